This is an optimization exercise on Yosys and OpenROAD, whose aim is small area and a short achievable clock period, not a production implementation.
In this exercise RTL edits were held to simulation tests only and were not proved equivalent to the original.
Order is by start time. A run may have started before the one above it ended, and the first run may already hold edits.
The series may have gaps, and a smaller design here may also do less where the tests do not look.
Power and IR drop assume default switching activity.

===== design/flow/config.mk =====
export PLATFORM = sky130hd
export DESIGN_NAME = rv_alu_pipe
export DESIGN_NICKNAME = rv_alu_pipe
export VERILOG_FILES = /design/flow/design.v
export SDC_FILE = /design/flow/constraint.sdc
export NUM_CORES = 4
export LEC_CHECK = 0
export CAP_MARGIN = 20
export CORE_MARGIN = 2
export CORE_UTILIZATION = 35
export GPL_ROUTABILITY_DRIVEN = 1
export SLEW_MARGIN = 20

===== design/flow/constraint.sdc =====
create_clock -name core_clock -period 7.0 [get_ports {clk}]
set_input_delay 1.4000 -clock core_clock [delete_from_list [all_inputs] [get_ports {clk}]]
set_output_delay 1.4000 -clock core_clock [all_outputs]
set_load 0.01 [all_outputs]

===== design/flow/design.v =====
module rv_alu_pipe #(
  parameter int XLEN     = 32,
  parameter int NREGS    = 32,
  parameter int IQ_DEPTH = 4,
  parameter int FWD_EN   = 1,
  parameter int CNT_W    = 32
) (
  input  logic                      clk,
  input  logic                      rst,
  input  logic                      in_valid,
  output logic                      in_ready,
  input  logic [31:0]               in_instr,
  input  logic                      hold,
  input  logic [4:0]                dbg_raddr,
  output logic [XLEN-1:0]           dbg_rdata,
  output logic [CNT_W-1:0]          retired_cnt,
  output logic                      illegal,
  output logic [31:0]               illegal_instr,
  output logic [$clog2(IQ_DEPTH):0] iq_count,
  output logic                      busy
);
  localparam int PW  = $clog2(IQ_DEPTH);
  localparam int CW  = PW + 1;
  localparam int SHW = $clog2(XLEN);
  localparam int RW  = $clog2(NREGS);
  typedef enum logic [3:0] {
    OP_ADD, OP_SUB, OP_SLL, OP_SLT, OP_SLTU, OP_XOR,
    OP_SRL, OP_SRA, OP_OR, OP_AND, OP_LUI
  } alu_op_t;
  logic [31:0]   q_mem [IQ_DEPTH];
  logic [PW-1:0] q_wr;
  logic [PW-1:0] q_rd;
  logic [CW-1:0] q_cnt;
  logic          push;
  logic          pop;
  logic          q_empty;
  logic [XLEN-1:0] gpr [NREGS];
  logic            d_vld;
  logic [31:0]     d_instr;
  logic            x_vld;
  logic [4:0]      x_rd;
  logic [XLEN-1:0] x_res;
  assign in_ready = (q_cnt != CW'(IQ_DEPTH));
  assign push     = in_valid & in_ready;
  assign q_empty  = (q_cnt == '0);
  assign iq_count = q_cnt;
  assign busy     = !q_empty || d_vld || x_vld;
  function automatic logic reg_ok(input logic [4:0] r);
    reg_ok = ({1'b0, r} < 6'(NREGS));
  endfunction
  function automatic logic [XLEN-1:0] rd_gpr(input logic [4:0] r);
    if (r == 5'd0 || !reg_ok(r)) rd_gpr = '0;
    else rd_gpr = gpr[r[RW-1:0]];
  endfunction
  logic [6:0]      opc;
  logic [2:0]      f3;
  logic [6:0]      f7;
  logic [4:0]      rd;
  logic [4:0]      rs1;
  logic [4:0]      rs2;
  logic            sh_zero;
  logic            sh_sra;
  logic [XLEN-1:0] imm;
  logic [XLEN-1:0] lui_imm;
  alu_op_t         op;
  logic            use_rs1;
  logic            use_rs2;
  logic            use_imm;
  logic            dec_ok;
  logic            d_legal;
  assign opc = d_instr[6:0];
  assign rd  = d_instr[11:7];
  assign f3  = d_instr[14:12];
  assign rs1 = d_instr[19:15];
  assign rs2 = d_instr[24:20];
  assign f7  = d_instr[31:25];
  assign sh_zero = (XLEN == 64) ? (d_instr[31:26] == 6'b000000) : (d_instr[31:25] == 7'b0000000);
  assign sh_sra  = (XLEN == 64) ? (d_instr[31:26] == 6'b010000) : (d_instr[31:25] == 7'b0100000);
  assign imm     = XLEN'($signed(d_instr[31:20]));
  assign lui_imm = XLEN'($signed({d_instr[31:12], 12'h000}));
  always_comb begin
    op      = OP_ADD;
    use_rs1 = 1'b0;
    use_rs2 = 1'b0;
    use_imm = 1'b0;
    dec_ok  = 1'b0;
    case (opc)
      7'b0110011: begin
        use_rs1 = 1'b1;
        use_rs2 = 1'b1;
        dec_ok  = 1'b1;
        case ({f7, f3})
          {7'b0000000, 3'b000}: op = OP_ADD;
          {7'b0100000, 3'b000}: op = OP_SUB;
          {7'b0000000, 3'b001}: op = OP_SLL;
          {7'b0000000, 3'b010}: op = OP_SLT;
          {7'b0000000, 3'b011}: op = OP_SLTU;
          {7'b0000000, 3'b100}: op = OP_XOR;
          {7'b0000000, 3'b101}: op = OP_SRL;
          {7'b0100000, 3'b101}: op = OP_SRA;
          {7'b0000000, 3'b110}: op = OP_OR;
          {7'b0000000, 3'b111}: op = OP_AND;
          default:              dec_ok = 1'b0;
        endcase
      end
      7'b0010011: begin
        use_rs1 = 1'b1;
        use_imm = 1'b1;
        dec_ok  = 1'b1;
        case (f3)
          3'b000: op = OP_ADD;
          3'b010: op = OP_SLT;
          3'b011: op = OP_SLTU;
          3'b100: op = OP_XOR;
          3'b110: op = OP_OR;
          3'b111: op = OP_AND;
          3'b001: begin
            op     = OP_SLL;
            dec_ok = sh_zero;
          end
          3'b101: begin
            op     = sh_sra ? OP_SRA : OP_SRL;
            dec_ok = sh_zero || sh_sra;
          end
        endcase
      end
      7'b0110111: begin
        op     = OP_LUI;
        dec_ok = 1'b1;
      end
      default: dec_ok = 1'b0;
    endcase
  end
  assign d_legal = dec_ok && reg_ok(rd)
                && (!use_rs1 || reg_ok(rs1))
                && (!use_rs2 || reg_ok(rs2));
  logic            fwd1;
  logic            fwd2;
  logic [XLEN-1:0] opa;
  logic [XLEN-1:0] opb_reg;
  logic [XLEN-1:0] opb;
  logic [SHW-1:0]  shamt;
  logic [XLEN-1:0] alu_res;
  logic            raw;
  logic            stall;
  logic            d_leave;
  assign fwd1    = (FWD_EN != 0) && x_vld && (x_rd == rs1) && (rs1 != 5'd0);
  assign fwd2    = (FWD_EN != 0) && x_vld && (x_rd == rs2) && (rs2 != 5'd0);
  assign opa     = fwd1 ? x_res : rd_gpr(rs1);
  assign opb_reg = fwd2 ? x_res : rd_gpr(rs2);
  assign opb     = use_imm ? imm : opb_reg;
  assign shamt   = opb[SHW-1:0];
  assign raw   = x_vld && (x_rd != 5'd0)
              && ((use_rs1 && x_rd == rs1) || (use_rs2 && x_rd == rs2));
  assign stall = (FWD_EN == 0) && d_vld && d_legal && raw;
  assign d_leave = d_vld && !hold && !stall;
  assign pop     = !hold && !q_empty && (!d_vld || d_leave);
  always_comb begin
    alu_res = '0;
    case (op)
      OP_ADD:  alu_res = opa + opb;
      OP_SUB:  alu_res = opa - opb;
      OP_SLL:  alu_res = opa << shamt;
      OP_SLT:  alu_res = XLEN'($signed(opa) < $signed(opb));
      OP_SLTU: alu_res = XLEN'(opa < opb);
      OP_XOR:  alu_res = opa ^ opb;
      OP_SRL:  alu_res = opa >> shamt;
      OP_SRA:  alu_res = XLEN'($signed(opa) >>> shamt);
      OP_OR:   alu_res = opa | opb;
      OP_AND:  alu_res = opa & opb;
      OP_LUI:  alu_res = lui_imm;
      default: alu_res = '0;
    endcase
  end
  assign dbg_rdata = rd_gpr(dbg_raddr);
  always_ff @(posedge clk) begin
    if (push) q_mem[q_wr] <= in_instr;
  end
  always_ff @(posedge clk) begin
    if (rst) begin
      q_wr          <= '0;
      q_rd          <= '0;
      q_cnt         <= '0;
      d_vld         <= 1'b0;
      d_instr       <= '0;
      x_vld         <= 1'b0;
      x_rd          <= '0;
      x_res         <= '0;
      retired_cnt   <= '0;
      illegal       <= 1'b0;
      illegal_instr <= '0;
      for (int i = 0; i < NREGS; i++) gpr[i] <= '0;
    end else begin
      if (push) q_wr <= q_wr + 1'b1;
      if (pop) begin
        q_rd    <= q_rd + 1'b1;
        d_instr <= q_mem[q_rd];
      end
      q_cnt <= q_cnt + CW'(push) - CW'(pop);
      if (pop)          d_vld <= 1'b1;
      else if (d_leave) d_vld <= 1'b0;
      illegal <= d_leave && !d_legal;
      if (d_leave && !d_legal) illegal_instr <= d_instr;
      if (!hold) begin
        x_vld <= d_leave && d_legal;
        x_rd  <= rd;
        x_res <= alu_res;
        if (x_vld) begin
          retired_cnt <= retired_cnt + 1'b1;
          if (x_rd != 5'd0) gpr[x_rd[RW-1:0]] <= x_res;
        end
      end
    end
  end
endmodule

===== design/flow/run.sh =====
#!/bin/bash
# synth_recipe.tcl (not shown) runs the flow's synth.tcl, then flattens the netlist and writes it again
# the make line also repeats each setting of config.mk as NAME=value (left out here)
make -C /OpenROAD-flow-scripts/flow DESIGN_CONFIG=/design/flow/config.mk WORK_HOME=/design/flow/orfs CLKGATE_MAP_FILE= SYNTH_SCRIPT=/design/flow/synth_recipe.tcl finish

==> impl_metrics.csv, run 1 <==
group,metric,value,unit
clocking,clock_latency,0.84,ns
grt,first_global_vias,63461,
floorplan,initial_core_util,35.2,%
run,drv_cap,0,
final_layout,postLayoutCoreUtil,39.9,%
detailed_routing,drt-initial-drc-count,10934,
floorplan,die_w,488,µm
power_and_ir_drop,finalPower,35.1,mW
power_and_ir_drop,p_per_area,378,mW/mm²
yosys,ys_warn_count,1,
final_layout,nets,6700,
yosys,yosysMostFrequentCell,"edfxtp_1",
timing,setup_viol,0,
detailed_routing,via_per_inst,6.66,
detailed_routing,via_count,65351,
detailed_routing,ant_nets,0,
power_and_ir_drop,peakVddDrop,305,µV
worst_setup_path,crit_fanout,27,
yosys,synth_common_cells,"1152 x edfxtp_1, 765 x mux4_2, 669 x nor3_1",
yosys,syn_area,0.0819,mm²
clocking,tritoncts,"done",
floorplan,core-area,0.233,mm²
floorplan,dieArea,0.238,mm²
clocking,cts.sinks,1295,
placement,gp_routability_congestion,0.980,
worst_setup_path,critPathArrivalTime,7.37,ns
worst_setup_path,startpoint_type,"flop",
grt,grt_max_degree,108,
worst_setup_path,path_common_cell,"buf_4",
clocking,root_buffer,"clkbuf_16",
yosys,yosys.area.top_type,"edfxtp_1",
clocking,cts_max_level,4,
worst_setup_path,cp.buffers_inverters,3,
worst_setup_path,crit_type,"reg2reg",
grt,grt_pass1_wl,497000,µm
final_layout,drive_above_1_share,23.4,%
timing,worst_pin_slew,1.29,ns
floorplan,pin_count,143,
placement,dp_hpwl,235000,µm
yosys,yosys_most_used_dff,"edfxtp_1",
timing,timing.fmax,0.150,GHz
timing,relSlewSlack,14.0,%
yosys,avgSynthCellArea,12.5,µm²
hold_path,hp-class,"reg2reg",
yosys,ys_types,111,
worst_setup_path,end_kind,"flop",
worst_setup_path,cp_top_family,"compound AO/OA/AOI/OAI gates",
outcome,status,"finished clean",
yosys,netlist_instances,6569,
clocking,clkTransAtPathRegs,0.06,ns
yosys,synth_edf_count,1152,
power_and_ir_drop,leakagePower,30.4,nW
worst_setup_path,cp_cell_sequence,"buf_4 > mux4_2 > a32o_1 > a211oi_1 > or4_1 > and2_2 > buf_4 > ha_1 > nor2b_1 > o21ai_0 > nand3_1 > a211o_1 > a21oi_1 > nand2b_1 > o21bai_1 > xnor2_1 > nor2_1 > nor4_1 > buf_4 > a31oi_1",
yosys,async_flop_share,0,%
timing,drv_slew,0,
yosys,synth_top_area_share,42.2,%
clocking,cts_buffers,145,
clocking,clk_path_buf_depth,3,
yosys,synth-seq-cells,1295,
grt,grt_util_all_layers,29.3,%
clocking,holdBufCountCts,0,
worst_setup_path,slowest_delay,0.76,ns
yosys,seq_area_frac_synth,45.7,%
worst_setup_path,cp.required,7.70,ns
grt,globalRouteOverflowTotal,0,
floorplan,rows,177,
timing,hold_ws,0.453,ns
placement,io_buffers,142,
timing,tns,0,ns
worst_setup_path,cp_slowest_cell,"dfxtp_4",
timing,post-route-period-util,95.3,%
detailed_routing,routed_wl,357000,µm
final_layout,layout-area-overhead-vs-synth,13.3,%
detailed_routing,wire_per_inst,36.4,µm
detailed_routing,drc,0,
floorplan,die_h,488,µm
timing,finalClockSkew,0.0495,ns
grt,antenna_found_initial,20,
detailed_routing,first_pass_iters,6,
timing,rsz0062_at_grt,"false",
timing,min_period,6.67,ns
yosys,synth_area_leaders,"edfxtp_1 42%, mux4_2 21%, nor3_1 4.1%",
timing,hold_violations,0,
-- registers in the layout, indices dropped and copies added, names as in the netlist --
register	flops
x_rd	5
gpr	1024
q_cnt	3
q_mem	128
q_wr	2
x_vld	1
illegal	1
x_res	32
q_rd	2
d_vld	1
d_instr	32
retired_cnt	32
illegal_instr	32
-- placed cells by master (no fill, tap or decap), types with 36 or more instances in the layout --
cell type	n
clkinv_1	36
and2_1	408
clkbuf_16	150
nor2_1	223
clkdlybuf4s50_1	135
buf_4	347
o21ai_0	168
o221ai_1	42
nand2_1	370
ha_1	107
or2_2	38
dfxtp_1	132
a31oi_1	37
o211ai_1	45
o22a_1	57
buf_12	42
a22oi_1	73
edfxtp_1	1152
inv_1	114
a221oi_1	55
nand3_1	82
nor3_1	667
nand4_1	71
mux4_2	765
mux2_2	49
mux2i_1	316
a21oi_1	248
-- metal layers --
| metal | vias to the layer above | share of wire (%) | GRT usage [%] |
|---|---|---|---|
| li1 | 25873 | - | - |
| met1 | 33146 | 35 | 37.0 |
| met2 | 5154 | 44 | 44.4 |
| met3 | 1160 | 13 | 8.89 |
| met4 | 18 | 6.8 | 17.4 |
| met5 | - | 0.032 | 0 |
-- metrics by stage --
step	instances	worst slack [ns]	area (µm²)
global route	9801	0.0316	92800
detailed placement	9529	0.317	87900
floorplan	6600	0.928	82100
global placement	9529	0.266	87900
finish	9806	0.326	92800
CTS	9795	0.288	92700
-- layout make-up --
| cell class | count | area (µm²) |
|---|---|---|
| Tap cell | 3132 | 3920 |
| Clock inverter | 87 | 848 |
| Sequential cell | 1295 | 37500 |
| Inverter | 132 | 495 |
| Clock buffer | 179 | 3930 |
| Antenna cell | 6 | 15.0 |
| Fill cell | 21683 | 140000 |
| Multi-Input combinational cell | 4444 | 41200 |
| Timing Repair Buffer | 531 | 4890 |
-- power by group --
part,internal (mW),switching (mW)
Sequential,8.85,0.559
Combinational,6.02,11.8
Clock,4.36,3.46
-- worst min-delay path, stage by stage (launching register included) --
cell	delay [ns]
dfxtp_1	0.31
nand2_1	0.05
a21oi_1	0.05
-- worst paths after layout --
path	from	to	slack, ns	cells after the start
setup reg to reg	d_instr[20]$_SDFFE_PP0P_	x_res[19]$_SDFFE_PP0N_	0.33	20
hold reg to reg	illegal_instr[0]$_SDFFE_PP0P_	illegal_instr[0]$_SDFFE_PP0P_	0.45	2
hold / removal	illegal_instr[0]$_SDFFE_PP0P_	illegal_instr[0]$_SDFFE_PP0P_	0.45	2
setup / recovery	d_instr[20]$_SDFFE_PP0P_	x_res[19]$_SDFFE_PP0N_	0.33	20
-- kinds of logic (layout without fill, tap and decap cells) --
group / count (synthesis) / count (layout) / share of synthesized area, %
and+or+nand+nor: 2034 / 2034 / 12.7
buffers and inverters: 861 / 929 / 4.35
xor gates and xnor gates: 68 / 68 / 0.727
muxes: 1138 / 1138 / 25.8
other: 1 / 38 / 0.00458
adders and majority gates: 110 / 110 / 1.71
AOI/OAI and AO/OA: 1062 / 1062 / 8.98
DFF: 1295 / 1295 / 45.7
-- repair_timing --
item                                    CTS  global route
endpoints found under the setup margin    0             4
hold endpoints to repair                  0             0
resized for setup                         0             4
setup buffers                             0             1
==> inputs of run 2 (changes only) <==
==> design/flow/design.v (replaced) <==
module rv_alu_pipe #(
  parameter int XLEN     = 32,
  parameter int NREGS    = 32,
  parameter int IQ_DEPTH = 4,
  parameter int FWD_EN   = 1,
  parameter int CNT_W    = 32
) (
  input  logic                      clk,
  input  logic                      rst,
  input  logic                      in_valid,
  output logic                      in_ready,
  input  logic [31:0]               in_instr,
  input  logic                      hold,
  input  logic [4:0]                dbg_raddr,
  output logic [XLEN-1:0]           dbg_rdata,
  output logic [CNT_W-1:0]          retired_cnt,
  output logic                      illegal,
  output logic [31:0]               illegal_instr,
  output logic [$clog2(IQ_DEPTH):0] iq_count,
  output logic                      busy
);
  logic [31:0] q_mem [4];
  logic [1:0]  q_wr;
  logic [1:0]  q_rd;
  logic [2:0]  q_cnt;
  logic [4:0]  hd_rs1;
  logic [4:0]  hd_rs2;
  logic        hd_imm;
  logic [31:0] gpr [1:31];
  logic        d_vld;
  logic [31:0] d_instr;
  logic [31:0] d_opa;
  logic [31:0] d_opb;
  logic        x_vld;
  logic [4:0]  x_rd;
  logic [31:0] x_res;
  logic        d_sub;
  logic        d_shl;
  logic push, pop, q_empty;
  assign in_ready = ~q_cnt[2];
  assign push     = in_valid & in_ready;
  assign q_empty  = (q_cnt == 3'd0);
  assign iq_count = q_cnt;
  assign busy     = !q_empty || d_vld || x_vld;
  assign pop      = !hold && !q_empty;
  logic [6:0] opc;
  logic [2:0] f3;
  logic [6:0] f7;
  logic [4:0] rd;
  assign opc = d_instr[6:0];
  assign rd  = d_instr[11:7];
  assign f3  = d_instr[14:12];
  assign f7  = d_instr[31:25];
  logic is_r, is_i, is_lui, f7_zero, f7_alt;
  assign is_r    = (opc == 7'b0110011);
  assign is_i    = (opc == 7'b0010011);
  assign is_lui  = (opc == 7'b0110111);
  assign f7_zero = (f7 == 7'b0000000);
  assign f7_alt  = (f7 == 7'b0100000);
  logic d_legal;
  always_comb begin
    d_legal = 1'b0;
    if (is_lui) d_legal = 1'b1;
    else if (is_i) begin
      if (f3 == 3'b001)      d_legal = f7_zero;
      else if (f3 == 3'b101) d_legal = f7_zero | f7_alt;
      else                   d_legal = 1'b1;
    end else if (is_r) begin
      if (f3 == 3'b000 || f3 == 3'b101) d_legal = f7_zero | f7_alt;
      else                              d_legal = f7_zero;
    end
  end
  logic alt, do_sub, sh_left;
  assign alt     = f7[5];
  assign do_sub  = d_sub;
  assign sh_left = d_shl;
  logic [33:0] sum_x;
  logic [31:0] sum;
  logic        cout, lt_s, lt_u;
  assign sum_x = {1'b0, d_opa, 1'b1} + {1'b0, d_opb ^ {32{do_sub}}, do_sub};
  assign sum   = sum_x[32:1];
  assign cout  = sum_x[33];
  assign lt_u  = ~cout;
  assign lt_s  = (d_opa[31] ^ d_opb[31]) ? d_opa[31] : sum[31];
  logic [31:0] sh_in, sh_out, sh_rev;
  logic [63:0] sh_ext;
  always_comb begin
    for (int i = 0; i < 32; i++) sh_in[i] = sh_left ? d_opa[31-i] : d_opa[i];
  end
  assign sh_ext = {{32{alt & d_opa[31] & ~sh_left}}, sh_in} >> d_opb[4:0];
  assign sh_out = sh_ext[31:0];
  always_comb begin
    for (int i = 0; i < 32; i++) sh_rev[i] = sh_out[31-i];
  end
  logic [31:0] alu_res;
  always_comb begin
    if (is_lui) alu_res = {d_instr[31:12], 12'h000};
    else begin
      case (f3)
        3'b000:  alu_res = sum;
        3'b001:  alu_res = sh_rev;
        3'b010:  alu_res = {31'd0, lt_s};
        3'b011:  alu_res = {31'd0, lt_u};
        3'b100:  alu_res = d_opa ^ d_opb;
        3'b101:  alu_res = sh_out;
        3'b110:  alu_res = d_opa | d_opb;
        default: alu_res = d_opa & d_opb;
      endcase
    end
  end
  logic [31:0] q_head;
  assign q_head = q_mem[q_rd];
  logic fwd1, fwd2;
  assign fwd1 = d_vld && d_legal && (rd == hd_rs1) && (hd_rs1 != 5'd0);
  assign fwd2 = d_vld && d_legal && (rd == hd_rs2) && (hd_rs2 != 5'd0) && !hd_imm;
  logic [31:0] xm;
  always_comb begin
    for (int i = 0; i < 32; i++) xm[i] = x_vld && (x_rd == 5'(i));
  end
  logic [33*32-1:0] slots;
  always_comb begin
    slots[31:0] = x_res;
    for (int i = 1; i < 32; i++) slots[32*i +: 32] = gpr[i];
    slots[32*32 +: 32] = {{20{q_head[31]}}, q_head[31:20]};
  end
  logic [31:0] s1;
  logic [32:0] s2;
  always_comb begin
    for (int i = 1; i < 32; i++) begin
      s1[i] = (hd_rs1 == 5'(i)) && !xm[i];
      s2[i] = (hd_rs2 == 5'(i)) && !xm[i] && !hd_imm;
    end
    s1[0]  = x_vld && (x_rd == hd_rs1) && (hd_rs1 != 5'd0);
    s2[0]  = x_vld && (x_rd == hd_rs2) && (hd_rs2 != 5'd0) && !hd_imm;
    s2[32] = hd_imm;
  end
  logic [31:0] rd_a, rd_b;
  rv_alu_pipe_rport #(.N(32)) u_rp1 (.s(s1), .g(slots[32*32-1:0]), .q(rd_a));
  rv_alu_pipe_rport #(.N(33)) u_rp2 (.s(s2), .g(slots),            .q(rd_b));
  logic [7:0] sdh;
  always_comb begin
    for (int i = 0; i < 8; i++) sdh[i] = (dbg_raddr[4:2] == 3'(i));
  end
  rv_alu_pipe_dport u_rpd (.a(dbg_raddr[1:0]), .sh(sdh), .g(slots[32*32-1:32]), .q(dbg_rdata));
  logic [1:0]  q_rd_n;
  logic [31:0] nh;
  assign q_rd_n = pop ? q_rd + 2'd1 : q_rd;
  assign nh     = (push && q_wr == q_rd_n) ? in_instr : q_mem[q_rd_n];
  logic        d_leave, wb;
  logic [31:0] wdata;
  assign d_leave = d_vld && !hold;
  assign wb      = x_vld && !hold;
  assign wdata   = rst ? 32'd0 : x_res;
  always_ff @(posedge clk) begin
    if (push) q_mem[q_wr] <= in_instr;
  end
  always_ff @(posedge clk) begin
    hd_rs1 <= nh[19:15];
    hd_rs2 <= nh[24:20];
    hd_imm <= ~nh[5];
  end
  always_ff @(posedge clk) begin
    if (pop) begin
      d_instr <= q_head;
      d_sub   <= (q_head[14:12] == 3'b010) || (q_head[14:12] == 3'b011)
              || (q_head[14:12] == 3'b000 && q_head[5] && q_head[30]);
      d_shl   <= (q_head[14:12] == 3'b001);
      d_opa   <= fwd1 ? alu_res : rd_a;
      d_opb   <= fwd2 ? alu_res : rd_b;
    end
  end
  always_ff @(posedge clk) begin
    if (!hold) begin
      x_rd  <= rd;
      x_res <= alu_res;
    end
  end
  always_ff @(posedge clk) begin
    for (int i = 1; i < 32; i++)
      if (rst || (wb && x_rd == 5'(i))) gpr[i] <= wdata;
  end
  always_ff @(posedge clk) begin
    if (rst) begin
      q_wr          <= '0;
      q_rd          <= '0;
      q_cnt         <= '0;
      d_vld         <= 1'b0;
      x_vld         <= 1'b0;
      retired_cnt   <= '0;
      illegal       <= 1'b0;
      illegal_instr <= '0;
    end else begin
      if (push) q_wr <= q_wr + 1'b1;
      if (pop)  q_rd <= q_rd + 1'b1;
      q_cnt <= q_cnt + 3'(push) - 3'(pop);
      if (pop)          d_vld <= 1'b1;
      else if (d_leave) d_vld <= 1'b0;
      illegal <= d_leave && !d_legal;
      if (d_leave && !d_legal) illegal_instr <= d_instr;
      if (!hold) x_vld <= d_leave && d_legal;
      if (wb) retired_cnt <= retired_cnt + 1'b1;
    end
  end
endmodule
module rv_alu_pipe_ao3n (
  input  logic [2:0] s,
  input  logic [2:0] d,
  output logic       y
);
  assign y = ~|(s & d);
endmodule
module rv_alu_pipe_ao2n (
  input  logic [1:0] s,
  input  logic [1:0] d,
  output logic       y
);
  assign y = ~|(s & d);
endmodule
module rv_alu_pipe_mux4 (
  input  logic [1:0] a,
  input  logic [3:0] d,
  output logic       y
);
  assign y = d[a];
endmodule
module rv_alu_pipe_rport #(
  parameter int N = 32
) (
  input  logic [N-1:0]    s,
  input  logic [N*32-1:0] g,
  output logic [31:0]     q
);
  localparam int N3 = N / 3;
  localparam int NR = N - 3 * N3;
  localparam int NP = N3 + (NR != 0 ? 1 : 0);
  for (genvar b = 0; b < 32; b++) begin : g_bit
    logic [NP-1:0] p;
    for (genvar k = 0; k < N3; k++) begin : g_grp
      rv_alu_pipe_ao3n u_ao (
        .s(s[3*k +: 3]),
        .d({g[32*(3*k+2) + b], g[32*(3*k+1) + b], g[32*(3*k) + b]}),
        .y(p[k]));
    end
    if (NR == 2) begin : g_r2
      rv_alu_pipe_ao2n u_ao (
        .s(s[3*N3 +: 2]),
        .d({g[32*(3*N3+1) + b], g[32*(3*N3) + b]}),
        .y(p[N3]));
    end else if (NR == 1) begin : g_r1
      assign p[N3] = ~(s[3*N3] & g[32*(3*N3) + b]);
    end
    assign q[b] = ~&p;
  end
endmodule
module rv_alu_pipe_dport (
  input  logic [1:0]       a,
  input  logic [7:0]       sh,
  input  logic [31*32-1:0] g,
  output logic [31:0]      q
);
  logic [32*32-1:0] gz;
  assign gz = {g, 32'd0};
  for (genvar b = 0; b < 32; b++) begin : g_bit
    logic [7:0] m;
    logic [3:0] p;
    for (genvar k = 0; k < 8; k++) begin : g_m
      rv_alu_pipe_mux4 u_m (
        .a(a),
        .d({gz[32*(4*k+3) + b], gz[32*(4*k+2) + b], gz[32*(4*k+1) + b], gz[32*(4*k) + b]}),
        .y(m[k]));
    end
    for (genvar k = 0; k < 4; k++) begin : g_ao
      rv_alu_pipe_ao2n u_ao (.s(sh[2*k +: 2]), .d(m[2*k +: 2]), .y(p[k]));
    end
    assign q[b] = ~&p;
  end
endmodule
--- a/design/flow/config.mk
+++ b/design/flow/config.mk
@@ -7,6 +7,11 @@
 export LEC_CHECK = 0
 export CAP_MARGIN = 20
 export CORE_MARGIN = 2
-export CORE_UTILIZATION = 35
+export CORE_UTILIZATION = 45
+export CTS_CLUSTER_DIAMETER = 80
+export CTS_CLUSTER_SIZE = 30
 export GPL_ROUTABILITY_DRIVEN = 1
+export SETUP_SLACK_MARGIN = 2.6
 export SLEW_MARGIN = 20
+export SYNTH_HIERARCHICAL = 1
+export SYNTH_MINIMUM_KEEP_SIZE = 0
==> impl_metrics.csv, run 2 <==
group,metric,value,unit
final_layout,final_cells,7143,
worst_setup_path,critPathArrivalTime,3.36,ns
placement,pre_cts_slack,1.28,ns
outcome,status,"finished clean",
power_and_ir_drop,leakagePower,26.4,nW
timing,timing.fmax,0.210,GHz
clocking,tritoncts,"done",
placement,dp_hpwl,176000,µm
grt,antenna_found_initial,20,
floorplan,core-area,0.152,mm²
worst_setup_path,cp_slowest_cell,"mux4_2",
final_layout,nets,5190,
clocking,cts_buffers,72,
clocking,cts_max_level,3,
detailed_routing,first_pass_iters,15,
worst_setup_path,cp.required,5.60,ns
grt,grt_pass1_wl,427000,µm
placement,io_buffers,142,
placement,dpl.cell_count,6899,
yosys,async_flop_share,0,%
timing,setup_viol,0,
timing,worst_pin_slew,1.22,ns
detailed_routing,via_per_inst,8.17,
grt,grt_util_all_layers,39.0,%
worst_setup_path,end_kind,"primary output",
worst_setup_path,startpoint_type,"input pin",
power_and_ir_drop,peakVddDrop,211,µV
timing,relSlewSlack,18.6,%
hold_path,hp-start,"illegal_instr[4]$_SDFFE_PP0P_",
timing,drv_slew,0,
timing,hold_ws,0.462,ns
floorplan,dieArea,0.157,mm²
worst_setup_path,path_common_cell,"buf_16",
final_layout,layout_common_cells,"1255 x edfxtp_1, 673 x a222oi_1, 352 x mux4_2",
clocking,clock_latency,0.75,ns
hold_path,hp-class,"reg2reg",
yosys,seq_area_frac_synth,57.0,%
floorplan,initial_core_util,45.5,%
detailed_routing,drt-initial-drc-count,15463,
yosys,yosys.area.top_type,"edfxtp_1",
timing,tns,0,ns
detailed_routing,routed_wl,316000,µm
final_layout,regMostFlops,"gpr",
grt,globalRouteOverflowTotal,0,
worst_setup_path,r2r-start,"d_opb[2]$_DFFE_PP_",
placement,gp_routability_congestion,1.00,
yosys,synth-seq-cells,1342,
placement,dpl-instance-area,0.0752,mm²
timing,post-route-period-util,68.0,%
worst_setup_path,critPathLaunch,"dbg_raddr[0]",
detailed_routing,wire_per_inst,44.3,µm
yosys,yosys_most_used_dff,"edfxtp_1",
clocking,clkTransAtPathRegs,0.10,ns
detailed_routing,drc,0,
yosys,synth_common_cells,"1255 x edfxtp_1, 673 x a222oi_1, 353 x mux4_2",
worst_setup_path,crit_fanout,5,
yosys,netlist_instances,4645,
final_layout,layout-area-overhead-vs-synth,15.3,%
worst_setup_path,cp_cell_sequence,"buf_16 > buf_8 > buf_12 > buf_16 > mux4_2 > a22oi_2 > nand4_1 > buf_2",
yosys,ys_warn_count,8,
power_and_ir_drop,p_per_area,419,mW/mm²
yosys,synth_area_leaders,"edfxtp_1 54%, mux4_2 11%, a222oi_1 9.7%",
worst_setup_path,slowest_delay,0.50,ns
run,drv_cap,0,
grt,grt_max_degree,58,
detailed_routing,via_count,58336,
floorplan,die_h,396,µm
timing,min_period,4.76,ns
timing,finalClockSkew,0.0449,ns
final_layout,fin_area,0.0798,mm²
yosys,avgSynthCellArea,14.9,µm²
final_layout,drive_above_1_share,23.6,%
final_layout,reg_top3,"gpr: 992 flops, q_mem: 128 flops",
floorplan,die_w,396,µm
grt,first_global_vias,54594,
floorplan,pin_count,143,
floorplan,rows,143,
yosys,yosysMostFrequentCell,"edfxtp_1",
final_layout,postLayoutCoreUtil,52.4,%
clocking,root_buffer,"clkbuf_16",
final_layout,largest_reg_flops,992,
yosys,ys_types,79,
yosys,synth_edf_count,1255,
timing,setup_slack,2.24,ns
detailed_routing,ant_nets,0,
power_and_ir_drop,finalPower,33.4,mW
final_layout,layout_commonest_cell,"edfxtp_1",
worst_setup_path,crit_type,"in2out",
clocking,cts.sinks,1342,
clocking,clk_path_buf_depth,3,
yosys,synth_top_area_share,54.5,%
timing,hold_violations,0,
timing,rsz0062_at_grt,"true",
yosys,syn_area,0.0692,mm²
==> run 2: cell types whose count changed in the layout (fill, tap and decap cells not counted), moves of 98 or more <==
| cell | previous run | this run |
|---|---|---|
| mux4_2 | 765 | 352 |
| a21oi_1 | 248 | 150 |
| nor3_1 | 667 | 38 |
| nand4_1 | 71 | 185 |
| a222oi_1 | 6 | 673 |
| nand2_1 | 370 | 219 |
| buf_4 | 347 | 203 |
| mux2i_1 | 316 | 41 |
| and2_1 | 408 | 20 |
| a22oi_2 | 0 | 160 |
| edfxtp_1 | 1152 | 1255 |
==> run 2: timing repair <==
item	in CTS	in global routing
gates cloned	35	4
hold buffers	0	0
pin swaps	29	27
setup buffers	32	28
endpoints found under the setup margin	69	49
gates resized for setup	185	37
hold endpoints to repair	0	0
==> run 2: report_power, final <==
| group | total (mW) | internal (mW) | switching, mW | leakage (nW) |
|---|---|---|---|---|
| registers | 13.2 | 11.2 | 2.00 | 13.3 |
| logic | 15.0 | 5.26 | 9.76 | 11.9 |
| clock network | 5.25 | 2.25 | 3.00 | 1.26 |
==> run 2: final timing paths <==
| path | endpoint | slack, ns | cells past startpoint |
|---|---|---|---|
| worst min register to register | illegal_instr[4]$_SDFFE_PP0P_ | 0.46 | 2 |
| worst min-delay path | illegal_instr[4]$_SDFFE_PP0P_ | 0.46 | 2 |
| worst max register to register | d_opa[21]$_DFFE_PP_ | 2.69 | 9 |
| worst max-delay path | dbg_rdata[0] | 2.24 | 8 |
==> run 2: cells by family (layout without fill, tap and decap cells) <==
logic type | after synthesis | in the layout | synth area share [%]
and+or+nand+nor | 1028 | 1028 | 7.60
DFF | 1342 | 1342 | 57.0
xor gates and xnor gates | 96 | 96 | 1.21
other | 1 | 45 | 0.00542
buffers and inverters | 234 | 658 | 1.31
AOI/OAI and AO/OA | 1349 | 1349 | 17.3
adders and majority gates | 107 | 107 | 1.95
muxes | 488 | 488 | 13.6
==> run 2: routing by layer <==
| layer | GRT usage [%] | vias to the layer above | routed length [µm] |
|---|---|---|---|
| li1 | - | 21745 | - |
| met2 | 53.4 | 6489 | 127000 |
| met3 | 17.1 | 1578 | 56700 |
| met1 | 50.1 | 28496 | 106000 |
| met4 | 25.1 | 28 | 26900 |
| met5 | 0.585 | - | 289 |
==> run 2: area by class of cell <==
class,instances,area (µm²)
Antenna cell,13,32.5
Clock buffer,81,1880
Clock inverter,51,742
Fill cell,12458,72500
Inverter,88,334
Multi-Input combinational cell,3100,29800
Sequential cell,1342,39400
Tap cell,2030,2540
Timing Repair Buffer,437,4980
Timing Repair inverter,1,5.00
==> run 2: modules after synthesis (local to each module, per instance), excerpt <==
module / cells / cell area, µm²
rv_alu_pipe_ao2n: 1 / 12.5
rv_alu_pipe_dport: 33 / 204
rv_alu_pipe_ao3n: 1 / 10.0
rv_alu_pipe: 3268 / 53000
rv_alu_pipe_mux4: 1 / 22.5
==> run 2: critical path, delay by kind of cell <==
kind	cells	cell delay, ns
muxes	1	0.50
buffers and inverters	5	0.79
AOI/OAI and AO/OA	1	0.17
and+or+nand+nor	1	0.49
==> inputs of run 3 (changes only) <==
--- a/design/flow/design.v
+++ b/design/flow/design.v
@@ -36,6 +36,7 @@
   logic [31:0] x_res;
   logic        d_sub;
   logic        d_shl;
+  logic [4:0]  d_sha;
   logic push, pop, q_empty;
   assign in_ready = ~q_cnt[2];
   assign push     = in_valid & in_ready;
@@ -87,7 +88,7 @@
   always_comb begin
     for (int i = 0; i < 32; i++) sh_in[i] = sh_left ? d_opa[31-i] : d_opa[i];
   end
-  assign sh_ext = {{32{alt & d_opa[31] & ~sh_left}}, sh_in} >> d_opb[4:0];
+  assign sh_ext = {{32{alt & d_opa[31] & ~sh_left}}, sh_in} >> d_sha;
   assign sh_out = sh_ext[31:0];
   always_comb begin
     for (int i = 0; i < 32; i++) sh_rev[i] = sh_out[31-i];
@@ -168,6 +169,9 @@
       d_opa   <= fwd1 ? alu_res : rd_a;
       d_opb   <= fwd2 ? alu_res : rd_b;
     end
+  end
+  always_ff @(posedge clk) begin
+    if (pop && q_head[13:12] == 2'b01) d_sha <= fwd2 ? alu_res[4:0] : rd_b[4:0];
   end
   always_ff @(posedge clk) begin
     if (!hold) begin
@@ -216,6 +220,13 @@
 );
   assign y = ~|(s & d);
 endmodule
+module rv_alu_pipe_ao8 (
+  input  logic [7:0] s,
+  input  logic [7:0] d,
+  output logic       y
+);
+  assign y = |(s & d);
+endmodule
 module rv_alu_pipe_mux4 (
   input  logic [1:0] a,
   input  logic [3:0] d,
@@ -261,17 +272,14 @@
   logic [32*32-1:0] gz;
   assign gz = {g, 32'd0};
   for (genvar b = 0; b < 32; b++) begin : g_bit
-    logic [7:0] m;
-    logic [3:0] p;
-    for (genvar k = 0; k < 8; k++) begin : g_m
-      rv_alu_pipe_mux4 u_m (
-        .a(a),
-        .d({gz[32*(4*k+3) + b], gz[32*(4*k+2) + b], gz[32*(4*k+1) + b], gz[32*(4*k) + b]}),
-        .y(m[k]));
-    end
-    for (genvar k = 0; k < 4; k++) begin : g_ao
-      rv_alu_pipe_ao2n u_ao (.s(sh[2*k +: 2]), .d(m[2*k +: 2]), .y(p[k]));
-    end
-    assign q[b] = ~&p;
-  end
-endmodule
+    logic [3:0] m;
+    for (genvar c = 0; c < 4; c++) begin : g_c
+      logic [7:0] dd;
+      for (genvar k = 0; k < 8; k++) begin : g_k
+        assign dd[k] = gz[32*(4*k+c) + b];
+      end
+      rv_alu_pipe_ao8 u_ao (.s(sh), .d(dd), .y(m[c]));
+    end
+    rv_alu_pipe_mux4 u_m (.a(a), .d(m), .y(q[b]));
+  end
+endmodule
--- a/design/flow/config.mk
+++ b/design/flow/config.mk
@@ -7,7 +7,7 @@
 export LEC_CHECK = 0
 export CAP_MARGIN = 20
 export CORE_MARGIN = 2
-export CORE_UTILIZATION = 45
+export CORE_UTILIZATION = 38
 export CTS_CLUSTER_DIAMETER = 80
 export CTS_CLUSTER_SIZE = 30
 export GPL_ROUTABILITY_DRIVEN = 1
==> impl_metrics.csv, run 3 <==
group,metric,value,unit
yosys,async_flop_share,0,%
grt,grt_pass1_wl,472000,µm
timing,finalClockSkew,0.110,ns
yosys,synth-seq-cells,1347,
yosys,avgSynthCellArea,13.7,µm²
timing,timing.fmax,0.210,GHz
run,drv_cap,0,
floorplan,initial_core_util,38.2,%
final_layout,reg_top3,"gpr: 992 flops, q_mem: 128 flops",
timing,rsz0062_at_grt,"true",
timing,post-route-period-util,67.9,%
worst_setup_path,cp.required,5.60,ns
clocking,cts.sinks,1347,
worst_setup_path,r2r_end,"d_opb[15]$_DFFE_PP_",
grt,grt_util_all_layers,37.8,%
clocking,tritoncts,"done",
grt,grt_max_degree,70,
floorplan,dieArea,0.180,mm²
power_and_ir_drop,peakVddDrop,246,µV
placement,dp_hpwl,187000,µm
placement,io_buffers,142,
timing,relSlewSlack,9.92,%
detailed_routing,wire_per_inst,46.5,µm
detailed_routing,via_count,62571,
yosys,yosysMostFrequentCell,"edfxtp_1",
final_layout,nFillCells,15587,
worst_setup_path,r2r-start,"hd_imm$_DFF_P_",
yosys,ys_warn_count,8,
placement,dpl-instance-area,0.0737,mm²
final_layout,drive_above_1_share,18.7,%
detailed_routing,first_pass_iters,22,
yosys,netlist_instances,4888,
yosys,ys_types,80,
yosys,synth_edf_count,1260,
final_layout,layout_common_cells,"1260 x edfxtp_1, 674 x a222oi_1, 363 x a22oi_1",
clocking,clkTransAtPathRegs,0.10,ns
timing,min_period,4.75,ns
detailed_routing,ant_nets,0,
hold_path,whs_path_depth,2,
final_layout,largest_reg_flops,992,
timing,drv_slew,0,
detailed_routing,routed_wl,358000,µm
detailed_routing,drt-initial-drc-count,18423,
worst_setup_path,crit_fanout,16,
detailed_routing,via_per_inst,8.13,
clocking,root_buffer,"clkbuf_16",
hold_path,hp-start,"illegal_instr[6]$_SDFFE_PP0P_",
final_layout,nets,5426,
worst_setup_path,critPathArrivalTime,3.35,ns
clocking,cts_buffers,76,
timing,worst_pin_slew,1.35,ns
floorplan,core-area,0.176,mm²
grt,first_global_vias,57536,
clocking,clock_latency,0.79,ns
final_layout,fin_area,0.0791,mm²
yosys,syn_area,0.0672,mm²
yosys,seq_area_frac_synth,58.9,%
detailed_routing,drc,0,
yosys,synth_area_leaders,"edfxtp_1 56%, a222oi_1 10%, a22oi_1 5.8%",
final_layout,layout-area-overhead-vs-synth,17.7,%
grt,globalRouteOverflowTotal,0,
worst_setup_path,ff2ff_setup_slack,2.59,ns
clocking,holdBufCountCts,0,
floorplan,rows,154,
floorplan,die_h,425,µm
clocking,clk_path_buf_depth,3,
power_and_ir_drop,p_per_area,416,mW/mm²
yosys,yosys.area.top_type,"edfxtp_1",
timing,setup_viol,0,
worst_setup_path,crit_type,"in2out",
floorplan,pin_count,143,
final_layout,layout_commonest_cell,"edfxtp_1",
yosys,synth_top_area_share,56.3,%
grt,antenna_found_initial,19,
power_and_ir_drop,leakagePower,25.9,nW
worst_setup_path,startpoint_type,"input pin",
floorplan,die_w,425,µm
worst_setup_path,reg2reg_depth,9,
yosys,yosys_most_used_dff,"edfxtp_1",
outcome,status,"finished clean",
clocking,cts_max_level,3,
hold_path,hp-class,"reg2reg",
worst_setup_path,end_kind,"primary output",
yosys,synth_common_cells,"1260 x edfxtp_1, 674 x a222oi_1, 516 x a22oi_1",
hold_path,min_to,"illegal_instr[6]$_SDFFE_PP0P_",
final_layout,regMostFlops,"gpr",
placement,gp_routability_congestion,0.999,
timing,hold_violations,0,
timing,tns,0,ns
## run 3: cell count changes after synthesis, moves of 12 or more
cell,delta
a22oi_1,+502
mux4_2,-208
a22oi_2,-128
nand4_1,+85
mux2_2,-33
nand2_1,+16
a21o_1,+14
and2_1,-13
o21ai_0,-12
## run 3: kinds of logic after synthesis
| family | synth area share [%] |
|---|---|
| flops | 58.9 |
| compound gates | 20.9 |
| other cells | 0.00558 |
| simple gates | 8.62 |
| mux | 6.77 |
| xor+xnor | 1.36 |
| buf+inv | 1.49 |
| fa+ha+maj | 2.00 |
## run 3: per-layer routing
metal  global-route usage [%]  share of wire, %  vias up
li1                         -                 -    22697
met1                     47.1                33    30544
met2                     50.7                39     7307
met3                     18.9                18     1999
met4                     25.9               9.2       24
met5                     1.03              0.17        -
## run 3: what timing repair did
item                                    in CTS  in global routing
setup buffers                               31                 17
gates cloned                                30                  9
gates resized for setup                    281                116
pin swaps                                   20                 40
endpoints found under the setup margin      75                 41
hold endpoints to repair                     0                  0
## run 3: modules after synthesis (local to each module, per instance), excerpt
module             cells  cell area [µm²]  times used
rv_alu_pipe         3255            53200           1
rv_alu_pipe_ao2n       1             12.5          32
rv_alu_pipe_ao3n       1             10.0         672
rv_alu_pipe_ao8        5             36.3         128
rv_alu_pipe_dport      1             3.75           1
rv_alu_pipe_mux4       1             22.5          32
## run 3: critical path, stage by stage
cell and delay [ns]:
buf_16 0.12, nor3b_4 0.17, buf_6 0.14, clkbuf_16 0.18
buf_16 0.20, a22oi_2 0.17, nand4_1 0.14, mux4_2 0.63
buf_6 0.18
## run 3: metrics by stage
step | setup WS, ns | utilization [%] | hold slack [ns] | instances | power (mW)
after floorplan | 1.10 | - | 0.481 | 4919 | 19.9
after global routing | 2.28 | 44.9 | 0.492 | 7682 | 33.4
after global placement | 1.14 | 41.9 | 0.447 | 7453 | 26.3
after detailed placement | 1.06 | 41.9 | 0.450 | 7453 | 26.3
after CTS | 2.33 | 44.4 | 0.464 | 7653 | 31.8
final | 2.25 | 44.9 | 0.461 | 7701 | 32.9
## run 3: report_power, final
group	switching [mW]	total, mW	internal [mW]
Sequential	2.26	13.4	11.1
Combinational	9.39	14.0	4.63
Clock	3.18	5.48	2.30
Total	14.8	32.9	18.1
## run 3: final cells by class
class,instances,area [µm²],share of cell area (%)
Multi-Input combinational cell,3324,28400,35.9
Sequential cell,1347,39600,50.1
Inverter,95,357,0.451
Antenna cell,22,55.1,0.0696
Tap cell,2340,2930,3.70
Timing Repair Buffer,434,4970,6.28
Clock buffer,81,1940,2.46
Clock inverter,58,852,1.08
## run 3: how the worst max path moves through the flow
stage / startpoint / to / cells after the start
floorplan: dbg_raddr[3] / dbg_rdata[0] / 4
global placement: dbg_raddr[3] / dbg_rdata[20] / 7
global route: dbg_raddr[2] / dbg_rdata[8] / 9
CTS: dbg_raddr[2] / dbg_rdata[20] / 8
finish: dbg_raddr[2] / dbg_rdata[8] / 9
detailed placement: dbg_raddr[3] / dbg_rdata[0] / 7
==> inputs of run 4 (changes only) <==
--- a/design/flow/design.v
+++ b/design/flow/design.v
@@ -37,6 +37,7 @@
   logic        d_sub;
   logic        d_shl;
   logic [4:0]  d_sha;
+  logic        d_s_add, d_s_sll, d_s_slt, d_s_sltu, d_s_xor, d_s_srx, d_s_or, d_s_and, d_s_lui;
   logic push, pop, q_empty;
   assign in_ready = ~q_cnt[2];
   assign push     = in_valid & in_ready;
@@ -78,11 +79,11 @@
   logic [33:0] sum_x;
   logic [31:0] sum;
   logic        cout, lt_s, lt_u;
-  assign sum_x = {1'b0, d_opa, 1'b1} + {1'b0, d_opb ^ {32{do_sub}}, do_sub};
+  assign sum_x = {1'b0, d_opa, 1'b1} + {1'b0, d_opb, do_sub};
   assign sum   = sum_x[32:1];
   assign cout  = sum_x[33];
   assign lt_u  = ~cout;
-  assign lt_s  = (d_opa[31] ^ d_opb[31]) ? d_opa[31] : sum[31];
+  assign lt_s  = (d_opa[31] ^ ~d_opb[31]) ? d_opa[31] : sum[31];
   logic [31:0] sh_in, sh_out, sh_rev;
   logic [63:0] sh_ext;
   always_comb begin
@@ -94,21 +95,14 @@
     for (int i = 0; i < 32; i++) sh_rev[i] = sh_out[31-i];
   end
   logic [31:0] alu_res;
-  always_comb begin
-    if (is_lui) alu_res = {d_instr[31:12], 12'h000};
-    else begin
-      case (f3)
-        3'b000:  alu_res = sum;
-        3'b001:  alu_res = sh_rev;
-        3'b010:  alu_res = {31'd0, lt_s};
-        3'b011:  alu_res = {31'd0, lt_u};
-        3'b100:  alu_res = d_opa ^ d_opb;
-        3'b101:  alu_res = sh_out;
-        3'b110:  alu_res = d_opa | d_opb;
-        default: alu_res = d_opa & d_opb;
-      endcase
-    end
-  end
+  assign alu_res = ({32{d_s_add}} & sum)
+                 | ({32{d_s_sll}} & sh_rev)
+                 | ({32{d_s_srx}} & sh_out)
+                 | ({32{d_s_xor}} & (d_opa ^ d_opb))
+                 | ({32{d_s_or}}  & (d_opa | d_opb))
+                 | ({32{d_s_and}} & (d_opa & d_opb))
+                 | ({32{d_s_lui}} & {d_instr[31:12], 12'h000})
+                 | {31'd0, (d_s_slt & lt_s) | (d_s_sltu & lt_u)};
   logic [31:0] q_head;
   assign q_head = q_mem[q_rd];
   logic fwd1, fwd2;
@@ -138,11 +132,16 @@
   logic [31:0] rd_a, rd_b;
   rv_alu_pipe_rport #(.N(32)) u_rp1 (.s(s1), .g(slots[32*32-1:0]), .q(rd_a));
   rv_alu_pipe_rport #(.N(33)) u_rp2 (.s(s2), .g(slots),            .q(rd_b));
-  logic [7:0] sdh;
-  always_comb begin
-    for (int i = 0; i < 8; i++) sdh[i] = (dbg_raddr[4:2] == 3'(i));
-  end
-  rv_alu_pipe_dport u_rpd (.a(dbg_raddr[1:0]), .sh(sdh), .g(slots[32*32-1:32]), .q(dbg_rdata));
+  for (genvar k = 0; k < 4; k++) begin : g_dsl
+    logic [31*8-1:0] gs;
+    for (genvar r = 1; r < 32; r++) begin : g_r
+      assign gs[8*(r-1) +: 8] = gpr[r][8*k +: 8];
+    end
+    rv_alu_pipe_dport u_rpd (.a(dbg_raddr), .g(gs), .q(dbg_rdata[8*k +: 8]));
+  end
+  logic n_sub;
+  assign n_sub = (q_head[14:12] == 3'b010) || (q_head[14:12] == 3'b011)
+              || (q_head[14:12] == 3'b000 && q_head[5] && q_head[30]);
   logic [1:0]  q_rd_n;
   logic [31:0] nh;
   assign q_rd_n = pop ? q_rd + 2'd1 : q_rd;
@@ -163,11 +162,19 @@
   always_ff @(posedge clk) begin
     if (pop) begin
       d_instr <= q_head;
-      d_sub   <= (q_head[14:12] == 3'b010) || (q_head[14:12] == 3'b011)
-              || (q_head[14:12] == 3'b000 && q_head[5] && q_head[30]);
+      d_sub   <= n_sub;
       d_shl   <= (q_head[14:12] == 3'b001);
+      d_s_lui  <= (q_head[6:0] == 7'b0110111);
+      d_s_add  <= (q_head[6:0] != 7'b0110111) && (q_head[14:12] == 3'b000);
+      d_s_sll  <= (q_head[6:0] != 7'b0110111) && (q_head[14:12] == 3'b001);
+      d_s_slt  <= (q_head[6:0] != 7'b0110111) && (q_head[14:12] == 3'b010);
+      d_s_sltu <= (q_head[6:0] != 7'b0110111) && (q_head[14:12] == 3'b011);
+      d_s_xor  <= (q_head[6:0] != 7'b0110111) && (q_head[14:12] == 3'b100);
+      d_s_srx  <= (q_head[6:0] != 7'b0110111) && (q_head[14:12] == 3'b101);
+      d_s_or   <= (q_head[6:0] != 7'b0110111) && (q_head[14:12] == 3'b110);
+      d_s_and  <= (q_head[6:0] != 7'b0110111) && (q_head[14:12] == 3'b111);
       d_opa   <= fwd1 ? alu_res : rd_a;
-      d_opb   <= fwd2 ? alu_res : rd_b;
+      d_opb   <= (fwd2 ? alu_res : rd_b) ^ {32{n_sub}};
     end
   end
   always_ff @(posedge clk) begin
@@ -227,12 +234,12 @@
 );
   assign y = |(s & d);
 endmodule
-module rv_alu_pipe_mux4 (
-  input  logic [1:0] a,
+module rv_alu_pipe_ao4 (
+  input  logic [3:0] s,
   input  logic [3:0] d,
   output logic       y
 );
-  assign y = d[a];
+  assign y = |(s & d);
 endmodule
 module rv_alu_pipe_rport #(
   parameter int N = 32
@@ -264,22 +271,27 @@
   end
 endmodule
 module rv_alu_pipe_dport (
-  input  logic [1:0]       a,
-  input  logic [7:0]       sh,
-  input  logic [31*32-1:0] g,
-  output logic [31:0]      q
-);
-  logic [32*32-1:0] gz;
-  assign gz = {g, 32'd0};
-  for (genvar b = 0; b < 32; b++) begin : g_bit
+  input  logic [4:0]      a,
+  input  logic [31*8-1:0] g,
+  output logic [7:0]      q
+);
+  logic [32*8-1:0] gz;
+  assign gz = {g, 8'd0};
+  logic [7:0] sh;
+  logic [3:0] sl;
+  always_comb begin
+    for (int i = 0; i < 8; i++) sh[i] = (a[4:2] == 3'(i));
+    for (int i = 0; i < 4; i++) sl[i] = (a[1:0] == 2'(i));
+  end
+  for (genvar b = 0; b < 8; b++) begin : g_bit
     logic [3:0] m;
     for (genvar c = 0; c < 4; c++) begin : g_c
       logic [7:0] dd;
       for (genvar k = 0; k < 8; k++) begin : g_k
-        assign dd[k] = gz[32*(4*k+c) + b];
+        assign dd[k] = gz[8*(4*k+c) + b];
       end
       rv_alu_pipe_ao8 u_ao (.s(sh), .d(dd), .y(m[c]));
     end
-    rv_alu_pipe_mux4 u_m (.a(a), .d(m), .y(q[b]));
-  end
-endmodule
+    rv_alu_pipe_ao4 u_m (.s(sl), .d(m), .y(q[b]));
+  end
+endmodule
==> design/flow/config.mk (replaced) <==
export PLATFORM = sky130hd
export DESIGN_NAME = rv_alu_pipe
export DESIGN_NICKNAME = rv_alu_pipe
export VERILOG_FILES = /design/flow/design.v
export SDC_FILE = /design/flow/constraint.sdc
export NUM_CORES = 4
export LEC_CHECK = 0
export CAP_MARGIN = 20
export CELL_PAD_IN_SITES_DETAIL_PLACEMENT = 1
export CELL_PAD_IN_SITES_GLOBAL_PLACEMENT = 1
export CORE_MARGIN = 2
export CORE_UTILIZATION = 40
export CTS_CLUSTER_DIAMETER = 60
export CTS_CLUSTER_SIZE = 24
export GPL_ROUTABILITY_DRIVEN = 1
export SETUP_SLACK_MARGIN = 3.0
export SLEW_MARGIN = 20
export SYNTH_HIERARCHICAL = 1
export SYNTH_MINIMUM_KEEP_SIZE = 0
export TNS_END_PERCENT = 10
==> impl_metrics.csv, run 4 <==
group,metric,value,unit
worst_setup_path,critPathArrivalTime,3.04,ns
final_layout,nFillCells,16550,
clocking,cts_max_level,3,
yosys,synth_top_area_share,56.5,%
yosys,yosys_most_used_dff,"edfxtp_1",
yosys,yosys.area.top_type,"edfxtp_1",
floorplan,initial_core_util,40.3,%
floorplan,pin_count,143,
run,drv_cap,0,
timing,setup_slack,2.56,ns
timing,drv_slew,0,
clocking,cts_buffers,118,
placement,io_buffers,142,
power_and_ir_drop,p_per_area,443,mW/mm²
detailed_routing,first_pass_iters,15,
detailed_routing,drc,0,
timing,finalClockSkew,0.0898,ns
timing,relSlewSlack,12.1,%
worst_setup_path,crit_type,"in2out",
timing,setup_viol,0,
floorplan,die_w,415,µm
clocking,tritoncts,"done",
final_layout,largest_reg_flops,992,
floorplan,die_h,415,µm
final_layout,layout_common_cells,"1269 x edfxtp_1, 675 x a222oi_1, 442 x a22oi_1",
final_layout,layout_commonest_cell,"edfxtp_1",
yosys,avgSynthCellArea,13.7,µm²
detailed_routing,via_per_inst,8.16,
final_layout,nets,5609,
placement,gp_routability_congestion,0.988,
timing,rsz0062_at_grt,"true",
detailed_routing,wire_per_inst,50.0,µm
yosys,syn_area,0.0674,mm²
clocking,cts.sinks,1356,
hold_path,hp-class,"reg2reg",
clocking,root_buffer,"clkbuf_16",
placement,pre_cts_slack,1.07,ns
floorplan,dieArea,0.172,mm²
floorplan,core-area,0.167,mm²
final_layout,final_cells,7833,
placement,dp_hpwl,218000,µm
power_and_ir_drop,finalPower,36.3,mW
final_layout,regMostFlops,"gpr",
worst_setup_path,crit_fanout,16,
grt,globalRouteOverflowTotal,0,
timing,worst_pin_slew,1.32,ns
worst_setup_path,cp.required,5.60,ns
yosys,synth_common_cells,"1269 x edfxtp_1, 675 x a222oi_1, 597 x a22oi_1",
floorplan,rows,150,
yosys,netlist_instances,4924,
yosys,synth-seq-cells,1356,
final_layout,multiInputGateArea,0.0292,mm²
final_layout,postLayoutCoreUtil,49.1,%
timing,timing.fmax,0.225,GHz
clocking,clk_path_buf_depth,3,
timing,min_period,4.44,ns
final_layout,layout-area-overhead-vs-synth,21.8,%
final_layout,reg_top3,"gpr: 992 flops, q_mem: 128 flops",
final_layout,drive_above_1_share,23.9,%
power_and_ir_drop,peakVddDrop,290,µV
yosys,yosysMostFrequentCell,"edfxtp_1",
timing,post-route-period-util,63.4,%
placement,dpl.cell_count,7396,
yosys,synth_area_leaders,"edfxtp_1 57%, a222oi_1 10%, a22oi_1 6.6%",
grt,antenna_found_initial,24,
power_and_ir_drop,leakagePower,27.0,nW
clocking,clkTransAtPathRegs,0.08,ns
yosys,ys_warn_count,9,
detailed_routing,routed_wl,392000,µm
grt,first_global_vias,60991,
outcome,status,"finished clean",
grt,grt_pass1_wl,521000,µm
grt,grt_max_degree,73,
detailed_routing,via_count,63924,
timing,tns,0,ns
grt,grt_util_all_layers,43.9,%
yosys,async_flop_share,0,%
yosys,ys_types,87,
yosys,synth_edf_count,1269,
yosys,seq_area_frac_synth,59.1,%
detailed_routing,drt-initial-drc-count,14330,
timing,hold_violations,0,
final_layout,regArea,0.0399,mm²
detailed_routing,ant_nets,0,
clocking,clock_latency,0.86,ns
worst_setup_path,end_kind,"primary output",
worst_setup_path,startpoint_type,"input pin",
-- run 4: changes by cell type in the layout (fill, tap and decap cells not counted), moves of 30 or more --
cell / before / now
buf_4: 210 / 326
a22oi_1: 363 / 442
nand2_1: 234 / 162
a21oi_1: 140 / 69
ha_1: 106 / 41
mux4_2: 145 / 93
mux2i_1: 42 / 89
clkbuf_16: 84 / 119
xor2_1: 74 / 44
-- run 4: Yosys stat by module, one instance, submodules excluded, a selection --
module,cells inside,flip-flops and latches
rv_alu_pipe_ao2n,1,0
rv_alu_pipe_ao8,5,0
rv_alu_pipe_ao4,3,0
rv_alu_pipe_dport,13,0
rv_alu_pipe,3176,1356
rv_alu_pipe_ao3n,1,0
-- run 4: path summary, 6_finish.rpt --
| check | from | end | slack [ns] | cells past startpoint |
|---|---|---|---|---|
| setup / recovery | dbg_raddr[3] | dbg_rdata[15] | 2.56 | 9 |
| hold / removal | illegal_instr[18]$_SDFFE_PP0P_ | illegal_instr[18]$_SDFFE_PP0P_ | 0.50 | 2 |
| setup reg to reg | d_sha[2]$_DFFE_PP_ | d_opb[18]$_DFFE_PP_ | 2.59 | 10 |
| hold reg to reg | illegal_instr[18]$_SDFFE_PP0P_ | illegal_instr[18]$_SDFFE_PP0P_ | 0.50 | 2 |
-- run 4: final cells by class --
class / instances / share of cell area [%]
Antenna cell: 30 / 0.0915
Clock buffer: 122 / 3.63
Clock inverter: 103 / 1.50
Inverter: 97 / 0.448
Multi-Input combinational cell: 3358 / 35.6
Sequential cell: 1356 / 48.6
Tap cell: 2204 / 3.36
Timing Repair Buffer: 563 / 6.84
-- run 4: critical path, cell delays in order --
cell,delay (ns)
buf_16,0.13
buf_12,0.14
nor3b_4,0.16
buf_12,0.18
a22oi_1,0.33
nand4_1,0.18
a22oi_2,0.22
nand2_2,0.14
buf_6,0.15
-- run 4: cells by family after synthesis --
| logic type | Yosys count | synth area share [%] |
|---|---|---|
| XOR/XNOR | 94 | 1.22 |
| AO/OA/AOI/OAI | 1717 | 21.4 |
| adder cells (fa/ha/maj) | 74 | 1.41 |
| flip-flops | 1356 | 59.1 |
| AND/OR/NAND/NOR | 1154 | 9.15 |
| other | 4 | 0.0223 |
| multiplexers | 269 | 6.11 |
| buffers and inverters | 256 | 1.60 |
-- run 4: timing repair --
item | in CTS | in global routing
setup endpoints to repair | 119 | 110
hold buffers | 0 | 0
gates resized for setup | 468 | 151
setup buffers | 102 | 39
cloned | 36 | 1
pin swaps | 101 | 49
-- run 4: routing by layer --
layer / up-vias / GRT usage, % / part of all wire, %
li1: 23330 / - / -
met1: 32126 / 53.0 / 34
met2: 6528 / 61.3 / 41
met3: 1916 / 20.5 / 16
met4: 24 / 31.5 / 9.2
met5: - / 0 / 0.059
-- run 4: report_power, final --
part / internal [mW] / leakage, nW / switching, mW
Sequential: 11.3 / 13.2 / 1.71
Clock: 3.44 / 2.04 / 3.80
Combinational: 5.28 / 11.7 / 10.9
Total: 20.0 / 27.0 / 16.4
-- run 4: through the flow --
step                      area, µm²  hold slack, ns
after global placement        73900           0.472
after global routing          82000           0.534
after CTS                     80900           0.504
final                         82100           0.502
after detailed placement      73900           0.484
after floorplan               67600           0.473
==> inputs of run 5 (changes only) <==
--- a/design/flow/design.v
+++ b/design/flow/design.v
@@ -23,6 +23,7 @@
   logic [1:0]  q_wr;
   logic [1:0]  q_rd;
   logic [2:0]  q_cnt;
+  logic        busy_r;
   logic [4:0]  hd_rs1;
   logic [4:0]  hd_rs2;
   logic        hd_imm;
@@ -35,7 +36,6 @@
   logic [4:0]  x_rd;
   logic [31:0] x_res;
   logic        d_sub;
-  logic        d_shl;
   logic [4:0]  d_sha;
   logic        d_s_add, d_s_sll, d_s_slt, d_s_sltu, d_s_xor, d_s_srx, d_s_or, d_s_and, d_s_lui;
   logic push, pop, q_empty;
@@ -43,7 +43,7 @@
   assign push     = in_valid & in_ready;
   assign q_empty  = (q_cnt == 3'd0);
   assign iq_count = q_cnt;
-  assign busy     = !q_empty || d_vld || x_vld;
+  assign busy     = busy_r;
   assign pop      = !hold && !q_empty;
   logic [6:0] opc;
   logic [2:0] f3;
@@ -72,10 +72,9 @@
       else                              d_legal = f7_zero;
     end
   end
-  logic alt, do_sub, sh_left;
+  logic alt, do_sub;
   assign alt     = f7[5];
   assign do_sub  = d_sub;
-  assign sh_left = d_shl;
   logic [33:0] sum_x;
   logic [31:0] sum;
   logic        cout, lt_s, lt_u;
@@ -84,16 +83,11 @@
   assign cout  = sum_x[33];
   assign lt_u  = ~cout;
   assign lt_s  = (d_opa[31] ^ ~d_opb[31]) ? d_opa[31] : sum[31];
-  logic [31:0] sh_in, sh_out, sh_rev;
+  logic [31:0] sh_out, sh_rev;
   logic [63:0] sh_ext;
-  always_comb begin
-    for (int i = 0; i < 32; i++) sh_in[i] = sh_left ? d_opa[31-i] : d_opa[i];
-  end
-  assign sh_ext = {{32{alt & d_opa[31] & ~sh_left}}, sh_in} >> d_sha;
+  assign sh_ext = {{32{alt & d_opa[31]}}, d_opa} >> d_sha;
   assign sh_out = sh_ext[31:0];
-  always_comb begin
-    for (int i = 0; i < 32; i++) sh_rev[i] = sh_out[31-i];
-  end
+  assign sh_rev = d_opa << d_sha;
   logic [31:0] alu_res;
   assign alu_res = ({32{d_s_add}} & sum)
                  | ({32{d_s_sll}} & sh_rev)
@@ -163,7 +157,6 @@
     if (pop) begin
       d_instr <= q_head;
       d_sub   <= n_sub;
-      d_shl   <= (q_head[14:12] == 3'b001);
       d_s_lui  <= (q_head[6:0] == 7'b0110111);
       d_s_add  <= (q_head[6:0] != 7'b0110111) && (q_head[14:12] == 3'b000);
       d_s_sll  <= (q_head[6:0] != 7'b0110111) && (q_head[14:12] == 3'b001);
@@ -189,6 +182,17 @@
   always_ff @(posedge clk) begin
     for (int i = 1; i < 32; i++)
       if (rst || (wb && x_rd == 5'(i))) gpr[i] <= wdata;
+  end
+  logic [2:0] q_cnt_n;
+  logic       d_vld_n, x_vld_n;
+  always_comb begin
+    q_cnt_n = q_cnt + 3'(push) - 3'(pop);
+    d_vld_n = pop ? 1'b1 : (d_leave ? 1'b0 : d_vld);
+    x_vld_n = hold ? x_vld : (d_leave && d_legal);
+  end
+  always_ff @(posedge clk) begin
+    if (rst) busy_r <= 1'b0;
+    else     busy_r <= (q_cnt_n != 3'd0) || d_vld_n || x_vld_n;
   end
   always_ff @(posedge clk) begin
     if (rst) begin
--- a/design/flow/config.mk
+++ b/design/flow/config.mk
@@ -6,8 +6,6 @@
 export NUM_CORES = 4
 export LEC_CHECK = 0
 export CAP_MARGIN = 20
-export CELL_PAD_IN_SITES_DETAIL_PLACEMENT = 1
-export CELL_PAD_IN_SITES_GLOBAL_PLACEMENT = 1
 export CORE_MARGIN = 2
 export CORE_UTILIZATION = 40
 export CTS_CLUSTER_DIAMETER = 60
==> impl_metrics.csv, run 5 <==
group,metric,value,unit
yosys,ys_warn_count,9,
final_layout,layout_common_cells,"1268 x edfxtp_1, 674 x a222oi_1, 421 x a22oi_1",
detailed_routing,drc,0,
final_layout,multiInputGateArea,0.0289,mm²
grt,grt_pass1_wl,477000,µm
final_layout,nets,5546,
yosys,seq_area_frac_synth,59.4,%
final_layout,layout-area-overhead-vs-synth,21.7,%
power_and_ir_drop,peakVddDrop,278,µV
timing,relSlewSlack,11.8,%
yosys,async_flop_share,0,%
yosys,yosysMostFrequentCell,"edfxtp_1",
floorplan,rows,150,
detailed_routing,routed_wl,363000,µm
grt,met2_usage,55.0,%
worst_setup_path,reg2reg_depth,10,
clocking,tritoncts,"done",
final_layout,layout_commonest_cell,"edfxtp_1",
grt,first_global_vias,57477,
timing,worst_pin_slew,1.32,ns
yosys,synth_top_area_share,56.8,%
grt,grt_max_degree,93,
placement,dp_hpwl,191000,µm
timing,finalClockSkew,0.115,ns
timing,post-route-period-util,64.2,%
outcome,status,"finished clean",
yosys,netlist_instances,4852,
run,drv_cap,0,
clocking,clk_path_buf_depth,3,
grt,globalRouteOverflowTotal,0,
floorplan,die_w,413,µm
floorplan,die_h,413,µm
clocking,clkTransAtPathRegs,0.08,ns
hold_path,hp-class,"reg2reg",
detailed_routing,wire_per_inst,46.8,µm
clocking,clock_latency,0.84,ns
yosys,synth_edf_count,1268,
timing,rsz0062_at_grt,"true",
clocking,root_buffer,"clkbuf_16",
worst_setup_path,crit_fanout,8,
worst_setup_path,critPathCapture,"dbg_rdata[25]",
worst_setup_path,r2r_end,"d_opb[12]$_DFFE_PP_",
grt,grt_util_all_layers,40.5,%
grt,antenna_found_initial,30,
yosys,yosys.area.top_type,"edfxtp_1",
worst_setup_path,critPathArrivalTime,3.09,ns
detailed_routing,drt-initial-drc-count,18620,
final_layout,drive_above_1_share,23.5,%
worst_setup_path,r2r-start,"x_rd[4]$_DFFE_PN_",
yosys,syn_area,0.0670,mm²
floorplan,dieArea,0.171,mm²
floorplan,initial_core_util,40.2,%
power_and_ir_drop,leakagePower,27.0,nW
detailed_routing,via_per_inst,8.24,
yosys,yosys_most_used_dff,"edfxtp_1",
yosys,synth_area_leaders,"edfxtp_1 57%, a222oi_1 10%, a22oi_1 6.6%",
detailed_routing,via_count,63944,
detailed_routing,first_pass_iters,17,
grt,top_usage_layer,"met2",
worst_setup_path,end_kind,"primary output",
worst_setup_path,ff2ff_setup_slack,2.68,ns
final_layout,reg_top3,"gpr: 992 flops, q_mem: 128 flops",
worst_setup_path,startpoint_type,"input pin",
yosys,avgSynthCellArea,13.8,µm²
final_layout,nFillCells,14268,
final_layout,regMostFlops,"gpr",
placement,dpl.cell_count,7313,
floorplan,core-area,0.167,mm²
hold_path,whs_path_depth,2,
yosys,synth-seq-cells,1356,
worst_setup_path,cp.required,5.60,ns
floorplan,pin_count,143,
timing,setup_viol,0,
final_layout,regArea,0.0398,mm²
worst_setup_path,critPathLaunch,"dbg_raddr[3]",
timing,min_period,4.49,ns
yosys,synth_common_cells,"1268 x edfxtp_1, 674 x a222oi_1, 591 x a22oi_1",
detailed_routing,ant_nets,0,
timing,hold_violations,0,
grt,gr-usage-met3,22.5,%
timing,drv_slew,0,
clocking,cts_buffers,103,
final_layout,largest_reg_flops,992,
placement,gp_routability_congestion,0.993,
power_and_ir_drop,p_per_area,425,mW/mm²
timing,timing.fmax,0.223,GHz
timing,tns,0,ns
placement,io_buffers,142,
yosys,ys_types,86,
grt,grt_util_met1,48.9,%
clocking,cts_max_level,3,
clocking,cts.sinks,1356,
power_and_ir_drop,finalPower,34.7,mW
worst_setup_path,crit_type,"in2out",
final_layout,final_cells,7756,
run 5: cell count changes after synthesis, moves of 8 or more:
cell	change
nor3_1	+10
or2_2	-8
buf_4	+9
nand2b_1	-11
buf_2	+12
o21ai_0	-9
mux2_2	-9
nor2_1	+25
o211ai_1	-12
clkbuf_1	-23
run 5: stage by stage:
stage               worst slack [ns]  cell area (µm²)  utilization [%]  hold slack (ns)
floorplan                       2.18            67300                -            0.469
global placement                1.25            73300             43.9            0.474
detailed placement              1.23            73300             43.9            0.486
CTS                             2.54            80100             48.0            0.507
global route                    2.46            81500             48.8            0.531
finish                          2.51            81600             48.9            0.501
run 5: final cells by class:
class	count	share of cell area, %
Multi-Input combinational cell	3309	35.4
Timing Repair Buffer	570	7.24
Clock inverter	87	1.45
Clock buffer	108	3.18
Antenna cell	31	0.0951
Sequential cell	1356	48.8
Tap cell	2204	3.38
Inverter	91	0.423
run 5: kinds of logic after synthesis:
kind of cell | Yosys count | share of synthesized area [%]
XOR/XNOR | 98 | 1.28
AO/OA/AOI/OAI | 1652 | 20.8
AND/OR/NAND/NOR | 1159 | 9.11
multiplexers | 267 | 6.34
flip-flops | 1356 | 59.4
other | 4 | 0.0224
buffers and inverters | 242 | 1.64
adder cells (fa/ha/maj) | 74 | 1.41
run 5: worst min path at each step:
| stage | slack [ns] | startpoint | to |
|---|---|---|---|
| floorplan | 0.47 | d_instr[3]$_DFFE_PP_ | illegal_instr[3]$_SDFFE_PP0P_ |
| global placement | 0.47 | illegal_instr[12]$_SDFFE_PP0P_ | illegal_instr[12]$_SDFFE_PP0P_ |
| detailed placement | 0.49 | illegal_instr[12]$_SDFFE_PP0P_ | illegal_instr[12]$_SDFFE_PP0P_ |
| CTS | 0.51 | illegal_instr[15]$_SDFFE_PP0P_ | illegal_instr[15]$_SDFFE_PP0P_ |
| global route | 0.53 | illegal_instr[6]$_SDFFE_PP0P_ | illegal_instr[6]$_SDFFE_PP0P_ |
| finish | 0.50 | illegal_instr[12]$_SDFFE_PP0P_ | illegal_instr[12]$_SDFFE_PP0P_ |
run 5: critical path, stage by stage:
cell,delay (ns)
buf_16,0.15
buf_16,0.14
buf_6,0.11
nor3_4,0.05
buf_6,0.13
buf_12,0.15
a22oi_2,0.21
nand4_1,0.17
a22oi_2,0.22
nand2_2,0.18
buf_6,0.17
run 5: timing repair:
action                                  in CTS  in global routing
endpoints found under the setup margin     313                399
endpoints found under the hold margin        0                  0
pin swaps                                  118                 90
gates resized for setup                    483                179
hold buffers                                 0                  0
gates cloned                                48                  9
setup buffers                               95                 65
run 5: modules after synthesis, one instance, submodules excluded, a selection:
module | copies in the design | flops+latches | cells inside
rv_alu_pipe | 1 | 1356 | 3104
rv_alu_pipe_dport | 4 | 0 | 13
rv_alu_pipe_ao8 | 128 | 0 | 5
rv_alu_pipe_ao4 | 32 | 0 | 3
rv_alu_pipe_ao2n | 32 | 0 | 1
rv_alu_pipe_ao3n | 672 | 0 | 1
run 5: power by group:
group	internal (mW)	leakage (nW)	switching [mW]	total [mW]
Clock	3.10	1.80	3.55	6.65
Sequential	11.3	13.3	1.62	12.9
Combinational	4.98	12.0	10.2	15.1
Total	19.3	27.0	15.3	34.7
run 5: per-layer routing:
layer  routed length [µm]  vias to the layer above
met2               142000                     7819
met5                  885                        -
met1               118000                    30771
li1                     -                    23061
met3                67800                     2249
met4                34500                       44
==> inputs of run 6 (changes only) <==
==> design/flow/config.mk (replaced) <==
export PLATFORM = sky130hd
export DESIGN_NAME = rv_alu_pipe
export DESIGN_NICKNAME = rv_alu_pipe
export VERILOG_FILES = /design/flow/design.v
export SDC_FILE = /design/flow/constraint.sdc
export NUM_CORES = 4
export LEC_CHECK = 0
export CAP_MARGIN = 20
export CELL_PAD_IN_SITES_DETAIL_PLACEMENT = 1
export CELL_PAD_IN_SITES_GLOBAL_PLACEMENT = 1
export CORE_MARGIN = 2
export CORE_UTILIZATION = 40
export CTS_CLUSTER_DIAMETER = 80
export CTS_CLUSTER_SIZE = 30
export GPL_ROUTABILITY_DRIVEN = 1
export SETUP_SLACK_MARGIN = 2.8
export SLEW_MARGIN = 20
export SYNTH_HIERARCHICAL = 1
export SYNTH_MINIMUM_KEEP_SIZE = 0
export TNS_END_PERCENT = 20
==> impl_metrics.csv, run 6 <==
group,metric,value,unit
clocking,tritoncts,"done",
yosys,yosys_most_used_dff,"edfxtp_1",
yosys,netlist_instances,4852,
detailed_routing,routed_wl,380000,µm
final_layout,reg_top3,"gpr: 992 flops, q_mem: 128 flops",
timing,drv_slew,0,
power_and_ir_drop,leakagePower,26.8,nW
clocking,clkTransAtPathRegs,0.10,ns
final_layout,largest_reg_flops,992,
yosys,synth_area_leaders,"edfxtp_1 57%, a222oi_1 10%, a22oi_1 6.6%",
final_layout,layout_commonest_cell,"edfxtp_1",
outcome,status,"finished clean",
timing,finalClockSkew,0.0777,ns
clocking,cts.sinks,1356,
timing,rsz0062_at_grt,"true",
worst_setup_path,critPathArrivalTime,3.20,ns
power_and_ir_drop,p_per_area,422,mW/mm²
placement,io_buffers,142,
detailed_routing,drt-initial-drc-count,15248,
worst_setup_path,cp_cell_sequence,"buf_16 > buf_16 > buf_12 > nor3b_4 > buf_12 > clkbuf_16 > a22oi_1 > nand4_1 > a22oi_2 > nand2_2 > buf_6",
final_layout,regMostFlops,"gpr",
yosys,ys_types,86,
grt,grt_max_degree,63,
floorplan,rows,150,
grt,grt_pass1_wl,504000,µm
worst_setup_path,startpoint_type,"input pin",
final_layout,layout_common_cells,"1268 x edfxtp_1, 674 x a222oi_1, 410 x a22oi_1",
power_and_ir_drop,finalPower,34.2,mW
grt,globalRouteOverflowTotal,0,
grt,antenna_found_initial,29,
yosys,avgSynthCellArea,13.8,µm²
worst_setup_path,cp_top_family,"buffers and inverters",
worst_setup_path,end_kind,"primary output",
yosys,seq_area_frac_synth,59.4,%
clocking,cts_max_level,3,
timing,relSlewSlack,15.6,%
final_layout,drive_above_1_share,23.0,%
floorplan,pin_count,143,
hold_path,hp-class,"reg2reg",
detailed_routing,via_per_inst,8.16,
floorplan,dieArea,0.171,mm²
yosys,async_flop_share,0,%
final_layout,layout-area-overhead-vs-synth,20.9,%
yosys,synth_edf_count,1268,
worst_setup_path,cp.buffers_inverters,6,
yosys,syn_area,0.0670,mm²
clocking,clk_path_buf_depth,3,
final_layout,nets,5530,
yosys,ys_warn_count,9,
timing,post-route-period-util,65.7,%
floorplan,die_w,413,µm
clocking,clock_latency,0.78,ns
detailed_routing,wire_per_inst,49.2,µm
yosys,yosys.area.top_type,"edfxtp_1",
detailed_routing,via_count,62997,
timing,hold_violations,0,
detailed_routing,drc,0,
timing,tns,0,ns
yosys,synth-seq-cells,1356,
floorplan,initial_core_util,40.2,%
yosys,synth_top_area_share,56.8,%
power_and_ir_drop,peakVddDrop,272,µV
placement,dp_hpwl,211000,µm
timing,timing.fmax,0.217,GHz
yosys,yosysMostFrequentCell,"edfxtp_1",
grt,grt_util_all_layers,43.0,%
worst_setup_path,slowest_delay,0.24,ns
detailed_routing,first_pass_iters,17,
timing,min_period,4.60,ns
worst_setup_path,crit_type,"in2out",
timing,hold_ws,0.510,ns
worst_setup_path,cp.required,5.60,ns
placement,gp_routability_congestion,0.980,
timing,setup_viol,0,
detailed_routing,ant_nets,0,
timing,worst_pin_slew,1.26,ns
floorplan,core-area,0.167,mm²
clocking,root_buffer,"clkbuf_16",
clocking,holdBufCountCts,0,
clocking,cts_buffers,82,
worst_setup_path,cp_slowest_cell,"a22oi_2",
floorplan,die_h,413,µm
yosys,synth_common_cells,"1268 x edfxtp_1, 674 x a222oi_1, 591 x a22oi_1",
run,drv_cap,0,
worst_setup_path,crit_fanout,8,
grt,first_global_vias,59493,
==> run 6: changes by cell type in the layout (fill, tap and decap cells not counted), sizes merged, moves of 2 or more <==
cell,previous run,this run
inv,130,124
clkinv,35,21
clkinvlp,9,4
buf,457,464
clkbuf,115,96
and3b,32,30
==> run 6: cell families (layout without fill, tap and decap cells) <==
logic type / count (synthesis) / count (layout) / synth area share (%)
simple gates: 1159 / 1184 / 9.11
xor+xnor: 98 / 98 / 1.28
mux: 267 / 267 / 6.34
flops: 1356 / 1356 / 59.4
other cells: 4 / 64 / 0.0224
buf+inv: 242 / 818 / 1.64
fa+ha+maj: 74 / 74 / 1.41
compound gates: 1652 / 1652 / 20.8
==> run 6: layout make-up <==
| class | count | area [µm²] |
|---|---|---|
| fill | 16429 | 85800 |
| tap | 2204 | 2760 |
| inverter | 91 | 342 |
| clock buffer | 88 | 2120 |
| sequential | 1356 | 39800 |
| timing repair buffer | 577 | 6000 |
| multi-input combinational | 3307 | 28800 |
| antenna | 32 | 80.1 |
| clock inverter | 62 | 1070 |
==> run 6: through the flow <==
step           cell area, µm²  worst slack, ns  instances  utilization (%)
6_report                81000             2.40       7717             48.6
5_1_grt                 81000             2.23       7687             48.5
4_1_cts                 79700             2.41       7621             47.8
3_5_place_dp            73400             1.27       7318             44.0
3_3_place_gp            73400             1.28       7317             44.0
2_1_floorplan           67400             1.99       4880                -
==> run 6: timing repair <==
action,4_1_cts,5_1_grt
setup buffers,111,57
setup endpoints to repair,328,221
gates cloned,42,7
pin swaps,121,100
resized for setup,486,154
==> run 6: power by group <==
part / total (mW) / internal (mW) / leakage [nW] / switching (mW)
clock network: 6.05 / 2.63 / 1.51 / 3.42
logic: 15.2 / 4.94 / 12.0 / 10.2
registers: 13.0 / 11.3 / 13.3 / 1.74
==> run 6: worst register-to-register path, cell delays in order (launching register included) <==
cell      delay (ns)
edfxtp_1        0.47
inv_1           0.08
ha_2            0.40
o211ai_1        0.14
a21o_4          0.24
a211oi_4        0.30
buf_4           0.17
or2_4           0.11
o41a_1          0.20
a21oi_2         0.07
nor2_1          0.11
a211oi_2        0.06
fa_2            0.41
a222oi_1        0.28
o211ai_1        0.15
a221oi_1        0.24
o211a_1         0.22
o21ai_2         0.07
buf_4           0.18
mux2_4          0.27
xor2_1          0.17
==> run 6: Yosys stat by module (local to each module, per instance), excerpt <==
module	flip-flops and latches	copies in the design	cells
rv_alu_pipe_ao4	0	32	3
rv_alu_pipe_ao3n	0	672	1
rv_alu_pipe_ao2n	0	32	1
rv_alu_pipe_ao8	0	128	5
rv_alu_pipe	1356	1	3104
rv_alu_pipe_dport	0	4	13
==> run 6: layer usage <==
layer	vias up	global-route usage (%)	share of wire [%]
met2	6778	60.2	41
met3	1954	19.0	16
met4	28	29.7	9.0
met5	-	0.339	0.083
met1	31273	52.9	34
li1	22964	-	-
==> run 6: path summary, 6_finish.rpt <==
kind,startpoint,slack (ns),endpoint,cells past startpoint
setup reg to reg,d_opa[3]$_DFFE_PP_,2.40,d_opb[0]$_DFFE_PP_,20
setup / recovery,dbg_raddr[3],2.40,dbg_rdata[25],11
hold reg to reg,illegal_instr[29]$_SDFFE_PP0P_,0.51,illegal_instr[29]$_SDFFE_PP0P_,2
hold / removal,illegal_instr[29]$_SDFFE_PP0P_,0.51,illegal_instr[29]$_SDFFE_PP0P_,2
==> inputs of run 7 (changes only) <==
==> design/flow/design.v: back to that of run 4 <==
--- a/design/flow/config.mk
+++ b/design/flow/config.mk
@@ -10,11 +10,11 @@
 export CELL_PAD_IN_SITES_GLOBAL_PLACEMENT = 1
 export CORE_MARGIN = 2
 export CORE_UTILIZATION = 40
-export CTS_CLUSTER_DIAMETER = 80
-export CTS_CLUSTER_SIZE = 30
+export CTS_CLUSTER_DIAMETER = 70
+export CTS_CLUSTER_SIZE = 28
 export GPL_ROUTABILITY_DRIVEN = 1
-export SETUP_SLACK_MARGIN = 2.8
+export SETUP_SLACK_MARGIN = 3.0
 export SLEW_MARGIN = 20
 export SYNTH_HIERARCHICAL = 1
 export SYNTH_MINIMUM_KEEP_SIZE = 0
-export TNS_END_PERCENT = 20
+export TNS_END_PERCENT = 5
==> impl_metrics.csv, run 7 <==
group,metric,value,unit
floorplan,die_h,415,µm
final_layout,nets,5581,
yosys,synth_top_area_share,56.5,%
placement,pre_cts_slack,1.07,ns
grt,globalRouteOverflowTotal,0,
yosys,yosysMostFrequentCell,"edfxtp_1",
floorplan,pin_count,143,
detailed_routing,drc,0,
timing,hold_ws,0.505,ns
grt,antenna_found_initial,23,
clocking,cts_buffers,100,
detailed_routing,first_pass_iters,15,
yosys,avgSynthCellArea,13.7,µm²
hold_path,hp-class,"reg2reg",
yosys,seq_area_frac_synth,59.1,%
timing,post-route-period-util,64.6,%
grt,grt_util_all_layers,43.6,%
yosys,netlist_instances,4924,
worst_setup_path,crit_fanout,18,
final_layout,drive_above_1_share,22.2,%
worst_setup_path,startpoint_type,"flop",
yosys,yosys.area.top_type,"edfxtp_1",
timing,setup_viol,0,
clocking,root_buffer,"clkbuf_16",
timing,relSlewSlack,9.69,%
timing,drv_slew,0,
yosys,synth_area_leaders,"edfxtp_1 57%, a222oi_1 10%, a22oi_1 6.6%",
worst_setup_path,cp.required,7.43,ns
run,drv_cap,0,
grt,grt_max_degree,73,
detailed_routing,drt-initial-drc-count,15258,
power_and_ir_drop,p_per_area,442,mW/mm²
power_and_ir_drop,finalPower,35.8,mW
worst_setup_path,critPathLaunch,"x_rd[1]$_DFFE_PN_",
timing,finalClockSkew,0.0680,ns
yosys,synth_common_cells,"1269 x edfxtp_1, 675 x a222oi_1, 597 x a22oi_1",
clocking,clkTransAtPathRegs,0.09,ns
floorplan,initial_core_util,40.3,%
timing,timing.fmax,0.221,GHz
placement,dp_hpwl,218000,µm
clocking,clock_latency,0.82,ns
grt,first_global_vias,60437,
final_layout,multiInputGateArea,0.0288,mm²
worst_setup_path,crit_type,"reg2reg",
timing,setup_slack,2.48,ns
floorplan,die_w,415,µm
detailed_routing,via_per_inst,8.14,
detailed_routing,ant_nets,0,
timing,min_period,4.52,ns
clocking,clk_path_buf_depth,3,
timing,tns,0,ns
final_layout,reg_top3,"gpr: 992 flops, q_mem: 128 flops",
yosys,ys_types,87,
yosys,ys_warn_count,9,
worst_setup_path,critPathArrivalTime,4.95,ns
final_layout,layout_commonest_cell,"edfxtp_1",
worst_setup_path,end_kind,"flop",
yosys,syn_area,0.0674,mm²
timing,rsz0062_at_grt,"true",
floorplan,dieArea,0.172,mm²
placement,gp_routability_congestion,0.988,
worst_setup_path,ff2ff_setup_slack,2.48,ns
timing,hold_violations,0,
floorplan,core-area,0.167,mm²
detailed_routing,wire_per_inst,50.3,µm
power_and_ir_drop,leakagePower,26.6,nW
yosys,yosys_most_used_dff,"edfxtp_1",
final_layout,layout-area-overhead-vs-synth,20.2,%
final_layout,regArea,0.0399,mm²
worst_setup_path,r2r_end,"d_opb[9]$_DFFE_PP_",
final_layout,largest_reg_flops,992,
grt,grt_pass1_wl,518000,µm
detailed_routing,via_count,63250,
final_layout,regMostFlops,"gpr",
clocking,cts.sinks,1356,
final_layout,layout_common_cells,"1269 x edfxtp_1, 675 x a222oi_1, 499 x a22oi_1",
floorplan,rows,150,
worst_setup_path,r2r-start,"x_rd[1]$_DFFE_PN_",
clocking,cts_max_level,3,
power_and_ir_drop,peakVddDrop,272,µV
detailed_routing,routed_wl,391000,µm
worst_setup_path,reg2reg_depth,11,
yosys,synth_edf_count,1269,
placement,io_buffers,142,
timing,worst_pin_slew,1.35,ns
outcome,status,"finished clean",
yosys,async_flop_share,0,%
worst_setup_path,critPathCapture,"d_opb[9]$_DFFE_PP_",
clocking,tritoncts,"done",
yosys,synth-seq-cells,1356,
final_layout,nFillCells,16581,
==> run 7: changes by cell type in the layout (fill, tap and decap cells not counted), sizes merged, moves of 11 or more <==
| cell | change |
|---|---|
| buf | -18 |
| clkinv | +12 |
| diode | -15 |
| inv | +17 |
| mux4 | -11 |
| nand2b | +11 |
| nor2 | -25 |
| nor3 | -11 |
| o211ai | +11 |
==> run 7: Yosys stat by module (local to each module, per instance), a selection <==
module,flip-flops and latches,copies in the design,area [µm²],cells
rv_alu_pipe,1356,1,53200,3176
rv_alu_pipe_ao2n,0,32,12.5,1
rv_alu_pipe_ao3n,0,672,10.0,1
rv_alu_pipe_ao4,0,32,18.8,3
rv_alu_pipe_ao8,0,128,36.3,5
rv_alu_pipe_dport,0,4,91.3,13
==> run 7: cell families after synthesis <==
| family | synth area share (%) |
|---|---|
| AOI/OAI and AO/OA | 21.4 |
| DFF | 59.1 |
| and+or+nand+nor | 9.15 |
| muxes | 6.11 |
| buffers and inverters | 1.60 |
| xor gates and xnor gates | 1.22 |
| adders and majority gates | 1.41 |
| other | 0.0223 |
==> run 7: worst max-delay path, cell delays in order, from the launching register on <==
cell and delay, ns:
edfxtp_1 0.50, nor2b_1 0.34, nand3_1 0.39, nor2_1 0.31, nor3_2 0.09, buf_4 0.32
buf_4 0.38, a222oi_1 0.45, nand3_1 0.16, or3_1 0.45, mux2i_1 0.43, xnor2_1 0.28
==> run 7: worst min path at each step <==
stage	startpoint	to	slack (ns)	cells after the start
global route	illegal_instr[24]$_SDFFE_PP0P_	illegal_instr[24]$_SDFFE_PP0P_	0.54	2
finish	illegal_instr[2]$_SDFFE_PP0P_	illegal_instr[2]$_SDFFE_PP0P_	0.50	2
detailed placement	illegal_instr[18]$_SDFFE_PP0P_	illegal_instr[18]$_SDFFE_PP0P_	0.48	2
CTS	illegal_instr[18]$_SDFFE_PP0P_	illegal_instr[18]$_SDFFE_PP0P_	0.51	2
global placement	retired_cnt[31]$_SDFFE_PP0P_	retired_cnt[31]$_SDFFE_PP0P_	0.47	2
floorplan	d_instr[3]$_DFFE_PP_	illegal_instr[3]$_SDFFE_PP0P_	0.47	2
==> run 7: cell type report <==
class	instances	share of cell area, %
flip-flops and latches	1356	49.2
multi-input cells	3356	35.6
repair buffers	555	6.71
well taps	2204	3.40
clock buffers	103	3.14
clock inverters	85	1.48
inverters	97	0.454
diodes	17	0.0525
==> run 7: power by group <==
| part | internal [mW] | total, mW | leakage [nW] | switching (mW) |
|---|---|---|---|---|
| Combinational | 5.24 | 16.1 | 11.6 | 10.8 |
| Clock | 3.12 | 6.76 | 1.82 | 3.64 |
| Sequential | 11.2 | 12.9 | 13.2 | 1.70 |
| Total | 19.6 | 35.8 | 26.6 | 16.2 |
==> run 7: layer usage <==
metal | global-route usage, % | routed length [µm]
met1 | 53.0 | 135000
met2 | 61.7 | 160000
met3 | 19.0 | 61500
met4 | 30.5 | 34600
met5 | 1.47 | 388
==> run 7: what timing repair did <==
action | 4_1_cts | 5_1_grt
hold buffers | 0 | 0
pin swaps | 87 | 37
cloned | 32 | 3
setup buffers | 99 | 35
resized for setup | 418 | 112
endpoints found under the setup margin | 123 | 114
==> run 7: through the flow <==
step / std cells / util [%] / instance area (µm²)
after CTS: 7715 / 47.9 / 80100
after floorplan: 4952 / - / 67600
after detailed placement: 7396 / 44.2 / 73900
after global routing: 7761 / 48.4 / 81000
final: 7773 / 48.5 / 81000
after global placement: 7394 / 44.2 / 73900

[static timing again, ports no longer ideal]
In the flow no input, the clock included, has a driving cell. The finished layouts below were timed again as built, in two steps.
Step 1 sets driving cells, clkbuf_16 on the clock port and buf_2 on the other inputs (assumed; they add their load-dependent delay and slew).
Step 2 also shifts input and output timing later by t, the mid clock arrival at the registers, as if the neighbouring blocks saw the same clock.
Three values: ideal ports, drivers, drivers and shift; two values: the first two.
| run | shift t [ns] | setup WS [ns] | worst hold slack (ns) | latest minus earliest clock arrival (ns) | worst slew at a driven data input, ns |
|---|---|---|---|---|---|
| run 1 | 0.905 | 0.326 / 0.326 / 0.326 | 0.453 / 0.453 / 0.453 | 0.058 / 0.057 | 0.10 |
| run 2 | 0.809 | 2.239 / 1.867 / 1.867 | 0.462 / 0.462 / 0.462 | 0.050 / 0.050 | 0.43 |
| run 3 | 0.825 | 2.249 / 2.145 / 2.145 | 0.461 / 0.461 / 0.461 | 0.111 / 0.110 | 0.16 |
| run 4 | 0.894 | 2.560 / 2.192 / 2.088 | 0.502 / 0.502 / 0.502 | 0.091 / 0.090 | 0.48 |
| run 5 | 0.862 | 2.508 / 2.219 / 2.163 | 0.501 / 0.501 / 0.501 | 0.118 / 0.118 | 0.38 |
| run 6 | 0.830 | 2.402 / 2.023 / 1.966 | 0.510 / 0.510 / 0.510 | 0.081 / 0.081 | 0.60 |
| run 7 | 0.862 | 2.481 / 2.192 / 2.098 | 0.505 / 0.505 / 0.505 | 0.071 / 0.072 | 0.47 |
After both steps setup and hold are still met in every run listed. For run 4, which loses most, drivers alone change the setup slack by -0.368 ns; drivers and shift together by -0.472 ns.
